Source: an optimization exercise on an open RTL-to-GDS flow (aim: small area). Production flows keep margins and buffers that such runs may drop.
RTL that was checked went through simulation tests only; none was proved equivalent to the original.
Order is by start time. A run may have started before the one above it ended, and the first run may already hold edits.
Some runs may be left out. An edit can pass the tests and still lose a function that they never use.
Only the layout flow was run in runs 3, 4 and 9; the RTL was not checked for function there.
Power and IR drop assume default switching activity.

<file path="constraint.sdc">
create_clock -name core_clock -period 10.0 [get_ports {aclk}]
set_input_delay 2.0000 -clock core_clock [delete_from_list [all_inputs] [get_ports {aclk}]]
set_output_delay 2.0000 -clock core_clock [all_outputs]
set_load 0.01 [all_outputs]
</file>
<file path="run.sh">
#!/bin/bash
# synth_recipe.tcl (not shown) runs the flow's synth.tcl, then flattens the netlist and writes it again
# the make line also repeats each setting of config.mk as NAME=value (left out here)
make -C /OpenROAD-flow-scripts/flow DESIGN_CONFIG=/design/flow/config.mk WORK_HOME=/design/flow/orfs CLKGATE_MAP_FILE= SYNTH_SCRIPT=/design/flow/synth_recipe.tcl finish
</file>
<file path="design.v">
`timescale 1ns / 1ps
package mpar_pkg;
    localparam int SAMPLE_BITS   = 16;
    localparam int POOLED_BITS   = 15;
    localparam int MASK_BITS     = 4;
    localparam int PLANE_BITS    = 6;
    localparam int CFG_DATA_BITS = 9;
    localparam int CFG_ADDR_BITS = 2;
    localparam int HALF_BITS     = 7;
    localparam int ENTRY_BITS    = SAMPLE_BITS + 2;
    localparam logic [HALF_BITS-1:0]  HALF_M1_RESET   = HALF_BITS'(111);
    localparam logic [PLANE_BITS-1:0] PLANES_M1_RESET = PLANE_BITS'(3);
endpackage
`timescale 1ns / 1ps
module mpar_cell #(
    parameter int LEN = 1
) (
    input  logic                              aclk,
    input  logic                              shift,
    input  logic [mpar_pkg::ENTRY_BITS-1:0]   d,
    output logic [mpar_pkg::ENTRY_BITS-1:0]   q
);
    localparam int EB = mpar_pkg::ENTRY_BITS;
    logic [LEN*EB-1:0] sr;
    always_ff @(posedge aclk) begin
        if (shift) begin
            if (LEN == 1) sr <= d;
            else          sr <= {sr[(LEN-1)*EB-1:0], d};
        end
    end
    assign q = sr[LEN*EB-1 -: EB];
endmodule
`timescale 1ns / 1ps
module mpar_line
(
    input  logic                              aclk,
    input  logic                              shift,
    input  logic [mpar_pkg::HALF_BITS-1:0]    half_m1,
    input  logic [mpar_pkg::ENTRY_BITS-1:0]   d,
    output logic [mpar_pkg::ENTRY_BITS-1:0]   q
);
    localparam int EB = mpar_pkg::ENTRY_BITS;
    localparam int HB = mpar_pkg::HALF_BITS;
    logic [EB-1:0] stage [HB+1];
    mpar_cell #(.LEN(1)) u_head (
        .aclk (aclk), .shift (shift), .d (d), .q (stage[HB])
    );
    for (genvar k = HB - 1; k >= 0; k--) begin : g_seg
        logic [EB-1:0] seg_q;
        mpar_cell #(.LEN(1 << k)) u_seg (
            .aclk (aclk), .shift (shift), .d (stage[k+1]), .q (seg_q)
        );
        assign stage[k] = half_m1[k] ? seg_q : stage[k+1];
    end
    assign q = stage[0];
endmodule
`timescale 1ns / 1ps
module mpar_window
(
    input  logic signed [mpar_pkg::SAMPLE_BITS-1:0] a,
    input  logic signed [mpar_pkg::SAMPLE_BITS-1:0] b,
    output logic signed [mpar_pkg::SAMPLE_BITS-1:0] max_ab,
    output logic                                    a_wins,
    output logic                                    b_wins
);
    logic ge;
    assign ge     = a >= b;
    assign max_ab = ge ? a : b;
    assign a_wins = ge;
    assign b_wins = !ge || (a == b);
endmodule
`timescale 1ns / 1ps
module max_pool_argmax_relu
(
    input  logic                     aclk,
    input  logic                     aresetn,
    input  logic                     cfg_wen,
    input  logic [mpar_pkg::CFG_ADDR_BITS-1:0] cfg_addr,
    input  logic [mpar_pkg::CFG_DATA_BITS-1:0] cfg_wdata,
    input  logic                     s_valid,
    output logic                     s_ready,
    input  logic signed [mpar_pkg::SAMPLE_BITS-1:0] s_sample,
    output logic                     m_valid,
    input  logic                     m_ready,
    output logic [mpar_pkg::POOLED_BITS-1:0]   m_pooled,
    output logic [mpar_pkg::MASK_BITS-1:0]     m_winner_mask,
    output logic [mpar_pkg::PLANE_BITS-1:0]    m_plane_index,
    output logic                     m_frame_last
);
    localparam int HB = mpar_pkg::HALF_BITS;
    localparam int PB = mpar_pkg::PLANE_BITS;
    localparam int SB = mpar_pkg::SAMPLE_BITS;
    logic [HB-1:0] half_m1_reg;
    logic [PB-1:0] planes_m1_reg;
    logic          cpar_reg, rpar_reg;
    logic [HB-1:0] cidx_reg, ridx_reg;
    logic [PB-1:0] plane_reg;
    logic signed [SB-1:0] left_reg;
    logic                 out_valid_reg;
    logic [mpar_pkg::POOLED_BITS-1:0] out_pooled_reg;
    logic [mpar_pkg::MASK_BITS-1:0]   out_mask_reg;
    logic [PB-1:0]        out_plane_reg;
    logic                 out_last_reg;
    logic          s_acc, restart, pair_end, row_end, plane_end, produce;
    logic          col_last, row_last, plane_last;
    logic [7:0]    w_half;
    logic [HB-1:0] half_m1_new;
    logic [PB-1:0] planes_m1_new;
    logic signed [SB-1:0] pair_max, top_max, all_max;
    logic          pair_a, pair_b, top_a, top_b, top_wins, bot_wins;
    logic [mpar_pkg::ENTRY_BITS-1:0] top_entry;
    assign s_ready = !out_valid_reg || m_ready;
    assign s_acc   = s_valid && s_ready;
    assign restart = cfg_wen && !cfg_addr[1];
    assign col_last   = cidx_reg == half_m1_reg;
    assign row_last   = ridx_reg == half_m1_reg;
    assign plane_last = plane_reg == planes_m1_reg;
    assign pair_end   = s_acc && cpar_reg;
    assign row_end    = pair_end && col_last;
    assign plane_end  = row_end && rpar_reg && row_last;
    assign produce    = pair_end && rpar_reg && !restart;
    assign w_half      = cfg_wdata[8:1];
    assign half_m1_new = (w_half == 8'd0) ? '0 :
                         w_half[7]        ? '1 : HB'(w_half - 8'd1);
    assign planes_m1_new = (cfg_wdata[6:0] == 7'd0) ? '0 :
                           cfg_wdata[6]             ? '1 : PB'(cfg_wdata[5:0] - 6'd1);
    mpar_window u_pair (
        .a      (left_reg),
        .b      (s_sample),
        .max_ab (pair_max),
        .a_wins (pair_a),
        .b_wins (pair_b)
    );
    mpar_line u_line (
        .aclk    (aclk),
        .shift   (pair_end),
        .half_m1 (half_m1_reg),
        .d       ({pair_b, pair_a, pair_max}),
        .q       (top_entry)
    );
    assign top_max = top_entry[SB-1:0];
    assign top_a   = top_entry[SB];
    assign top_b   = top_entry[SB+1];
    mpar_window u_rows (
        .a      (top_max),
        .b      (pair_max),
        .max_ab (all_max),
        .a_wins (top_wins),
        .b_wins (bot_wins)
    );
    always_ff @(posedge aclk) begin
        if (!aresetn) begin
            half_m1_reg   <= mpar_pkg::HALF_M1_RESET;
            planes_m1_reg <= mpar_pkg::PLANES_M1_RESET;
            cpar_reg      <= 1'b0;
            rpar_reg      <= 1'b0;
            cidx_reg      <= '0;
            ridx_reg      <= '0;
            plane_reg     <= '0;
            out_valid_reg <= 1'b0;
        end else begin
            if (produce) begin
                out_valid_reg <= 1'b1;
            end else if (m_ready) begin
                out_valid_reg <= 1'b0;
            end
            if (restart) begin
                if (!cfg_addr[0]) half_m1_reg   <= half_m1_new;
                else              planes_m1_reg <= planes_m1_new;
                cpar_reg  <= 1'b0;
                rpar_reg  <= 1'b0;
                cidx_reg  <= '0;
                ridx_reg  <= '0;
                plane_reg <= '0;
            end else if (s_acc) begin
                cpar_reg <= !cpar_reg;
                if (pair_end) begin
                    cidx_reg <= col_last ? '0 : cidx_reg + 1'b1;
                end
                if (row_end) begin
                    rpar_reg <= !rpar_reg;
                    if (rpar_reg) begin
                        ridx_reg <= row_last ? '0 : ridx_reg + 1'b1;
                    end
                end
                if (plane_end) begin
                    plane_reg <= plane_last ? '0 : plane_reg + 1'b1;
                end
            end
        end
    end
    always_ff @(posedge aclk) begin
        if (s_acc && !cpar_reg) begin
            left_reg <= s_sample;
        end
        if (produce) begin
            out_pooled_reg <= all_max[SB-1] ? '0 : all_max[mpar_pkg::POOLED_BITS-1:0];
            out_mask_reg   <= {pair_b & bot_wins, pair_a & bot_wins,
                               top_b & top_wins, top_a & top_wins};
            out_plane_reg  <= plane_reg;
            out_last_reg   <= plane_last && row_last && col_last;
        end
    end
    assign m_valid       = out_valid_reg;
    assign m_pooled      = out_pooled_reg;
    assign m_winner_mask = out_mask_reg;
    assign m_plane_index = out_plane_reg;
    assign m_frame_last  = out_last_reg;
endmodule
</file>
<file path="config.mk">
export PLATFORM = sky130hd
export DESIGN_NAME = max_pool_argmax_relu
export DESIGN_NICKNAME = max_pool_argmax_relu
export VERILOG_FILES = /design/flow/design.v
export SDC_FILE = /design/flow/constraint.sdc
export NUM_CORES = 4
export LEC_CHECK = 0
export CAP_MARGIN = 20
export CORE_MARGIN = 2
export CORE_UTILIZATION = 40
export SLEW_MARGIN = 20
</file>
==> results of run 1 <==
-- worst max-delay path, cell delays in order --
cell	delay, ns
sky130_fd_sc_hd__clkdlybuf4s50_1	0.91
sky130_fd_sc_hd__inv_1	0.14
sky130_fd_sc_hd__ha_1	0.36
sky130_fd_sc_hd__nand2_1	0.08
sky130_fd_sc_hd__nor4_1	0.27
sky130_fd_sc_hd__a311o_1	0.18
sky130_fd_sc_hd__nor3b_1	0.10
sky130_fd_sc_hd__a21boi_4	0.71
sky130_fd_sc_hd__buf_4	0.47
sky130_fd_sc_hd__nor2_1	0.09
sky130_fd_sc_hd__a21oi_1	0.16
sky130_fd_sc_hd__ha_1	0.27
sky130_fd_sc_hd__a21o_1	0.20
sky130_fd_sc_hd__a21oi_2	0.13
sky130_fd_sc_hd__nor2_1	0.05
sky130_fd_sc_hd__a2111o_1	0.41
sky130_fd_sc_hd__a2111oi_2	0.45
sky130_fd_sc_hd__o21ba_1	0.93
sky130_fd_sc_hd__mux2i_1	0.20
-- worst max path at each step --
| stage | startpoint | end | slack [ns] | cells past startpoint |
|---|---|---|---|---|
| detailed placement | s_sample[15] | out_pooled_reg[1] | 1.59 | 19 |
| global route | s_sample[15] | out_pooled_reg[1] | 1.96 | 19 |
| floorplan | m_ready | out_last_reg | 1.96 | 5 |
| CTS | s_sample[15] | out_pooled_reg[1] | 2.49 | 19 |
| global placement | s_sample[15] | out_pooled_reg[3] | 1.75 | 19 |
| finish | s_sample[15] | out_pooled_reg[1] | 2.39 | 19 |
-- per-layer routing --
layer,GRT usage (%),vias up,wire [µm]
met5,0,-,0
li1,-,12700,-
met2,14.5,517,44200
met3,2.37,207,4780
met4,4.69,0,3510
met1,16.9,14300,53700
-- power breakdown --
part	leakage [nW]	switching [mW]	total, mW	internal (mW)
clock	3.21	3.42	7.71	4.29
sequential	20.8	0.0870	11.3	11.3
combinational	2.45	0.316	0.435	0.119
total	26.5	3.83	19.5	15.7
-- Yosys cell counts, types with 2 or more instances --
cell type / number / area (µm²)
sky130_fd_sc_hd__nor4_1: 4 / 25.0
sky130_fd_sc_hd__nor3_1: 6 / 30.0
sky130_fd_sc_hd__a22o_1: 15 / 131
sky130_fd_sc_hd__o211ai_1: 16 / 120
sky130_fd_sc_hd__nand4_1: 10 / 62.6
sky130_fd_sc_hd__a21o_1: 20 / 150
sky130_fd_sc_hd__dfxtp_1: 36 / 721
sky130_fd_sc_hd__buf_1: 3 / 11.3
sky130_fd_sc_hd__mux2_2: 43 / 484
sky130_fd_sc_hd__xnor2_1: 22 / 193
sky130_fd_sc_hd__nor2_1: 62 / 233
sky130_fd_sc_hd__a21boi_0: 7 / 52.6
sky130_fd_sc_hd__o221a_2: 14 / 158
sky130_fd_sc_hd__clkbuf_1: 32 / 120
sky130_fd_sc_hd__nand3_1: 18 / 90.1
sky130_fd_sc_hd__mux2i_1: 47 / 470
sky130_fd_sc_hd__ha_1: 38 / 475
sky130_fd_sc_hd__edfxtp_1: 2346 / 70400
sky130_fd_sc_hd__nand2b_1: 22 / 138
sky130_fd_sc_hd__and4_1: 2 / 17.5
sky130_fd_sc_hd__o21a_1: 33 / 248
sky130_fd_sc_hd__buf_2: 6 / 30.0
sky130_fd_sc_hd__xor2_1: 24 / 210
sky130_fd_sc_hd__mux2_4: 2 / 30.0
sky130_fd_sc_hd__or2_2: 5 / 31.3
sky130_fd_sc_hd__o21ai_0: 36 / 180
sky130_fd_sc_hd__inv_1: 43 / 161
sky130_fd_sc_hd__a31oi_1: 3 / 18.8
sky130_fd_sc_hd__or3_1: 2 / 12.5
sky130_fd_sc_hd__and3_1: 3 / 18.8
sky130_fd_sc_hd__nor2b_1: 20 / 125
sky130_fd_sc_hd__inv_2: 2 / 7.51
sky130_fd_sc_hd__a21oi_1: 31 / 155
sky130_fd_sc_hd__nor3b_1: 2 / 15.0
sky130_fd_sc_hd__nand2_1: 62 / 233
sky130_fd_sc_hd__o31a_2: 2 / 20.0
-- final cells by class --
class / count / share of cell area (%)
Sequential cell: 2382 / 82.4
Clock buffer: 277 / 6.52
Multi-Input combinational cell: 589 / 5.02
Tap cell: 2495 / 3.61
Clock inverter: 111 / 1.15
Timing Repair Buffer: 92 / 1.11
Inverter: 46 / 0.230
Antenna cell: 3 / 0.00869
-- kinds of logic after synthesis --
logic type,count (synthesis),synth area share [%]
adder cells (fa/ha/maj),38,0.627
flip-flops,2382,93.8
XOR/XNOR,46,0.531
buffers and inverters,90,0.492
multiplexers,92,1.30
AND/OR/NAND/NOR,226,1.47
AO/OA/AOI/OAI,187,1.77
-- per-stage QoR --
step / utilization [%] / hold slack [ns]
final: 45.9 / 0.388
after global routing: 45.9 / 0.384
after CTS: 45.9 / 0.377
after detailed placement: 42.4 / 0.405
after global placement: 42.4 / 0.400
after floorplan: - / 0.400
==> impl_metrics.yaml, run 1 <==
sta:
  number_of_setup_violations_in_the_final_report: 0
  max_slew.worst_pin.slew_ns: 1.08
  layout_worst_path_cycle_share_pct: 76.1
  max_freq_mhz: 131
  finalCriticalPeriod_ns: 7.61
  final.setup_skew_ns: 0.0427
  layout_setup_ws_ns: 2.39
  max_slew_margin_pct: 27.8
  finalSetupTns_ns: 0
  timing_hold_violations_final: 0
  finalMaxSlewViolations: 0
  setup_repair_after_global_routing_missed_its_margin: "false"
finish:
  final_cell_mix: "2346 x sky130_fd_sc_hd__edfxtp_1, 216 x sky130_fd_sc_hd__clkbuf_16, 62 x sky130_fd_sc_hd__nand2_1"
  fillers: 15400
  fin_nets: 3393
  drive_gt1_share_pct: 11.2
  flow.area_growth_from_synthesis_pct: 13.9
  design_area_um2: 86400
  register_area_um2: 71200
  largest_register_ffs: 2286
  instances_no_fill: 5995
  mostFrequentLayoutCell: "sky130_fd_sc_hd__edfxtp_1"
  multi_input_area_um2: 4330
grt:
  globalRoute.totalOverflow: 0
  grt_pass1_wl_um: 161000
  groute.usage.overall_pct: 10.8
  grt_pass1_vias: 26800
  pin_count_of_the_biggest_net_entering_global_routing: 247
  number_of_antenna_violations_at_the_first_check_in_global_routing: 15
critical_path:
  setup.worst_path.start_class: "input pin"
  cp_max_fo: 33
  critPathCaptureType: "flop"
  r2r-end: "out_pooled_reg[1]"
  worstPathArrival_ns: 8.12
  startpoint_of_the_worst_slack_reg_to_reg_timing_path: "left_reg[15]"
  r2r.worst_path.cells: 17
  worstSetupPathType: "input pin to flop"
  timing.reg2reg.setup_slack_ns: 3.83
  crit_path_required_time_ns: 10.51
clock_network:
  post_cts_buffers: 0
  worst_skew_pair.late_latency_ns: 0.82
  cts_inserted_buffers: 212
  h-tree-depth: 4
  post_cts.resized_instances: 0
  tritoncts: "built"
  clk_pin_slew_ns: 0.06
  clk_root_buffer_cell: "sky130_fd_sc_hd__clkbuf_16"
  cts_sinks: 2382
  cts-hold-fix-buffers: 0
  max-clock-path-buffers: 3
placed_design:
  buffer_ports.inserted: 59
  dpl.cell_count: 5604
  detailed_place_hpwl_um: 54400
  dpl_cell_area_um2: 79800
  placement.setup.worst_slack_ns: 1.59
  gp_routability_congestion: 0.764
yosys:
  most_common_flop_cell_mapped_by_yosys: "sky130_fd_sc_hd__edfxtp_1"
  syn-cell-area_um2: 75900
  synth-seq-area-share_pct: 93.8
  yosys.cell_types.count: 58
  synth-edff-count: 2346
  post_synth.cell_area_avg_um2: 24.8
  synth_fp_nets: 3131
  synth-seq-cells: 2382
  post_synthesis_async_set_or_reset_flop_share_pct: 0
  postSynthCellCount: 3061
  ys_warn_count: 11
worst_hold_path:
  worstHoldPathType: "flop to flop"
  hold_end: "u_line.g_seg[1].u_seg.sr[34]"
  hold_path.startpoint: "u_line.g_seg[1].u_seg.sr[16]"
  hold_path_depth: 0
route:
  violation_count_after_the_first_detailed_route_iteration: 2877
  drt-wirelength-per-cell_um: 17.7
  drt_wl_total_um: 106000
  route.vias.total: 27700
  via_density_per_instance: 4.63
  number_of_nets_with_antenna_violations_after_routing: 0
  drtPass1Iterations: 5
  drc: 0
floorplan:
  die_area_um2: 193000
  ioPinCount: 60
  initial_core_util_pct: 40.3
  floorplan.die.height_um: 439
  rows: 159
  die_x_um: 439
  coreArea_um2: 188000
pwr:
  power.total_mw: 19.5
  leakage_nw: 26.5
  max-vdd-ir-drop_mv: 0.187
  pwr_density_cell_nw_per_um2: 225
run_status:
  outcome: "no timing/DRC/antenna violations"
flow_run:
  maxCapViolations: 0
==> inputs of run 2 (changes only) <==
--- a/config.mk
+++ b/config.mk
@@ -9,3 +9,5 @@
 export CORE_MARGIN = 2
-export CORE_UTILIZATION = 40
+export CORE_UTILIZATION = 65
+export CTS_BUF_LIST = sky130_fd_sc_hd__clkbuf_8 sky130_fd_sc_hd__clkbuf_16
+export CTS_CLUSTER_SIZE = 50
 export SLEW_MARGIN = 20
==> run 2 against run 1 <==
Utilization rose by 28 points; die area fell by 38%; still clean on timing, DRC and antenna; critical path depth is 1 higher; wire length increased by 4.9%; first-iteration DRC count up 1.1%; sequential power about the same.
==> impl_metrics.yaml, run 2 <==
clock_network:
  post_cts_buffers: 0
  cts-hold-fix-buffers: 0
  cts_inserted_buffers: 214
  tritoncts: "built"
  worst_skew_pair.late_latency_ns: 0.82
  max-clock-path-buffers: 3
  cts_sinks: 2382
  post_cts.resized_instances: 0
  h-tree-depth: 4
  clk_pin_slew_ns: 0.06
  clk_root_buffer_cell: "sky130_fd_sc_hd__clkbuf_16"
floorplan:
  ioPinCount: 60
  initial_core_util_pct: 65.4
  die_area_um2: 119000
  floorplan.die.height_um: 346
  coreArea_um2: 116000
  die_x_um: 346
  rows: 125
sta:
  setup_repair_after_global_routing_missed_its_margin: "false"
  finalSetupTns_ns: 0
  finalMaxSlewViolations: 0
  max_freq_mhz: 144
  hold_slack_ns: 0.393
  finalCriticalPeriod_ns: 6.93
  max_slew_margin_pct: 28.2
  layout_worst_path_cycle_share_pct: 69.3
  max_slew.worst_pin.slew_ns: 1.08
  number_of_setup_violations_in_the_final_report: 0
  layout_setup_ws_ns: 3.07
  timing_hold_violations_final: 0
  final.setup_skew_ns: 0.0377
placed_design:
  dpl.cell_count: 4630
  dpl_cell_area_um2: 78500
  placement.setup.worst_slack_ns: 1.92
  detailed_place_hpwl_um: 54100
  buffer_ports.inserted: 59
  gp_routability_congestion: 0.810
flow_run:
  maxCapViolations: 0
route:
  number_of_nets_with_antenna_violations_after_routing: 0
  drtPass1Iterations: 6
  drt_wl_total_um: 112000
  violation_count_after_the_first_detailed_route_iteration: 2908
  via_density_per_instance: 5.57
  drt-wirelength-per-cell_um: 22.2
  drc: 0
  route.vias.total: 28000
worst_hold_path:
  worstHoldPathType: "flop to flop"
yosys:
  postSynthCellCount: 3061
  synth_fp_nets: 3131
  ys_warn_count: 11
  yosys.area.top_type_share_pct: 92.9
  most_common_flop_cell_mapped_by_yosys: "sky130_fd_sc_hd__edfxtp_1"
  post_synth.cell_area_avg_um2: 24.8
  synth_top_area_cell: "sky130_fd_sc_hd__edfxtp_1"
  yosysMostFrequentCell: "sky130_fd_sc_hd__edfxtp_1"
  syn-cell-area_um2: 75900
  synth.cells.most_frequent: "2346 x sky130_fd_sc_hd__edfxtp_1, 62 x sky130_fd_sc_hd__nand2_1, 62 x sky130_fd_sc_hd__nor2_1"
  yosys.cell_types.count: 58
  post_synthesis_async_set_or_reset_flop_share_pct: 0
  ys_top_cells_by_area: "sky130_fd_sc_hd__edfxtp_1 93%, sky130_fd_sc_hd__dfxtp_1 0.95%, sky130_fd_sc_hd__mux2_2 0.64%, sky130_fd_sc_hd__ha_1 0.63%, sky130_fd_sc_hd__mux2i_1 0.62%"
  synth-seq-area-share_pct: 93.8
  synth-edff-count: 2346
  synth-seq-cells: 2382
grt:
  globalRoute.totalOverflow: 0
  pin_count_of_the_biggest_net_entering_global_routing: 213
  grt_pass1_wl_um: 166000
  number_of_antenna_violations_at_the_first_check_in_global_routing: 8
  grt_pass1_vias: 27500
  groute.usage.overall_pct: 18.6
finish:
  final_core_utilization_pct: 73.4
  flow.area_growth_from_synthesis_pct: 12.4
  final_cell_mix: "2346 x sky130_fd_sc_hd__edfxtp_1, 217 x sky130_fd_sc_hd__clkbuf_16, 89 x sky130_fd_sc_hd__inv_1"
  fin_nets: 3394
  design_area_um2: 85200
  largest_register_ffs: 2286
  mostFrequentLayoutCell: "sky130_fd_sc_hd__edfxtp_1"
  instances_no_fill: 5018
  drive_gt1_share_pct: 11.6
critical_path:
  cp_max_fo: 30
  critPathCaptureType: "flop"
  worstPathArrival_ns: 7.43
  worstSetupPathType: "input pin to flop"
  setup.worst_path.start_class: "input pin"
  crit_path_required_time_ns: 10.50
pwr:
  leakage_nw: 26.7
  power.total_mw: 19.5
  pwr_density_cell_nw_per_um2: 229
  max-vdd-ir-drop_mv: 0.208
run_status:
  outcome: "no timing/DRC/antenna violations"
==> run 2: cell counts after synthesis <==
No cell type changed its count.
==> run 2: cells by family after synthesis <==
| family | Yosys count | synth area share, % |
|---|---|---|
| adder cells (fa/ha/maj) | 38 | 0.627 |
| multiplexers | 92 | 1.30 |
| buffers and inverters | 90 | 0.492 |
| AO/OA/AOI/OAI | 187 | 1.77 |
| flip-flops | 2382 | 93.8 |
| XOR/XNOR | 46 | 0.531 |
| AND/OR/NAND/NOR | 226 | 1.47 |
==> run 2: area by class of cell <==
class	instances	area, µm²
clock inverter	167	1200
timing repair buffer	91	980
inverter	46	199
multi-input combinational	589	4330
antenna	1	2.50
clock buffer	218	5440
tap	1524	1910
sequential	2382	71200
fill	6378	30800
==> run 2: where the power goes <==
part           switching [mW]  internal (mW)
logic                   0.320          0.122
registers              0.0944           11.3
clock network            3.43           4.27
==> run 2: path summary, 6_finish.rpt <==
kind | cells after the start | start | slack (ns) | end
max | 20 | s_sample[15] | 3.07 | out_pooled_reg[10]
min | 0 | u_line.g_seg[3].u_seg.sr[67] | 0.39 | u_line.g_seg[3].u_seg.sr[85]
max reg2reg | 17 | left_reg[15] | 4.17 | out_pooled_reg[10]
min reg2reg | 0 | u_line.g_seg[3].u_seg.sr[67] | 0.39 | u_line.g_seg[3].u_seg.sr[85]
==> run 2: layer usage <==
metal | routed length [µm] | part of all wire (%) | vias to the layer above | GRT usage [%]
met5 | 0 | 0 | - | 0
li1 | - | - | 12700 | -
met3 | 5850 | 5.2 | 174 | 3.80
met2 | 48600 | 44 | 645 | 26.1
met1 | 54700 | 49 | 14400 | 30.1
met4 | 2370 | 2.1 | 0 | 5.93
==> run 2: critical path, stage by stage <==
cell and delay (ns):
sky130_fd_sc_hd__clkdlybuf4s50_1 0.46, sky130_fd_sc_hd__buf_4 0.24, sky130_fd_sc_hd__inv_1 0.09, sky130_fd_sc_hd__ha_1 0.33
sky130_fd_sc_hd__nand2_1 0.10, sky130_fd_sc_hd__nor4_1 0.07, sky130_fd_sc_hd__a311o_1 0.32, sky130_fd_sc_hd__nor3b_1 0.41
sky130_fd_sc_hd__a21boi_4 0.24, sky130_fd_sc_hd__buf_16 0.24, sky130_fd_sc_hd__nor2_1 0.13, sky130_fd_sc_hd__a21oi_1 0.07
sky130_fd_sc_hd__ha_1 0.32, sky130_fd_sc_hd__a21o_1 0.19, sky130_fd_sc_hd__a21oi_2 0.15, sky130_fd_sc_hd__nor2_1 0.05
sky130_fd_sc_hd__a2111o_1 0.40, sky130_fd_sc_hd__a2111oi_2 0.45, sky130_fd_sc_hd__o21ba_1 0.92, sky130_fd_sc_hd__mux2i_1 0.20
==> inputs of run 3 (changes only) <==
--- a/design.v
+++ b/design.v
@@ -96,3 +96,4 @@
     logic [HB-1:0] cidx_reg, ridx_reg;
-    logic [PB-1:0] plane_reg;
+    logic          plane_zero_reg, plane_adv_reg;
+    logic [PB-1:0] plane;
     logic signed [SB-1:0] left_reg;
@@ -116,3 +117,6 @@
     assign row_last   = ridx_reg == half_m1_reg;
-    assign plane_last = plane_reg == planes_m1_reg;
+    assign plane      = plane_zero_reg ? '0 :
+                        !plane_adv_reg ? out_plane_reg :
+                        (out_plane_reg == planes_m1_reg) ? '0 : out_plane_reg + 1'b1;
+    assign plane_last = plane == planes_m1_reg;
     assign pair_end   = s_acc && cpar_reg;
@@ -158,3 +162,4 @@
             ridx_reg      <= '0;
-            plane_reg     <= '0;
+            plane_zero_reg <= 1'b1;
+            plane_adv_reg <= 1'b0;
             out_valid_reg <= 1'b0;
@@ -173,3 +178,4 @@
                 ridx_reg  <= '0;
-                plane_reg <= '0;
+                plane_zero_reg <= 1'b1;
+                plane_adv_reg  <= 1'b0;
             end else if (s_acc) begin
@@ -185,4 +191,5 @@
                 end
-                if (plane_end) begin
-                    plane_reg <= plane_last ? '0 : plane_reg + 1'b1;
+                if (produce) begin
+                    plane_zero_reg <= 1'b0;
+                    plane_adv_reg  <= plane_end;
                 end
@@ -199,3 +206,3 @@
                                top_b & top_wins, top_a & top_wins};
-            out_plane_reg  <= plane_reg;
+            out_plane_reg  <= plane;
             out_last_reg   <= plane_last && row_last && col_last;
--- a/config.mk
+++ b/config.mk
@@ -10,4 +10,5 @@
 export CORE_UTILIZATION = 65
-export CTS_BUF_LIST = sky130_fd_sc_hd__clkbuf_8 sky130_fd_sc_hd__clkbuf_16
-export CTS_CLUSTER_SIZE = 50
+export CTS_BUF_LIST = sky130_fd_sc_hd__clkbuf_16
+export CTS_CLUSTER_DIAMETER = 60
+export CTS_CLUSTER_SIZE = 30
 export SLEW_MARGIN = 20
==> run 3 against run 2 <==
Clock power down 19%; synthesized area decreased by 0.19%; global-route usage fell by 1.2 points; sequential share of layout area increased by 1.9 points; non-clock buffer count is 4 lower; utilization is 1.6 points lower; first-iteration DRC count rose by 4.3%; clock skew fell by 0.014 ns; worst setup slack got worse by 0.77 ns; cell count shrank 3.3%; critical endpoint is now out_pooled_reg[6].
==> impl_metrics.yaml, run 3 <==
yosys:
  postSynthCellCount: 3031
  synth-edff-count: 2346
  synth_comb_area_leader: "compound AO/OA/AOI/OAI gates"
  post_synth_xor_area_fraction_pct: 0.613
  ys_warn_count: 11
  synth-seq-area-share_pct: 93.9
  post_synth.cell_area_avg_um2: 25.0
  yosys.area_share.simple_pct: 1.37
  synthAdderAreaFrac_pct: 0.628
  synth-seq-cells: 2378
  most_common_flop_cell_mapped_by_yosys: "sky130_fd_sc_hd__edfxtp_1"
  synth_mux_area_share_pct: 1.21
  post_synthesis_async_set_or_reset_flop_share_pct: 0
  syn-cell-area_um2: 75700
  yosysMostFrequentCell: "sky130_fd_sc_hd__edfxtp_1"
  synth.cells.most_frequent: "2346 x sky130_fd_sc_hd__edfxtp_1, 69 x sky130_fd_sc_hd__nand2_1, 55 x sky130_fd_sc_hd__nor2_1"
  yosys.area.top_type_share_pct: 93.0
  synth_compound_area_share_pct: 1.80
  yosys.cell_types.count: 60
  synth_top_area_cell: "sky130_fd_sc_hd__edfxtp_1"
  ys_top_cells_by_area: "sky130_fd_sc_hd__edfxtp_1 93%, sky130_fd_sc_hd__dfxtp_1 0.85%, sky130_fd_sc_hd__mux2_2 0.68%, sky130_fd_sc_hd__ha_1 0.63%, sky130_fd_sc_hd__xor2_1 0.38%"
  synth_fp_nets: 3101
finish:
  drive_gt1_share_pct: 10.8
  final_core_utilization_pct: 71.8
  largest_register_ffs: 2286
  mostFrequentLayoutCell: "sky130_fd_sc_hd__edfxtp_1"
  n_antenna_cell: 0
  instances_no_fill: 4850
  register_area_um2: 71100
  multi_input_area_um2: 4260
  flow.area_growth_from_synthesis_pct: 9.89
  fin_nets: 3293
  fillers: 6453
  final_cell_mix: "2346 x sky130_fd_sc_hd__edfxtp_1, 143 x sky130_fd_sc_hd__clkbuf_16, 69 x sky130_fd_sc_hd__nand2_1"
worst_hold_path:
  hold_path_depth: 0
  hold_end: "u_line.g_seg[3].u_seg.sr[120]"
  worstHoldPathType: "flop to flop"
  hold_path.startpoint: "u_line.g_seg[3].u_seg.sr[102]"
clock_network:
  max-clock-path-buffers: 3
  worst_skew_pair.late_latency_ns: 0.74
  clk_root_buffer_cell: "sky130_fd_sc_hd__clkbuf_16"
  cts_sinks: 2378
  h-tree-depth: 4
  post_cts.resized_instances: 0
  clk_pin_slew_ns: 0.08
  tritoncts: "built"
  cts_inserted_buffers: 139
  post_cts_buffers: 0
  cts-hold-fix-buffers: 0
floorplan:
  coreArea_um2: 116000
  die_x_um: 345
  initial_core_util_pct: 65.3
  die_area_um2: 119000
  ioPinCount: 60
  floorplan.die.height_um: 345
  rows: 125
sta:
  finalMaxSlewViolations: 0
  max_slew_margin_pct: 27.0
  setup_repair_after_global_routing_missed_its_margin: "false"
  max_freq_mhz: 130
  finalCriticalPeriod_ns: 7.69
  finalSetupTns_ns: 0
  layout_worst_path_cycle_share_pct: 76.9
  max_slew.worst_pin.slew_ns: 1.10
  timing_hold_violations_final: 0
  final.setup_skew_ns: 0.0236
  number_of_setup_violations_in_the_final_report: 0
critical_path:
  setup.worst_path.start_class: "input pin"
  r2r.worst_path.cells: 15
  worstPathArrival_ns: 8.26
  cp_max_fo: 24
  r2r-end: "out_pooled_reg[6]"
  timing.reg2reg.setup_slack_ns: 3.68
  critPathCaptureType: "flop"
  crit_path_required_time_ns: 10.57
  worstSetupPathType: "input pin to flop"
  startpoint_of_the_worst_slack_reg_to_reg_timing_path: "left_reg[15]"
pwr:
  pwr_density_cell_nw_per_um2: 216
  max-vdd-ir-drop_mv: 0.228
  leakage_nw: 25.4
grt:
  grt_pass1_wl_um: 157000
  grtUsageMet3_pct: 3.75
  grt_pass1_vias: 26100
  globalRouteMet2Util_pct: 23.3
  globalRoute.totalOverflow: 0
  pin_count_of_the_biggest_net_entering_global_routing: 283
  groute.usage.overall_pct: 17.4
  grt.met1_usage_pct: 29.4
  number_of_antenna_violations_at_the_first_check_in_global_routing: 4
  grt-busiest-layer: "met1"
route:
  number_of_nets_with_antenna_violations_after_routing: 0
  drt_wl_total_um: 104000
  via_density_per_instance: 5.64
  violation_count_after_the_first_detailed_route_iteration: 3033
  route.vias.total: 27400
  drc: 0
  drtPass1Iterations: 5
  drt-wirelength-per-cell_um: 21.5
placed_design:
  detailed_place_hpwl_um: 55200
  gp_routability_congestion: 0.786
  buffer_ports.inserted: 59
  dpl.cell_count: 4606
run_status:
  outcome: "no timing/DRC/antenna violations"
flow_run:
  maxCapViolations: 0
-- run 3: per-layer routing --
metal	vias to the layer above	wire, µm
met5	-	20
li1	12400	-
met2	551	44100
met4	2	1980
met3	146	5820
met1	14200	52500
-- run 3: logic make-up after synthesis --
group                      after synthesis
DFF                                   2378
and+or+nand+nor                        212
AOI/OAI and AO/OA                      181
buffers and inverters                   91
muxes                                   78
xor gates and xnor gates                53
adders and majority gates               38
-- run 3: worst max-delay path, cell delays in order --
cell and delay (ns):
sky130_fd_sc_hd__clkdlybuf4s50_1 0.51, sky130_fd_sc_hd__inv_1 0.07, sky130_fd_sc_hd__ha_1 0.94, sky130_fd_sc_hd__nand2_2 0.20, sky130_fd_sc_hd__nor4_4 0.37, sky130_fd_sc_hd__and4_1 0.74, sky130_fd_sc_hd__nor3b_2 0.28, sky130_fd_sc_hd__a22o_1 0.26
sky130_fd_sc_hd__a221oi_2 0.40, sky130_fd_sc_hd__ha_1 0.23, sky130_fd_sc_hd__nand4_1 0.15, sky130_fd_sc_hd__nor4_1 0.43, sky130_fd_sc_hd__o21ai_0 0.17, sky130_fd_sc_hd__a31oi_1 0.23, sky130_fd_sc_hd__a21oi_1 0.17, sky130_fd_sc_hd__nor2_1 0.87
sky130_fd_sc_hd__o2bb2ai_1 0.22
-- run 3: power by group --
part           internal (mW)  total, mW  switching (mW)
Combinational          0.111      0.437           0.326
Clock                   2.99       6.21            3.23
Sequential              11.2       11.3          0.0853
-- run 3: area by class of cell --
cell class | instances | share of cell area, %
clock inverter | 101 | 1.48
timing repair buffer | 87 | 1.10
multi-input combinational | 562 | 5.12
sequential | 2378 | 85.4
tap | 1524 | 2.29
inverter | 55 | 0.280
clock buffer | 143 | 4.30
-- run 3: through the flow --
step / hold WS (ns) / total power [mW] / setup WS [ns] / cell area [µm²]
final: 0.407 / 18.0 / 2.31 / 83200
after global routing: 0.407 / 18.6 / 1.82 / 83200
after CTS: 0.402 / 18.2 / 2.22 / 83200
after detailed placement: 0.405 / 12.0 / 1.45 / 78400
after global placement: 0.401 / 12.0 / 1.64 / 78400
after floorplan: 0.400 / 11.9 / 1.81 / 75700
-- run 3: worst max-delay path by stage --
stage,slack (ns),startpoint,endpoint
after floorplan,1.81,m_ready,out_last_reg
after global placement,1.64,s_sample[15],out_pooled_reg[14]
after detailed placement,1.45,s_sample[15],out_pooled_reg[2]
after CTS,2.22,s_sample[15],out_pooled_reg[6]
after global routing,1.82,s_sample[15],out_pooled_reg[4]
final,2.31,s_sample[15],out_pooled_reg[6]
==> inputs of run 4 (changes only) <==
--- a/config.mk
+++ b/config.mk
@@ -10,5 +10,5 @@
 export CORE_UTILIZATION = 65
-export CTS_BUF_LIST = sky130_fd_sc_hd__clkbuf_16
-export CTS_CLUSTER_DIAMETER = 60
-export CTS_CLUSTER_SIZE = 30
+export CTS_BUF_LIST = sky130_fd_sc_hd__clkbuf_8
+export CTS_CLUSTER_DIAMETER = 50
+export CTS_CLUSTER_SIZE = 20
 export SLEW_MARGIN = 20
==> run 4 against run 3 <==
Critical path type unchanged; synthesized area unchanged; sequential power is essentially flat; fmax rose by 1.6%; critical endpoint is now out_pooled_reg[13]; synthesized cell count stayed put; sequential cell count is the same; global-route usage grew 0.11 points; register-to-register slack gained 0.02 ns; cell count increased by 0.62%; largest cell class unchanged; utilization fell by 1.1 points; worst setup slack improved by 0.12 ns.
==> impl_metrics.yaml, run 4 <==
grt:
  grt_pass1_wl_um: 157000
  grt_pass1_vias: 26300
  pin_count_of_the_biggest_net_entering_global_routing: 283
  number_of_antenna_violations_at_the_first_check_in_global_routing: 6
  groute.usage.overall_pct: 17.5
  globalRoute.totalOverflow: 0
sta:
  finalMaxSlewViolations: 0
  layout_worst_path_cycle_share_pct: 75.7
  final.setup_skew_ns: 0.0381
  timing_hold_violations_final: 0
  setup_repair_after_global_routing_missed_its_margin: "false"
  finalCriticalPeriod_ns: 7.57
  finalSetupTns_ns: 0
  max_slew.worst_pin.slew_ns: 1.07
  max_freq_mhz: 132
  max_slew_margin_pct: 28.6
  hold_slack_ns: 0.406
  number_of_setup_violations_in_the_final_report: 0
critical_path:
  worstPathArrival_ns: 8.26
  crit_path_required_time_ns: 10.69
  cp_top_family: "simple AND/OR/NAND/NOR gates"
  largest_stage_delay_on_the_critical_path_ns: 0.95
  cp.buffers_inverters: 2
  cp_cell_sequence: "clkdlybuf4s50_1 -> inv_1 -> ha_1 -> nand2_2 -> nor4_4 -> and4_1 -> nor3b_2 -> a22o_1 -> a221oi_2 -> ha_1 -> nand4_1 -> nor4_1 -> o21ai_0 -> a31oi_1 -> a21oi_1 -> nor2_1 -> o2bb2ai_1"
  timing.reg2reg.setup_slack_ns: 3.70
  critical_path_depth: 17
  critPathCaptureType: "flop"
  worstSetupPathType: "input pin to flop"
  setup.worst_path.start_class: "input pin"
  r2r-end: "out_pooled_reg[13]"
  r2r.worst_path.cells: 15
  cp_max_fo: 24
  timing.critical_path.slowest_stage_cell: "sky130_fd_sc_hd__ha_1"
  startpoint_of_the_worst_slack_reg_to_reg_timing_path: "left_reg[15]"
  worst_path_most_repeated_cell: "sky130_fd_sc_hd__ha_1"
yosys:
  synth_fp_nets: 3101
  ys_warn_count: 11
  synth_top_area_cell: "sky130_fd_sc_hd__edfxtp_1"
  post_synthesis_async_set_or_reset_flop_share_pct: 0
  postSynthCellCount: 3031
  synth-seq-cells: 2378
  synth-seq-area-share_pct: 93.9
  synth.cells.most_frequent: "2346 x sky130_fd_sc_hd__edfxtp_1, 69 x sky130_fd_sc_hd__nand2_1, 55 x sky130_fd_sc_hd__nor2_1"
  most_common_flop_cell_mapped_by_yosys: "sky130_fd_sc_hd__edfxtp_1"
  yosysMostFrequentCell: "sky130_fd_sc_hd__edfxtp_1"
  yosys.area.top_type_share_pct: 93.0
  ys_top_cells_by_area: "sky130_fd_sc_hd__edfxtp_1 93%, sky130_fd_sc_hd__dfxtp_1 0.85%, sky130_fd_sc_hd__mux2_2 0.68%, sky130_fd_sc_hd__ha_1 0.63%, sky130_fd_sc_hd__xor2_1 0.38%"
  synth-edff-count: 2346
  yosys.cell_types.count: 60
  post_synth.cell_area_avg_um2: 25.0
  syn-cell-area_um2: 75700
route:
  route.vias.total: 27400
  number_of_nets_with_antenna_violations_after_routing: 0
  drtPass1Iterations: 5
  violation_count_after_the_first_detailed_route_iteration: 3064
  via_density_per_instance: 5.62
  drt_wl_total_um: 105000
  drc: 0
  drt-wirelength-per-cell_um: 21.6
finish:
  fin_nets: 3316
  final_cell_mix: "2346 x sky130_fd_sc_hd__edfxtp_1, 170 x sky130_fd_sc_hd__clkbuf_8, 69 x sky130_fd_sc_hd__nand2_1"
  largest_register_ffs: 2286
  mostFrequentLayoutCell: "sky130_fd_sc_hd__edfxtp_1"
  design_area_um2: 81900
  flow.area_growth_from_synthesis_pct: 8.17
  drive_gt1_share_pct: 11.2
clock_network:
  cts_inserted_buffers: 162
  cts-hold-fix-buffers: 0
  clk_root_buffer_cell: "sky130_fd_sc_hd__clkbuf_8"
  max-clock-path-buffers: 3
  h-tree-depth: 4
  clk_pin_slew_ns: 0.11
  worst_skew_pair.late_latency_ns: 0.87
  post_cts.resized_instances: 0
  cts_sinks: 2378
  tritoncts: "built"
  post_cts_buffers: 0
worst_hold_path:
  hold_end: "u_line.g_seg[3].u_seg.sr[141]"
  hold_path_depth: 0
  worstHoldPathType: "flop to flop"
  hold_path.startpoint: "u_line.g_seg[3].u_seg.sr[123]"
pwr:
  max-vdd-ir-drop_mv: 0.159
  pwr_density_cell_nw_per_um2: 205
  leakage_nw: 24.9
floorplan:
  coreArea_um2: 116000
  die_x_um: 345
  initial_core_util_pct: 65.3
  floorplan.die.height_um: 345
  die_area_um2: 119000
  ioPinCount: 60
  rows: 125
placed_design:
  detailed_place_hpwl_um: 55200
  dpl_cell_area_um2: 78400
  gp_routability_congestion: 0.786
  buffer_ports.inserted: 59
run_status:
  outcome: "no timing/DRC/antenna violations"
flow_run:
  maxCapViolations: 0
run 4: cell types whose count changed in the layout (fill, tap and decap cells not counted), moves of 3 or more:
cell / change
sky130_fd_sc_hd__clkbuf_8: +170
sky130_fd_sc_hd__clkbuf_16: -143
sky130_fd_sc_hd__bufinv_16: +7
sky130_fd_sc_hd__clkinvlp_4: +7
sky130_fd_sc_hd__inv_1: +6
sky130_fd_sc_hd__inv_8: -6
sky130_fd_sc_hd__inv_12: -5
sky130_fd_sc_hd__clkinv_1: +4
sky130_fd_sc_hd__clkinv_16: -4
sky130_fd_sc_hd__clkinv_8: -3
sky130_fd_sc_hd__diode_2: +3
run 4: cells by family after synthesis:
kind of cell,count (synthesis),share of synthesized area (%)
AND/OR/NAND/NOR,212,1.37
XOR/XNOR,53,0.613
buffers and inverters,91,0.497
flip-flops,2378,93.9
adder cells (fa/ha/maj),38,0.628
AO/OA/AOI/OAI,181,1.80
multiplexers,78,1.21
run 4: worst max-delay path by stage:
stage	startpoint	to
after global placement	s_sample[15]	out_pooled_reg[14]
after CTS	s_sample[15]	out_pooled_reg[2]
after floorplan	m_ready	out_last_reg
final	s_sample[15]	out_pooled_reg[13]
after global routing	s_sample[15]	out_pooled_reg[2]
after detailed placement	s_sample[15]	out_pooled_reg[2]
run 4: layout make-up:
| type | count | area (µm²) |
|---|---|---|
| Sequential cell | 2378 | 71100 |
| Fill cell | 6581 | 34000 |
| Multi-Input combinational cell | 562 | 4260 |
| Clock buffer | 170 | 2340 |
| Tap cell | 1524 | 1910 |
| Clock inverter | 101 | 1150 |
| Timing Repair Buffer | 87 | 913 |
| Inverter | 55 | 233 |
| Antenna cell | 3 | 7.51 |
run 4: metal layers:
layer  up-vias  GRT usage (%)  share of wire, %  wire length [µm]
met5         -              0             0.019                20
met4         2           4.82               1.9              1990
met3       163           3.91               5.7              5970
met2       602           23.4                42             43900
met1     14200           29.6                51             53300
li1      12400              -                 -                 -
run 4: power by group:
group          leakage (nW)  switching [mW]  internal, mW
Sequential             20.7          0.0853          11.2
Clock                  1.76            2.99          2.07
Combinational          2.38           0.326         0.111
Total                  24.9            3.40          13.4
run 4: per-stage QoR:
stage | power (mW) | util, % | setup WS, ns | std cells
finish | 16.8 | 70.7 | 2.43 | 4880
floorplan | 11.9 | - | 1.81 | 3031
global route | 17.4 | 70.7 | 1.95 | 4880
CTS | 17.0 | 70.7 | 2.40 | 4877
detailed placement | 12.0 | 67.6 | 1.45 | 4606
global placement | 12.0 | 67.6 | 1.64 | 4606
==> inputs of run 5 (changes only) <==
--- a/design.v
+++ b/design.v
@@ -65,7 +65,8 @@
 );
-    logic ge;
-    assign ge     = a >= b;
-    assign max_ab = ge ? a : b;
-    assign a_wins = ge;
-    assign b_wins = !ge || (a == b);
+    logic lt, gt;
+    assign lt     = a < b;
+    assign gt     = a > b;
+    assign max_ab = lt ? b : a;
+    assign a_wins = !lt;
+    assign b_wins = !gt;
 endmodule
==> run 5 against run 4 <==
Clock skew rose by 0.0084 ns; critical path depth did not move; global-route usage fell by 0.13 points; sequential share of layout area decreased by 0.34 points; fmax grew 2.6%; synthesized cell count up 3.1%; sequential power is essentially flat; critical endpoint is now out_pooled_reg[1]; largest power group unchanged; highest routed layer is now met4.
==> impl_metrics.yaml, run 5 <==
run_status:
  outcome: "no timing/DRC/antenna violations"
pwr:
  power.share.clock_pct: 29.9
  leakage_nw: 24.9
  max-vdd-ir-drop_mv: 0.159
  internal_power_mw: 13.5
  seq_power_share_pct: 67.1
  power.total_mw: 16.8
  pwr-share-comb_pct: 3.0
  net-switching-power_mw: 3.39
  swShare_pct: 20.1
  pwr_density_cell_nw_per_um2: 205
sta:
  finalCriticalPeriod_ns: 7.38
  finalSetupTns_ns: 0
  timing_hold_violations_final: 0
  max_slew_margin_pct: 34.4
  finalMaxSlewViolations: 0
  max_slew.worst_pin.slew_ns: 0.984
  setup_repair_after_global_routing_missed_its_margin: "false"
  number_of_setup_violations_in_the_final_report: 0
  layout_worst_path_cycle_share_pct: 73.8
  final.setup_skew_ns: 0.0465
  max_freq_mhz: 136
grt:
  pin_count_of_the_biggest_net_entering_global_routing: 224
  grt_pass1_wl_um: 157000
  grt_pass1_vias: 26500
  globalRoute.totalOverflow: 0
  number_of_antenna_violations_at_the_first_check_in_global_routing: 5
  groute.usage.overall_pct: 17.4
yosys:
  syn-cell-area_um2: 76000
  postSynthCellCount: 3126
  synth_comb_area_leader: "simple AND/OR/NAND/NOR gates"
  synth_mux_area_share_pct: 1.34
  synth-seq-cells: 2378
  synth_top_area_cell: "sky130_fd_sc_hd__edfxtp_1"
  synth-seq-area-share_pct: 93.5
  post_synthesis_async_set_or_reset_flop_share_pct: 0
  most_common_flop_cell_mapped_by_yosys: "sky130_fd_sc_hd__edfxtp_1"
  ys_top_cells_by_area: "sky130_fd_sc_hd__edfxtp_1 93%, sky130_fd_sc_hd__mux2_2 1.1%, sky130_fd_sc_hd__dfxtp_1 0.84%, sky130_fd_sc_hd__ha_1 0.63%, sky130_fd_sc_hd__xnor2_1 0.32%"
  yosys.area_share.simple_pct: 1.85
  yosysMostFrequentCell: "sky130_fd_sc_hd__edfxtp_1"
  ys_warn_count: 11
  yosys.area.top_type_share_pct: 92.7
  post_synth_xor_area_fraction_pct: 0.576
  synth_compound_area_share_pct: 1.51
  synth_fp_nets: 3196
  synth-edff-count: 2346
  synth.cells.most_frequent: "2346 x sky130_fd_sc_hd__edfxtp_1, 71 x sky130_fd_sc_hd__mux2_2, 63 x sky130_fd_sc_hd__nor2_1"
  post_synth.cell_area_avg_um2: 24.3
  yosys.cell_types.count: 56
  synthAdderAreaFrac_pct: 0.626
critical_path:
  cp.buffers_inverters: 2
  cp_cell_sequence: "clkdlybuf4s50_1 -> inv_1 -> ha_2 -> nand4_1 -> or4_4 -> a21o_1 -> nand3_1 -> o21ai_0 -> and3_1 -> ha_1 -> nand4_1 -> nor3_1 -> o21ai_0 -> a21o_1 -> a21o_1 -> nand2_1 -> a211oi_1"
  timing.critical_path.slowest_stage_cell: "sky130_fd_sc_hd__ha_2"
  cp_top_family: "simple AND/OR/NAND/NOR gates"
  cp_max_fo: 68
  setup.worst_path.start_class: "input pin"
  worstSetupPathType: "input pin to flop"
  worst_path_most_repeated_cell: "sky130_fd_sc_hd__a21o_1"
  worstPathArrival_ns: 8.00
  largest_stage_delay_on_the_critical_path_ns: 0.97
  crit_path_required_time_ns: 10.62
  critPathCaptureType: "flop"
floorplan:
  die_x_um: 346
  ioPinCount: 60
  initial_core_util_pct: 65.5
  coreArea_um2: 116000
  rows: 125
  die_area_um2: 120000
  floorplan.die.height_um: 346
clock_network:
  clk_pin_slew_ns: 0.11
  max-clock-path-buffers: 3
  tritoncts: "built"
  post_cts.resized_instances: 0
  h-tree-depth: 4
  worst_skew_pair.late_latency_ns: 0.92
  cts_sinks: 2378
  cts-hold-fix-buffers: 0
  post_cts_buffers: 0
  cts_inserted_buffers: 161
  clk_root_buffer_cell: "sky130_fd_sc_hd__clkbuf_8"
flow_run:
  maxCapViolations: 0
finish:
  final_cell_mix: "2346 x sky130_fd_sc_hd__edfxtp_1, 166 x sky130_fd_sc_hd__clkbuf_8, 71 x sky130_fd_sc_hd__inv_1, 71 x sky130_fd_sc_hd__mux2_2, 62 x sky130_fd_sc_hd__nor2_1"
  fillers: 6706
  multi_input_area_um2: 4500
  flow.area_growth_from_synthesis_pct: 8.19
  register_area_um2: 71100
  fin_nets: 3399
  largest_register_ffs: 2286
  mostFrequentLayoutCell: "sky130_fd_sc_hd__edfxtp_1"
  drive_gt1_share_pct: 11.0
route:
  route.vias.total: 27800
  via_density_per_instance: 5.60
  violation_count_after_the_first_detailed_route_iteration: 2944
  drc: 0
  number_of_nets_with_antenna_violations_after_routing: 0
  drtPass1Iterations: 5
  drt_wl_total_um: 104000
  drt-wirelength-per-cell_um: 21.0
placed_design:
  buffer_ports.inserted: 59
  gp_routability_congestion: 0.808
  detailed_place_hpwl_um: 52700
worst_hold_path:
  worstHoldPathType: "flop to flop"
run 5: changes by cell type after synthesis, moves of 13 or more:
cell | before | now
sky130_fd_sc_hd__a21oi_1 | 26 | 47
sky130_fd_sc_hd__clkbuf_1 | 17 | 38
sky130_fd_sc_hd__mux2_4 | 15 | 2
sky130_fd_sc_hd__mux2_2 | 46 | 71
sky130_fd_sc_hd__nor3_1 | 3 | 24
sky130_fd_sc_hd__nand3b_1 | 0 | 16
sky130_fd_sc_hd__and3_1 | 2 | 17
sky130_fd_sc_hd__o22ai_1 | 2 | 16
sky130_fd_sc_hd__a22o_1 | 14 | 0
sky130_fd_sc_hd__o21a_1 | 21 | 4
sky130_fd_sc_hd__and2_1 | 4 | 21
run 5: cell type report:
type / instances / share of cell area [%]
diodes: 5 / 0.0152
clock buffers: 166 / 2.78
clock inverters: 109 / 1.44
inverters: 62 / 0.283
multi-input cells: 635 / 5.47
flip-flops and latches: 2378 / 86.5
well taps: 1524 / 2.32
repair buffers: 91 / 1.24
run 5: cell families after synthesis:
| logic type | Yosys count |
|---|---|
| flops | 2378 |
| buf+inv | 113 |
| compound gates | 177 |
| xor+xnor | 50 |
| mux | 92 |
| simple gates | 278 |
| fa+ha+maj | 38 |
run 5: metal layers:
metal,up-vias,part of all wire (%),GRT usage [%]
met5,-,0,0
met4,0,2.5,6.35
met3,172,5.8,4.14
met2,612,41,22.7
met1,14300,50,29.0
li1,12700,-,-
run 5: final timing paths:
path	startpoint	to	slack, ns	cells after the start
worst min-delay path	u_line.g_seg[6].u_seg.sr[805]	u_line.g_seg[6].u_seg.sr[823]	0.40	0
worst max-delay path	s_sample[15]	out_pooled_reg[1]	2.62	17
worst min register to register	u_line.g_seg[6].u_seg.sr[805]	u_line.g_seg[6].u_seg.sr[823]	0.40	0
worst max register to register	left_reg[15]	out_pooled_reg[1]	3.94	15
run 5: per-stage QoR:
stage                     std cells  setup slack (ns)  hold WS (ns)  area [µm²]  utilization, %
after floorplan                3126             0.304         0.400       76000               -
after global placement         4688              1.47         0.401       78700            67.8
after detailed placement       4688              1.72         0.405       78700            67.8
after CTS                      4963              2.76         0.409       82200            70.8
after global routing           4968              2.21         0.405       82200            70.9
final                          4970              2.62         0.401       82200            70.9
run 5: power groups by stage:
stage | Clock, mW | Sequential [mW] | Combinational, mW
4_1_cts | 5.27 | 11.3 | 0.508
2_1_floorplan | 0 | 11.6 | 0.352
3_5_place_dp | 0 | 11.5 | 0.510
6_report | 5.03 | 11.3 | 0.501
5_1_grt | 5.58 | 11.3 | 0.563
3_3_place_gp | 0 | 11.5 | 0.493
==> inputs of run 6 (changes only) <==
==> flow/run.sh (new file) <==
#!/bin/bash
# Standard ORFS layout, with clock tree and port buffering options passed through.
set -euo pipefail
export CTS_ARGS="-sink_clustering_enable -repair_clock_nets -dont_use_dummy_load -sink_clustering_size 20 -sink_clustering_max_diameter 50 -buf_list sky130_fd_sc_hd__clkbuf_8"
export BUFFER_PORTS_ARGS="-buffer_cell sky130_fd_sc_hd__buf_1"
bash standard.sh finish > standard.log 2>&1
==> standard.sh (new file) <==
#!/bin/bash
# synth_recipe.tcl (not shown) runs the flow's synth.tcl, then flattens the netlist and writes it again
# the make line also repeats each setting of config.mk as NAME=value (left out here)
make -C /OpenROAD-flow-scripts/flow DESIGN_CONFIG=/design/flow/config.mk WORK_HOME=/design/flow/orfs CLKGATE_MAP_FILE= SYNTH_SCRIPT=/design/flow/synth_recipe.tcl "${@:-finish}"
removed: run.sh
==> run 6 against run 5 <==
Sequential power barely moved; via count hardly changed; critical path type unchanged; global-route usage decreased by 0.20 points; worst setup slack gained 0.32 ns; sequential share of layout area increased by 1.8 points; critical path depth unchanged.
==> impl_metrics.yaml, run 6 <==
yosys:
  synth-seq-cells: 2378
  synth_fp_nets: 3196
  postSynthCellCount: 3126
  most_common_flop_cell_mapped_by_yosys: "sky130_fd_sc_hd__edfxtp_1"
  yosysMostFrequentCell: "sky130_fd_sc_hd__edfxtp_1"
  post_synthesis_async_set_or_reset_flop_share_pct: 0
  yosys.cell_types.count: 56
  ys_top_cells_by_area: "sky130_fd_sc_hd__edfxtp_1 93%, sky130_fd_sc_hd__mux2_2 1.1%, sky130_fd_sc_hd__dfxtp_1 0.84%, sky130_fd_sc_hd__ha_1 0.63%, sky130_fd_sc_hd__xnor2_1 0.32%"
  synth-edff-count: 2346
  synth_top_area_cell: "sky130_fd_sc_hd__edfxtp_1"
  ys_warn_count: 11
  post_synth.cell_area_avg_um2: 24.3
  synth-seq-area-share_pct: 93.5
  synth.cells.most_frequent: "2346 x sky130_fd_sc_hd__edfxtp_1, 71 x sky130_fd_sc_hd__mux2_2, 63 x sky130_fd_sc_hd__nor2_1"
  syn-cell-area_um2: 76000
  yosys.area.top_type_share_pct: 92.7
flow_run:
  maxCapViolations: 0
floorplan:
  initial_core_util_pct: 65.5
  rows: 125
  floorplan.die.height_um: 346
  die_x_um: 346
  coreArea_um2: 116000
  die_area_um2: 120000
  ioPinCount: 60
pwr:
  leakage_nw: 24.1
  swShare_pct: 19.3
  net-switching-power_mw: 3.05
  max-vdd-ir-drop_mv: 0.136
  pwr-share-comb_pct: 3.1
  power.share.clock_pct: 25.6
  internal_power_mw: 12.8
  seq_power_share_pct: 71.4
  pwr_density_cell_nw_per_um2: 197
sta:
  finalCriticalPeriod_ns: 7.06
  max_slew_margin_pct: 23.5
  max_freq_mhz: 142
  max_slew.worst_pin.slew_ns: 1.15
  hold_slack_ns: 0.353
  number_of_setup_violations_in_the_final_report: 0
  finalMaxSlewViolations: 0
  final.setup_skew_ns: 0.0879
  layout_worst_path_cycle_share_pct: 70.6
  timing_hold_violations_final: 0
  finalSetupTns_ns: 0
  setup_repair_after_global_routing_missed_its_margin: "false"
clock_network:
  post_cts.resized_instances: 0
  cts_sinks: 2378
  tritoncts: "built"
  worst_skew_pair.late_latency_ns: 0.86
  clk_pin_slew_ns: 0.11
  cts_inserted_buffers: 161
  cts-hold-fix-buffers: 0
  post_cts_buffers: 0
  max-clock-path-buffers: 3
  clk_root_buffer_cell: "sky130_fd_sc_hd__clkbuf_8"
  h-tree-depth: 4
critical_path:
  cp_max_fo: 68
  largest_stage_delay_on_the_critical_path_ns: 0.97
  critical_path_depth: 17
  critPathCaptureType: "flop"
  r2r.worst_path.cells: 15
  worstSetupPathType: "input pin to flop"
  timing.critical_path.slowest_stage_cell: "sky130_fd_sc_hd__ha_2"
  cp_top_family: "simple AND/OR/NAND/NOR gates"
  setup.worst_path.start_class: "input pin"
  worst_path_most_repeated_cell: "sky130_fd_sc_hd__a21o_1"
  cp.buffers_inverters: 2
  worstPathArrival_ns: 7.67
  cp_cell_sequence: "buf_1 -> inv_1 -> ha_2 -> nand4_1 -> or4_4 -> a21o_1 -> nand3_1 -> o21ai_0 -> and3_1 -> ha_1 -> a21oi_1 -> nor2b_1 -> a2111oi_0 -> a21o_1 -> and4b_1 -> nor2_1 -> a211oi_1"
  crit_path_required_time_ns: 10.60
grt:
  pin_count_of_the_biggest_net_entering_global_routing: 223
  groute.usage.overall_pct: 17.2
  grt_pass1_wl_um: 157000
  globalRoute.totalOverflow: 0
  grt_pass1_vias: 26600
  number_of_antenna_violations_at_the_first_check_in_global_routing: 6
placed_design:
  gp_routability_congestion: 0.827
  buffer_ports.inserted: 59
  detailed_place_hpwl_um: 52500
  dpl.cell_count: 4682
route:
  route.vias.total: 27800
  via_density_per_instance: 5.74
  number_of_nets_with_antenna_violations_after_routing: 0
  drt_wl_total_um: 103000
  drc: 0
  drtPass1Iterations: 5
  drt-wirelength-per-cell_um: 21.3
  violation_count_after_the_first_detailed_route_iteration: 2847
finish:
  instances_no_fill: 4847
  drive_gt1_share_pct: 8.49
  fillers: 6884
  final_cell_mix: "2346 x sky130_fd_sc_hd__edfxtp_1, 161 x sky130_fd_sc_hd__clkbuf_8, 71 x sky130_fd_sc_hd__mux2_2"
  mostFrequentLayoutCell: "sky130_fd_sc_hd__edfxtp_1"
  fin_nets: 3392
  flow.area_growth_from_synthesis_pct: 5.97
  largest_register_ffs: 2286
  final_core_utilization_pct: 69.4
worst_hold_path:
  hold_path_depth: 0
  worstHoldPathType: "flop to flop"
run_status:
  outcome: "no timing/DRC/antenna violations"
-- run 6: metrics by stage --
step                area [µm²]  total power, mW  setup slack [ns]
finish                   80500             15.9              2.94
global route             80500             16.5              2.42
CTS                      80500             16.1              2.85
detailed placement       78300             12.0              1.97
global placement         78300             12.0              2.18
floorplan                76000             11.9             0.304
-- run 6: worst register-to-register path, cell delays in order (launching register included) --
cell and delay, ns:
sky130_fd_sc_hd__edfxtp_1 0.42, sky130_fd_sc_hd__ha_2 1.00, sky130_fd_sc_hd__nand4_1 0.29, sky130_fd_sc_hd__or4_4 0.63
sky130_fd_sc_hd__a21o_1 0.21, sky130_fd_sc_hd__nand3_1 0.44, sky130_fd_sc_hd__o21ai_0 0.19, sky130_fd_sc_hd__and3_1 0.24
sky130_fd_sc_hd__ha_1 0.35, sky130_fd_sc_hd__a21oi_1 0.20, sky130_fd_sc_hd__nor2b_1 0.06, sky130_fd_sc_hd__a2111oi_0 0.41
sky130_fd_sc_hd__a21o_1 0.31, sky130_fd_sc_hd__and4b_1 0.63, sky130_fd_sc_hd__nor2_1 0.18, sky130_fd_sc_hd__a211oi_1 0.28
-- run 6: kinds of logic after synthesis --
logic type	share of synthesized area [%]
DFF	93.5
and+or+nand+nor	1.85
AOI/OAI and AO/OA	1.51
buffers and inverters	0.571
muxes	1.34
xor gates and xnor gates	0.576
adders and majority gates	0.626
-- run 6: path summary, 6_finish.rpt --
kind / startpoint / end / slack (ns)
setup / recovery: s_sample[15] / out_pooled_reg[0] / 2.94
hold / removal: u_line.g_seg[2].u_seg.sr[15] / u_line.g_seg[2].u_seg.sr[33] / 0.35
hold reg to reg: u_line.g_seg[2].u_seg.sr[15] / u_line.g_seg[2].u_seg.sr[33] / 0.35
setup reg to reg: left_reg[15] / out_pooled_reg[0] / 3.98
-- run 6: power groups by stage --
| stage | Combinational, mW | Sequential [mW] | Clock [mW] |
|---|---|---|---|
| after floorplan | 0.352 | 11.6 | 0 |
| after global placement | 0.475 | 11.5 | 0 |
| after detailed placement | 0.494 | 11.5 | 0 |
| after CTS | 0.493 | 11.3 | 4.28 |
| after global routing | 0.549 | 11.3 | 4.60 |
| final | 0.489 | 11.3 | 4.05 |
-- run 6: final cells by class --
type	count	area, µm²	share of cell area [%]
well taps	1524	1910	2.37
repair buffers	84	583	0.724
diodes	3	7.51	0.00932
inverters	62	233	0.289
clock buffers	161	2220	2.75
flip-flops and latches	2378	71100	88.3
multi-input cells	635	4510	5.60
-- run 6: layer usage --
layer	track usage, %	vias to the layer above	part of all wire, %
li1	-	12600	-
met1	29.5	14500	51
met2	22.5	591	41
met3	3.19	180	5.0
met4	5.79	2	2.5
met5	0	-	0.0087
==> inputs of run 7 (changes only) <==
--- a/design.v
+++ b/design.v
@@ -10,2 +10,3 @@
     localparam int ENTRY_BITS    = SAMPLE_BITS + 2;
+    localparam int LINE_BITS     = ENTRY_BITS / 2;
     localparam logic [HALF_BITS-1:0]  HALF_M1_RESET   = HALF_BITS'(111);
@@ -17,9 +18,9 @@
 ) (
-    input  logic                              aclk,
-    input  logic                              shift,
-    input  logic [mpar_pkg::ENTRY_BITS-1:0]   d,
-    output logic [mpar_pkg::ENTRY_BITS-1:0]   q
-);
-    localparam int EB = mpar_pkg::ENTRY_BITS;
-    logic [LEN*EB-1:0] sr;
+    input  logic                             aclk,
+    input  logic                             shift,
+    input  logic [mpar_pkg::LINE_BITS-1:0]   d,
+    output logic [mpar_pkg::LINE_BITS-1:0]   q
+);
+    localparam int LB = mpar_pkg::LINE_BITS;
+    logic [LEN*LB-1:0] sr;
     always_ff @(posedge aclk) begin
@@ -27,6 +28,6 @@
             if (LEN == 1) sr <= d;
-            else          sr <= {sr[(LEN-1)*EB-1:0], d};
-        end
-    end
-    assign q = sr[LEN*EB-1 -: EB];
+            else          sr <= {sr[(LEN-1)*LB-1:0], d};
+        end
+    end
+    assign q = sr[LEN*LB-1 -: LB];
 endmodule
@@ -35,17 +36,16 @@
 (
-    input  logic                              aclk,
-    input  logic                              shift,
-    input  logic [mpar_pkg::HALF_BITS-1:0]    half_m1,
-    input  logic [mpar_pkg::ENTRY_BITS-1:0]   d,
-    output logic [mpar_pkg::ENTRY_BITS-1:0]   q
-);
-    localparam int EB = mpar_pkg::ENTRY_BITS;
+    input  logic                             aclk,
+    input  logic                             shift,
+    input  logic [mpar_pkg::HALF_BITS-1:0]   half_m1,
+    input  logic [mpar_pkg::LINE_BITS-1:0]   d,
+    output logic [mpar_pkg::LINE_BITS-1:0]   q_old,
+    output logic [mpar_pkg::LINE_BITS-1:0]   q_new
+);
+    localparam int LB = mpar_pkg::LINE_BITS;
     localparam int HB = mpar_pkg::HALF_BITS;
-    logic [EB-1:0] stage [HB+1];
-    mpar_cell #(.LEN(1)) u_head (
-        .aclk (aclk), .shift (shift), .d (d), .q (stage[HB])
-    );
+    logic [LB-1:0] stage [HB+1];
+    assign stage[HB] = d;
     for (genvar k = HB - 1; k >= 0; k--) begin : g_seg
-        logic [EB-1:0] seg_q;
-        mpar_cell #(.LEN(1 << k)) u_seg (
+        logic [LB-1:0] seg_q;
+        mpar_cell #(.LEN(2 << k)) u_seg (
             .aclk (aclk), .shift (shift), .d (stage[k+1]), .q (seg_q)
@@ -54,3 +54,8 @@
     end
-    assign q = stage[0];
+    mpar_cell #(.LEN(1)) u_tail1 (
+        .aclk (aclk), .shift (shift), .d (stage[0]), .q (q_new)
+    );
+    mpar_cell #(.LEN(1)) u_tail0 (
+        .aclk (aclk), .shift (shift), .d (q_new), .q (q_old)
+    );
 endmodule
@@ -93,2 +98,3 @@
     localparam int SB = mpar_pkg::SAMPLE_BITS;
+    localparam int LB = mpar_pkg::LINE_BITS;
     logic [HB-1:0] half_m1_reg;
@@ -112,3 +118,3 @@
     logic          pair_a, pair_b, top_a, top_b, top_wins, bot_wins;
-    logic [mpar_pkg::ENTRY_BITS-1:0] top_entry;
+    logic [mpar_pkg::ENTRY_BITS-1:0] top_entry, pair_entry;
     assign s_ready = !out_valid_reg || m_ready;
@@ -138,8 +144,10 @@
     );
+    assign pair_entry = {pair_b, pair_a, pair_max};
     mpar_line u_line (
         .aclk    (aclk),
-        .shift   (pair_end),
+        .shift   (s_acc),
         .half_m1 (half_m1_reg),
-        .d       ({pair_b, pair_a, pair_max}),
-        .q       (top_entry)
+        .d       (cpar_reg ? pair_entry[2*LB-1:LB] : left_reg[LB-1:0]),
+        .q_old   (top_entry[2*LB-1:LB]),
+        .q_new   (top_entry[LB-1:0])
     );
@@ -200,4 +208,5 @@
     always_ff @(posedge aclk) begin
-        if (s_acc && !cpar_reg) begin
-            left_reg <= s_sample;
+        if (s_acc) begin
+            if (!cpar_reg) left_reg <= s_sample;
+            else           left_reg[LB-1:0] <= pair_entry[LB-1:0];
         end
==> run 7 against run 6 <==
Via count fell by 4.5%; register-to-register slack improved by 0.45 ns; synthesized area fell by 1.1%; synthesized cell count fell by 4.1%; cell count fell by 2.5%; combinational power fell by about 10%; critical path type unchanged; sequential power rose by 4%; wire length fell by 4.4%; sequential share of layout area rose by 0.82 points; still clean; worst setup slack improved by 0.42 ns.
==> impl_metrics.yaml, run 7 <==
worst_hold_path:
  worstHoldPathType: "flop to flop"
sta:
  finalMaxSlewViolations: 0
  max_slew_margin_pct: 29.7
  final.setup_skew_ns: 0.107
  timing_hold_violations_final: 0
  finalCriticalPeriod_ns: 6.64
  finalSetupTns_ns: 0
  number_of_setup_violations_in_the_final_report: 0
  max_freq_mhz: 151
  max_slew.worst_pin.slew_ns: 1.05
  layout_worst_path_cycle_share_pct: 66.4
  setup_repair_after_global_routing_missed_its_margin: "false"
critical_path:
  crit_path_required_time_ns: 10.60
  critPathCaptureType: "flop"
  setup.worst_path.start_class: "input pin"
  worstPathArrival_ns: 7.24
  worstSetupPathType: "input pin to flop"
  cp_max_fo: 19
floorplan:
  initial_core_util_pct: 65.7
  rows: 124
  coreArea_um2: 115000
  die_area_um2: 118000
  ioPinCount: 60
  floorplan.die.height_um: 344
  die_x_um: 344
clock_network:
  post_cts.resized_instances: 0
  worst_skew_pair.late_latency_ns: 0.86
  cts_inserted_buffers: 161
  tritoncts: "built"
  clk_pin_slew_ns: 0.09
  max-clock-path-buffers: 3
  cts_sinks: 2378
  h-tree-depth: 4
  post_cts_buffers: 0
  clk_root_buffer_cell: "sky130_fd_sc_hd__clkbuf_8"
  cts-hold-fix-buffers: 0
yosys:
  syn-cell-area_um2: 75200
  synth_top_area_cell: "sky130_fd_sc_hd__edfxtp_1"
  post_synth.cell_area_avg_um2: 25.1
  yosys.area.top_type_share_pct: 93.7
  synth.cells.most_frequent: "2346 x sky130_fd_sc_hd__edfxtp_1, 82 x sky130_fd_sc_hd__nor2_1, 69 x sky130_fd_sc_hd__nand2_1"
  synth_fp_nets: 3067
  postSynthCellCount: 2997
  yosys.cell_types.count: 71
  ys_top_cells_by_area: "sky130_fd_sc_hd__edfxtp_1 94%, sky130_fd_sc_hd__dfxtp_1 0.85%, sky130_fd_sc_hd__ha_1 0.63%, sky130_fd_sc_hd__nor2_1 0.41%, sky130_fd_sc_hd__nand2_1 0.34%"
  ys_warn_count: 12
  synth-seq-cells: 2378
  synth-edff-count: 2346
  synth-seq-area-share_pct: 94.5
  post_synthesis_async_set_or_reset_flop_share_pct: 0
  most_common_flop_cell_mapped_by_yosys: "sky130_fd_sc_hd__edfxtp_1"
  yosysMostFrequentCell: "sky130_fd_sc_hd__edfxtp_1"
finish:
  mostFrequentLayoutCell: "sky130_fd_sc_hd__edfxtp_1"
  fin_nets: 3282
  largest_register_ffs: 2286
  drive_gt1_share_pct: 7.69
  fillers: 6636
  multi_input_area_um2: 3800
  register_area_um2: 71100
  final_cell_mix: "2346 x sky130_fd_sc_hd__edfxtp_1, 161 x sky130_fd_sc_hd__clkbuf_8, 81 x sky130_fd_sc_hd__nor2_1"
  flow.area_growth_from_synthesis_pct: 6.11
route:
  drtPass1Iterations: 5
  violation_count_after_the_first_detailed_route_iteration: 2408
  number_of_nets_with_antenna_violations_after_routing: 0
  drt-wirelength-per-cell_um: 20.9
  drt_wl_total_um: 98600
  routed-wl-met2_um: 41700
  drc: 0
  via_density_per_instance: 5.62
  route.vias.total: 26600
  dr.max_layer_used: "met4"
  wirelength_met1_um: 50300
  met3_length_um: 4280
placed_design:
  buffer_ports.inserted: 59
  gp_routability_congestion: 0.808
  detailed_place_hpwl_um: 51300
grt:
  globalRoute.totalOverflow: 0
  grt_pass1_vias: 25600
  number_of_antenna_violations_at_the_first_check_in_global_routing: 5
  pin_count_of_the_biggest_net_entering_global_routing: 242
  groute.usage.overall_pct: 16.6
  grt_pass1_wl_um: 149000
pwr:
  leakage_nw: 26.3
  seq_power_share_pct: 72.4
  swShare_pct: 19.1
  power.total_mw: 16.2
  power.share.clock_pct: 24.9
  max-vdd-ir-drop_mv: 0.147
  pwr_density_cell_nw_per_um2: 203
  net-switching-power_mw: 3.11
  pwr-share-comb_pct: 2.7
  internal_power_mw: 13.1
flow_run:
  maxCapViolations: 0
run_status:
  outcome: "no timing/DRC/antenna violations"
[run 7: cell families after synthesis]
family | share of synthesized area, %
DFF | 94.5
and+or+nand+nor | 1.58
AOI/OAI and AO/OA | 1.66
buffers and inverters | 0.434
xor gates and xnor gates | 0.617
muxes | 0.549
adders and majority gates | 0.632
[run 7: worst paths after layout]
kind         slack (ns)                      endpoint  cells after the start                    startpoint
min                0.35  u_line.g_seg[5].u_seg.sr[80]                      0  u_line.g_seg[5].u_seg.sr[71]
min reg2reg        0.35  u_line.g_seg[5].u_seg.sr[80]                      0  u_line.g_seg[5].u_seg.sr[71]
max reg2reg        4.43             out_pooled_reg[2]                     16                  left_reg[10]
max                3.36             out_pooled_reg[2]                     18                  s_sample[14]
[run 7: metal layers]
| metal | GRT usage, % | vias to the layer above |
|---|---|---|
| li1 | - | 12200 |
| met1 | 27.7 | 13700 |
| met2 | 22.6 | 490 |
| met3 | 3.31 | 160 |
| met4 | 5.39 | 0 |
| met5 | 0 | - |
[run 7: per-stage QoR]
| stage | area [µm²] | worst slack, ns | utilization [%] | std cells | hold WS, ns |
|---|---|---|---|---|---|
| 2_1_floorplan | 75200 | -27.59 | - | 2997 | 0.400 |
| 3_3_place_gp | 77500 | 2.09 | 67.7 | 4559 | 0.400 |
| 3_5_place_dp | 77500 | 2.04 | 67.7 | 4559 | 0.405 |
| 4_1_cts | 79700 | 2.90 | 69.6 | 4720 | 0.343 |
| 5_1_grt | 79800 | 2.97 | 69.7 | 4724 | 0.340 |
| 6_report | 79800 | 3.36 | 69.7 | 4726 | 0.353 |
[run 7: power by group through the flow]
stage	Sequential [mW]	Combinational [mW]	Clock, mW
4_1_cts	11.8	0.443	4.25
2_1_floorplan	12.5	0.301	0
5_1_grt	11.8	0.489	4.57
6_report	11.8	0.438	4.04
3_5_place_dp	12.0	0.446	0
3_3_place_gp	12.0	0.430	0
[run 7: final cells by class]
cell class	instances	area share [%]
Clock buffer	161	2.78
Timing Repair Buffer	90	0.797
Multi-Input combinational cell	540	4.76
Sequential cell	2378	89.1
Antenna cell	4	0.0125
Tap cell	1512	2.37
Inverter	41	0.198
[run 7: critical path: stages]
cell                        delay, ns
sky130_fd_sc_hd__buf_1           0.34
sky130_fd_sc_hd__inv_1           0.09
sky130_fd_sc_hd__ha_1            0.38
sky130_fd_sc_hd__a21oi_2         0.16
sky130_fd_sc_hd__nand2_2         0.09
sky130_fd_sc_hd__a221o_1         0.50
sky130_fd_sc_hd__o31ai_1         0.45
sky130_fd_sc_hd__and2_2          0.64
sky130_fd_sc_hd__mux2i_1         0.35
sky130_fd_sc_hd__ha_1            0.29
sky130_fd_sc_hd__nor2b_1         0.13
sky130_fd_sc_hd__o21a_1          0.17
sky130_fd_sc_hd__o21a_1          0.16
sky130_fd_sc_hd__o21ai_0         0.14
sky130_fd_sc_hd__a221oi_1        0.11
sky130_fd_sc_hd__o21bai_1        0.42
sky130_fd_sc_hd__nand2_1         0.48
sky130_fd_sc_hd__o2bb2ai_1       0.32
==> inputs of run 8 (changes only) <==
--- a/design.v
+++ b/design.v
@@ -126,3 +126,3 @@
                         !plane_adv_reg ? out_plane_reg :
-                        (out_plane_reg == planes_m1_reg) ? '0 : out_plane_reg + 1'b1;
+                        out_last_reg   ? '0 : out_plane_reg + 1'b1;
     assign plane_last = plane == planes_m1_reg;
==> run 8 against run 7 <==
Clock-buffer cell count fell by 2; clock power barely moved; utilization fell by 0.065 points; worst hold slack got worse by 0.0066 ns; register-to-register slack improved by 0.31 ns; die area barely moved; fmax rose by 5.4%; total power fell by 0.15%; cell count rose by 0.38%; clock skew fell by 0.010 ns; sequential power barely moved; largest cell class unchanged; highest routed layer is now met5.
==> impl_metrics.yaml, run 8 <==
clock_network:
  cts-hold-fix-buffers: 0
  cts_sinks: 2378
  worst_skew_pair.late_latency_ns: 0.82
  cts_inserted_buffers: 159
  post_cts_buffers: 0
  max-clock-path-buffers: 3
  post_cts.resized_instances: 0
  clk_root_buffer_cell: "sky130_fd_sc_hd__clkbuf_8"
  h-tree-depth: 4
  tritoncts: "built"
  clk_pin_slew_ns: 0.09
pwr:
  pwr_density_cell_nw_per_um2: 203
  leakage_nw: 26.5
  max-vdd-ir-drop_mv: 0.140
  power.total_mw: 16.2
route:
  drt_wl_total_um: 97200
  via_density_per_instance: 5.64
  number_of_nets_with_antenna_violations_after_routing: 0
  drt-wirelength-per-cell_um: 20.5
  violation_count_after_the_first_detailed_route_iteration: 2877
  route.vias.total: 26800
  drtPass1Iterations: 4
  drc: 0
grt:
  grt_pass1_vias: 25400
  pin_count_of_the_biggest_net_entering_global_routing: 220
  groute.usage.overall_pct: 16.2
  globalRoute.totalOverflow: 0
  number_of_antenna_violations_at_the_first_check_in_global_routing: 5
  grt_pass1_wl_um: 147000
floorplan:
  initial_core_util_pct: 65.6
  coreArea_um2: 115000
  ioPinCount: 60
  die_x_um: 344
  rows: 124
  die_area_um2: 118000
  floorplan.die.height_um: 344
finish:
  largest_register_ffs: 2286
  instances_no_fill: 4744
  drive_gt1_share_pct: 6.97
  final_cell_mix: "2346 x sky130_fd_sc_hd__edfxtp_1, 159 x sky130_fd_sc_hd__clkbuf_8, 82 x sky130_fd_sc_hd__nand2_1"
  fin_nets: 3302
  mostFrequentLayoutCell: "sky130_fd_sc_hd__edfxtp_1"
  flow.area_growth_from_synthesis_pct: 6.11
critical_path:
  timing.reg2reg.setup_slack_ns: 4.74
  worstPathArrival_ns: 6.74
  crit_path_required_time_ns: 10.45
  critPathCaptureType: "flop"
  r2r.worst_path.cells: 16
  setup.worst_path.start_class: "input pin"
  cp_max_fo: 33
  worstSetupPathType: "input pin to flop"
placed_design:
  gp_routability_congestion: 0.786
  detailed_place_hpwl_um: 48400
  dpl.cell_count: 4582
  buffer_ports.inserted: 59
yosys:
  synth-edff-count: 2346
  synth-seq-cells: 2378
  post_synth.cell_area_avg_um2: 24.9
  post_synthesis_async_set_or_reset_flop_share_pct: 0
  synth_fp_nets: 3084
  synth-seq-area-share_pct: 94.6
  yosys.area.top_type_share_pct: 93.8
  most_common_flop_cell_mapped_by_yosys: "sky130_fd_sc_hd__edfxtp_1"
  yosys.cell_types.count: 51
  ys_warn_count: 12
  yosysMostFrequentCell: "sky130_fd_sc_hd__edfxtp_1"
  synth_top_area_cell: "sky130_fd_sc_hd__edfxtp_1"
  ys_top_cells_by_area: "sky130_fd_sc_hd__edfxtp_1 94%, sky130_fd_sc_hd__dfxtp_1 0.85%, sky130_fd_sc_hd__ha_1 0.63%, sky130_fd_sc_hd__mux2i_1 0.48%, sky130_fd_sc_hd__nand2_1 0.41%"
  postSynthCellCount: 3014
  syn-cell-area_um2: 75100
  synth.cells.most_frequent: "2346 x sky130_fd_sc_hd__edfxtp_1, 83 x sky130_fd_sc_hd__nand2_1, 72 x sky130_fd_sc_hd__nor2_1"
sta:
  final.setup_skew_ns: 0.0965
  max_slew.worst_pin.slew_ns: 1.01
  layout_worst_path_cycle_share_pct: 63.0
  max_freq_mhz: 159
  finalCriticalPeriod_ns: 6.30
  setup_repair_after_global_routing_missed_its_margin: "false"
  finalMaxSlewViolations: 0
  finalSetupTns_ns: 0
  timing_hold_violations_final: 0
  max_slew_margin_pct: 32.5
  number_of_setup_violations_in_the_final_report: 0
flow_run:
  maxCapViolations: 0
worst_hold_path:
  worstHoldPathType: "flop to flop"
  hold_path_depth: 0
run_status:
  outcome: "no timing/DRC/antenna violations"
-- run 8: critical path, cell delays in order --
cell and delay, ns:
sky130_fd_sc_hd__buf_1 0.25, sky130_fd_sc_hd__inv_1 0.08, sky130_fd_sc_hd__ha_1 0.30, sky130_fd_sc_hd__nand4_1 0.20, sky130_fd_sc_hd__nor4_2 0.43, sky130_fd_sc_hd__o21ai_1 0.24
sky130_fd_sc_hd__a31oi_1 0.36, sky130_fd_sc_hd__or2_2 0.53, sky130_fd_sc_hd__mux2i_1 0.47, sky130_fd_sc_hd__ha_1 0.33, sky130_fd_sc_hd__a21o_1 0.18, sky130_fd_sc_hd__a21oi_1 0.15
sky130_fd_sc_hd__nor2b_1 0.06, sky130_fd_sc_hd__o21ai_0 0.16, sky130_fd_sc_hd__a21oi_1 0.10, sky130_fd_sc_hd__o32a_2 0.62, sky130_fd_sc_hd__nand3b_1 0.17, sky130_fd_sc_hd__o31ai_1 0.09
-- run 8: cell families after synthesis --
logic type / count (synthesis) / share of synthesized area, %
AO/OA/AOI/OAI: 154 / 1.39
XOR/XNOR: 42 / 0.490
buffers and inverters: 78 / 0.405
AND/OR/NAND/NOR: 274 / 1.78
multiplexers: 50 / 0.689
adder cells (fa/ha/maj): 38 / 0.633
flip-flops: 2378 / 94.6
-- run 8: path summary, 6_finish.rpt --
path	startpoint	to
setup / recovery	s_sample[13]	out_pooled_reg[1]
hold / removal	u_line.g_seg[5].u_seg.sr[267]	u_line.g_seg[5].u_seg.sr[276]
setup reg to reg	left_reg[13]	out_pooled_reg[1]
hold reg to reg	u_line.g_seg[5].u_seg.sr[267]	u_line.g_seg[5].u_seg.sr[276]
-- run 8: per-layer routing --
layer	global-route usage, %	vias to the layer above	share of wire (%)
met5	0	-	0.030
met4	4.37	4	1.9
met3	3.21	152	4.5
met2	21.7	535	42
met1	27.9	13900	52
li1	-	12200	-
-- run 8: through the flow --
| step | utilization [%] | hold WS (ns) | area (µm²) | setup WS, ns |
|---|---|---|---|---|
| final | 69.6 | 0.347 | 79700 | 3.70 |
| after detailed placement | 67.7 | 0.405 | 77500 | 2.54 |
| after floorplan | - | 0.400 | 75100 | -27.52 |
| after CTS | 69.6 | 0.348 | 79700 | 3.38 |
| after global placement | 67.7 | 0.401 | 77500 | 2.64 |
| after global routing | 69.6 | 0.368 | 79700 | 3.27 |
-- run 8: final cells by class --
| class | instances | area [µm²] |
|---|---|---|
| fillers | 6658 | 34800 |
| repair buffers | 94 | 641 |
| flip-flops and latches | 2378 | 71100 |
| diodes | 2 | 5.00 |
| inverters | 41 | 158 |
| multi-input cells | 558 | 3750 |
| clock buffers | 159 | 2190 |
| well taps | 1512 | 1890 |
-- run 8: report_power, final --
group	internal, mW	total [mW]	switching, mW
Sequential	11.6	11.8	0.178
Clock	1.43	4.03	2.60
Combinational	0.0964	0.416	0.320
Total	13.1	16.2	3.10
==> inputs of run 9 (changes only) <==
--- a/design.v
+++ b/design.v
@@ -52,10 +52,14 @@
         );
-        assign stage[k] = half_m1[k] ? seg_q : stage[k+1];
-    end
+        assign stage[k] = ~(half_m1[k] ? seg_q : stage[k+1]);
+    end
+    localparam logic [LB-1:0] TAIL_INV = (HB % 2 == 1) ? '1 : '0;
+    logic [LB-1:0] tail1_q, tail0_q;
     mpar_cell #(.LEN(1)) u_tail1 (
-        .aclk (aclk), .shift (shift), .d (stage[0]), .q (q_new)
+        .aclk (aclk), .shift (shift), .d (stage[0]), .q (tail1_q)
     );
     mpar_cell #(.LEN(1)) u_tail0 (
-        .aclk (aclk), .shift (shift), .d (q_new), .q (q_old)
-    );
+        .aclk (aclk), .shift (shift), .d (tail1_q), .q (tail0_q)
+    );
+    assign q_new = tail1_q ^ TAIL_INV;
+    assign q_old = tail0_q ^ TAIL_INV;
 endmodule
==> run 9 against run 8 <==
Sequential power hardly changed; register-to-register slack worse by 0.48 ns; worst hold slack got worse by 0.0041 ns; via count down 0.11%; critical path type unchanged; largest cell class unchanged; highest routed layer is now met4.
==> impl_metrics.yaml, run 9 <==
grt:
  number_of_antenna_violations_at_the_first_check_in_global_routing: 1
  pin_count_of_the_biggest_net_entering_global_routing: 213
  grt_pass1_vias: 25700
  globalRoute.totalOverflow: 0
  grt_pass1_wl_um: 149000
  groute.usage.overall_pct: 16.5
yosys:
  synthAdderAreaFrac_pct: 0.631
  most_common_flop_cell_mapped_by_yosys: "sky130_fd_sc_hd__edfxtp_1"
  synth_top_area_cell: "sky130_fd_sc_hd__edfxtp_1"
  yosys.cell_types.count: 58
  synth-edff-count: 2346
  synth.cells.most_frequent: "2346 x sky130_fd_sc_hd__edfxtp_1, 69 x sky130_fd_sc_hd__nor2_1, 57 x sky130_fd_sc_hd__nand2_1"
  synth-seq-cells: 2378
  synth_fp_nets: 3106
  ys_warn_count: 12
  ys_top_cells_by_area: "sky130_fd_sc_hd__edfxtp_1 94%, sky130_fd_sc_hd__dfxtp_1 0.85%, sky130_fd_sc_hd__ha_1 0.63%, sky130_fd_sc_hd__mux2i_1 0.48%, sky130_fd_sc_hd__a21oi_1 0.37%"
  postSynthCellCount: 3036
  post_synthesis_async_set_or_reset_flop_share_pct: 0
  syn-cell-area_um2: 75300
  post_synth.cell_area_avg_um2: 24.8
  synth-seq-area-share_pct: 94.4
  yosysMostFrequentCell: "sky130_fd_sc_hd__edfxtp_1"
  synth_mux_area_share_pct: 0.688
  synth_comb_area_leader: "simple AND/OR/NAND/NOR gates"
  synth_compound_area_share_pct: 1.49
  post_synth_xor_area_fraction_pct: 0.523
  yosys.area_share.simple_pct: 1.78
  yosys.area.top_type_share_pct: 93.5
finish:
  largest_register_ffs: 2286
  flow.area_growth_from_synthesis_pct: 5.98
  drive_gt1_share_pct: 7.10
  mostFrequentLayoutCell: "sky130_fd_sc_hd__edfxtp_1"
  final_cell_mix: "2346 x sky130_fd_sc_hd__edfxtp_1, 161 x sky130_fd_sc_hd__clkbuf_8, 69 x sky130_fd_sc_hd__nor2_1"
  fillers: 6579
  fin_nets: 3313
placed_design:
  gp_routability_congestion: 0.841
  placement.setup.worst_slack_ns: 1.87
  buffer_ports.inserted: 59
  detailed_place_hpwl_um: 50100
critical_path:
  r2r-end: "out_pooled_reg[5]"
  startpoint_of_the_worst_slack_reg_to_reg_timing_path: "left_reg[15]"
  worst_setup_path_startpoint: "s_sample[15]"
  r2r.worst_path.cells: 15
  cp.buffers_inverters: 3
  critical_path_depth: 17
  cp_top_family: "simple AND/OR/NAND/NOR gates"
  worstSetupPathType: "input pin to flop"
  setup.worst_path.end: "out_pooled_reg[5]"
  critPathCaptureType: "flop"
  timing.reg2reg.setup_slack_ns: 4.26
  crit_path_required_time_ns: 10.46
  cp_cell_sequence: "buf_1 -> inv_1 -> ha_1 -> nand4_1 -> nor2_1 -> and4_1 -> or4_1 -> and2_2 -> mux2i_1 -> ha_1 -> a21o_1 -> a21o_1 -> a21oi_1 -> o21ai_0 -> o211ai_1 -> buf_4 -> o32ai_1"
  largest_stage_delay_on_the_critical_path_ns: 0.79
  worstPathArrival_ns: 7.34
  timing.critical_path.slowest_stage_cell: "sky130_fd_sc_hd__and4_1"
  cp_max_fo: 21
  setup.worst_path.start_class: "input pin"
sta:
  setup_repair_after_global_routing_missed_its_margin: "false"
  max_slew_margin_pct: 28.8
  layout_setup_ws_ns: 3.13
  finalMaxSlewViolations: 0
  number_of_setup_violations_in_the_final_report: 0
  final.setup_skew_ns: 0.117
  finalSetupTns_ns: 0
  finalCriticalPeriod_ns: 6.87
  max_slew.worst_pin.slew_ns: 1.07
  layout_worst_path_cycle_share_pct: 68.7
  max_freq_mhz: 145
  timing_hold_violations_final: 0
floorplan:
  initial_core_util_pct: 65.7
  die_x_um: 344
  ioPinCount: 60
  floorplan.die.height_um: 344
  rows: 124
  coreArea_um2: 115000
  die_area_um2: 119000
clock_network:
  post_cts_buffers: 0
  post_cts.resized_instances: 0
  tritoncts: "built"
  h-tree-depth: 4
  clk_pin_slew_ns: 0.11
  max-clock-path-buffers: 3
  cts_inserted_buffers: 161
  cts-hold-fix-buffers: 0
  worst_skew_pair.late_latency_ns: 0.85
  cts_sinks: 2378
  clk_root_buffer_cell: "sky130_fd_sc_hd__clkbuf_8"
route:
  drt-wirelength-per-cell_um: 20.7
  drt_wl_total_um: 98300
  route.vias.total: 26700
  number_of_nets_with_antenna_violations_after_routing: 0
  violation_count_after_the_first_detailed_route_iteration: 2602
  drc: 0
  via_density_per_instance: 5.63
  drtPass1Iterations: 7
run_status:
  outcome: "no timing/DRC/antenna violations"
worst_hold_path:
  hold_path.startpoint: "u_line.g_seg[5].u_seg.sr[531]"
  worstHoldPathType: "flop to flop"
flow_run:
  maxCapViolations: 0
pwr:
  swShare_pct: 19.1
  max-vdd-ir-drop_mv: 0.140
  internal_power_mw: 13.1
  pwr-share-comb_pct: 2.6
  pwr_density_cell_nw_per_um2: 203
  net-switching-power_mw: 3.10
  power.share.clock_pct: 24.9
  leakage_nw: 26.5
  seq_power_share_pct: 72.5
run 9: cell count changes in the layout (fill, tap and decap cells not counted), moves of 9 or more:
cell / change
sky130_fd_sc_hd__a21oi_1: +30
sky130_fd_sc_hd__inv_1: +12
sky130_fd_sc_hd__mux2_2: -12
sky130_fd_sc_hd__mux2_4: +9
sky130_fd_sc_hd__nand2_1: -26
sky130_fd_sc_hd__nand3b_1: -14
sky130_fd_sc_hd__nor3_1: +14
sky130_fd_sc_hd__o31ai_1: -35
sky130_fd_sc_hd__o32ai_1: +15
run 9: routing by layer:
metal	vias up	global-route usage, %	share of wire (%)
met4	0	4.97	2.1
met5	-	0	0
met1	13800	27.6	51
met3	160	3.10	4.1
li1	12300	-	-
met2	489	22.5	43
run 9: worst reg2reg max path, delay by kind of cell (launching register included):
kind | cells | cell delay (ns)
AND/OR/NAND/NOR | 5 | 2.08
multiplexers | 1 | 0.44
adder cells (fa/ha/maj) | 2 | 0.96
AO/OA/AOI/OAI | 6 | 1.30
flip-flops | 1 | 0.38
buffers and inverters | 1 | 0.29
run 9: cell type report:
type | instances | area [µm²] | share of cell area (%)
Tap cell | 1512 | 1890 | 2.37
Inverter | 52 | 199 | 0.249
Multi-Input combinational cell | 559 | 3850 | 4.83
Sequential cell | 2378 | 71100 | 89.0
Antenna cell | 1 | 2.50 | 0.00313
Clock buffer | 161 | 2220 | 2.77
Timing Repair Buffer | 91 | 603 | 0.755
run 9: worst min path at each step:
| stage | depth (start not counted) | slack [ns] | end |
|---|---|---|---|
| CTS | 0 | 0.34 | u_line.g_seg[5].u_seg.sr[540] |
| detailed placement | 0 | 0.40 | u_line.g_seg[1].u_seg.sr[19] |
| floorplan | 0 | 0.40 | u_line.g_seg[0].u_seg.sr[10] |
| global route | 0 | 0.35 | u_line.g_seg[5].u_seg.sr[540] |
| global placement | 0 | 0.40 | u_line.g_seg[3].u_seg.sr[26] |
| finish | 0 | 0.34 | u_line.g_seg[5].u_seg.sr[540] |
run 9: kinds of logic after synthesis:
kind of cell | Yosys count
and+or+nand+nor | 261
xor gates and xnor gates | 45
muxes | 47
buffers and inverters | 99
adders and majority gates | 38
AOI/OAI and AO/OA | 168
DFF | 2378
run 9: power groups by stage:
stage               combinational (mW)  sequential (mW)  clock [mW]
floorplan                        0.298             12.5           0
global placement                 0.420             12.0           0
detailed placement               0.436             12.0           0
CTS                              0.433             11.8        4.25
global route                     0.476             11.8        4.56
finish                           0.425             11.8        4.03
run 9: through the flow:
step	total power, mW	hold slack [ns]	instance area (µm²)	util, %	cells
after floorplan	12.8	0.400	75400	-	3036
after global placement	12.4	0.400	77600	67.7	4591
after detailed placement	12.4	0.405	77600	67.7	4592
after CTS	16.5	0.344	79800	69.6	4753
after global routing	16.9	0.351	79900	69.6	4754
final	16.2	0.343	79900	69.6	4754
==> inputs of run 10 (changes only) <==
--- a/design.v
+++ b/design.v
@@ -52,14 +52,10 @@
         );
-        assign stage[k] = ~(half_m1[k] ? seg_q : stage[k+1]);
-    end
-    localparam logic [LB-1:0] TAIL_INV = (HB % 2 == 1) ? '1 : '0;
-    logic [LB-1:0] tail1_q, tail0_q;
+        assign stage[k] = half_m1[k] ? seg_q : stage[k+1];
+    end
     mpar_cell #(.LEN(1)) u_tail1 (
-        .aclk (aclk), .shift (shift), .d (stage[0]), .q (tail1_q)
+        .aclk (aclk), .shift (shift), .d (stage[0]), .q (q_new)
     );
     mpar_cell #(.LEN(1)) u_tail0 (
-        .aclk (aclk), .shift (shift), .d (tail1_q), .q (tail0_q)
-    );
-    assign q_new = tail1_q ^ TAIL_INV;
-    assign q_old = tail0_q ^ TAIL_INV;
+        .aclk (aclk), .shift (shift), .d (q_new), .q (q_old)
+    );
 endmodule
--- a/config.mk
+++ b/config.mk
@@ -9,3 +9,3 @@
 export CORE_MARGIN = 2
-export CORE_UTILIZATION = 65
+export CORE_UTILIZATION = 72
 export CTS_BUF_LIST = sky130_fd_sc_hd__clkbuf_8
==> run 10 against run 9 <==
Register-to-register slack improved by 0.50 ns; worst setup slack improved by 0.63 ns; design area fell by 0.58%; sequential share of layout area rose by 0.52 points; wire length rose by 2.2%.
==> impl_metrics.yaml, run 10 <==
yosys:
  yosysMostFrequentCell: "sky130_fd_sc_hd__edfxtp_1"
  synth_fp_nets: 3084
  syn-cell-area_um2: 75100
  ys_warn_count: 12
  most_common_flop_cell_mapped_by_yosys: "sky130_fd_sc_hd__edfxtp_1"
  synth-seq-area-share_pct: 94.6
  synth.cells.most_frequent: "2346 x sky130_fd_sc_hd__edfxtp_1, 83 x sky130_fd_sc_hd__nand2_1, 72 x sky130_fd_sc_hd__nor2_1"
  ys_top_cells_by_area: "sky130_fd_sc_hd__edfxtp_1 94%, sky130_fd_sc_hd__dfxtp_1 0.85%, sky130_fd_sc_hd__ha_1 0.63%, sky130_fd_sc_hd__mux2i_1 0.48%, sky130_fd_sc_hd__nand2_1 0.41%"
  synth-seq-cells: 2378
  yosys.area.top_type_share_pct: 93.8
  synth-edff-count: 2346
  synth_top_area_cell: "sky130_fd_sc_hd__edfxtp_1"
  postSynthCellCount: 3014
  post_synthesis_async_set_or_reset_flop_share_pct: 0
  post_synth.cell_area_avg_um2: 24.9
  yosys.cell_types.count: 51
placed_design:
  gp_routability_congestion: 0.831
  placement.setup.worst_slack_ns: 2.55
  detailed_place_hpwl_um: 53200
  buffer_ports.inserted: 59
grt:
  grt_pass1_wl_um: 151000
  grt_pass1_vias: 26000
  pin_count_of_the_biggest_net_entering_global_routing: 192
  globalRoute.totalOverflow: 0
  number_of_antenna_violations_at_the_first_check_in_global_routing: 5
  groute.usage.overall_pct: 18.9
critical_path:
  cp_max_fo: 33
  worstPathArrival_ns: 6.74
  critPathCaptureType: "flop"
  crit_path_required_time_ns: 10.50
  worstSetupPathType: "input pin to flop"
  setup.worst_path.start_class: "input pin"
route:
  violation_count_after_the_first_detailed_route_iteration: 2720
  drt-wirelength-per-cell_um: 21.8
  number_of_nets_with_antenna_violations_after_routing: 0
  via_density_per_instance: 5.86
  route.vias.total: 26900
  drc: 0
  drt_wl_total_um: 100000
  drtPass1Iterations: 5
sta:
  layout_worst_path_cycle_share_pct: 62.4
  setup_repair_after_global_routing_missed_its_margin: "false"
  layout_setup_ws_ns: 3.76
  finalSetupTns_ns: 0
  max_freq_mhz: 160
  max_slew_margin_pct: 24.3
  finalCriticalPeriod_ns: 6.24
  finalMaxSlewViolations: 0
  timing_hold_violations_final: 0
  number_of_setup_violations_in_the_final_report: 0
  final.setup_skew_ns: 0.0841
  max_slew.worst_pin.slew_ns: 1.14
floorplan:
  die_x_um: 327
  initial_core_util_pct: 72.6
  die_area_um2: 107000
  ioPinCount: 60
  coreArea_um2: 103000
  rows: 118
  floorplan.die.height_um: 327
flow_run:
  maxCapViolations: 0
clock_network:
  worst_skew_pair.late_latency_ns: 0.86
  max-clock-path-buffers: 3
  cts_sinks: 2378
  h-tree-depth: 4
  cts_inserted_buffers: 153
  clk_pin_slew_ns: 0.11
  cts-hold-fix-buffers: 0
  tritoncts: "built"
  post_cts.resized_instances: 0
  clk_root_buffer_cell: "sky130_fd_sc_hd__clkbuf_8"
  post_cts_buffers: 0
pwr:
  max-vdd-ir-drop_mv: 0.200
  pwr_density_cell_nw_per_um2: 203
  leakage_nw: 26.4
finish:
  drive_gt1_share_pct: 6.53
  flow.area_growth_from_synthesis_pct: 5.66
  largest_register_ffs: 2286
  mostFrequentLayoutCell: "sky130_fd_sc_hd__edfxtp_1"
  final_cell_mix: "2346 x sky130_fd_sc_hd__edfxtp_1, 153 x sky130_fd_sc_hd__clkbuf_8, 82 x sky130_fd_sc_hd__nand2_1"
  fillers: 4953
  fin_nets: 3287
run_status:
  outcome: "no timing/DRC/antenna violations"
worst_hold_path:
  worstHoldPathType: "flop to flop"
[run 10: cell families after synthesis]
family	count (synthesis)	synth area share, %
DFF	2378	94.6
buffers and inverters	78	0.405
xor gates and xnor gates	42	0.490
AOI/OAI and AO/OA	154	1.39
and+or+nand+nor	274	1.78
muxes	50	0.689
adders and majority gates	38	0.633
[run 10: power by group]
| group | leakage [nW] | total (mW) | switching [mW] | internal (mW) |
|---|---|---|---|---|
| Combinational | 2.05 | 0.418 | 0.325 | 0.0930 |
| Clock | 1.10 | 3.92 | 2.54 | 1.38 |
| Sequential | 23.2 | 11.8 | 0.192 | 11.6 |
| Total | 26.4 | 16.1 | 3.06 | 13.1 |
[run 10: layout make-up]
class	count	area, µm²	share of cell area (%)
diodes	5	12.5	0.0158
inverters	41	158	0.199
repair buffers	85	546	0.687
clock buffers	153	2110	2.65
well taps	1380	1730	2.17
multi-input cells	558	3750	4.73
flip-flops and latches	2378	71100	89.5
[run 10: metrics by stage]
step                      cells  area, µm²  utilization [%]  power (mW)  hold slack [ns]
after global routing       4596      79400             76.7        16.7            0.390
after floorplan            3014      75100                -        12.8            0.400
after CTS                  4595      79400             76.7        16.3            0.378
after global placement     4442      77300             74.7        12.4            0.401
final                      4600      79400             76.7        16.1            0.377
after detailed placement   4442      77300             74.7        12.4            0.405
[run 10: critical path, cell delays in order]
cell and delay (ns):
sky130_fd_sc_hd__buf_1 0.28, sky130_fd_sc_hd__inv_1 0.08, sky130_fd_sc_hd__ha_1 0.30, sky130_fd_sc_hd__nand4_1 0.19
sky130_fd_sc_hd__nor4_2 0.42, sky130_fd_sc_hd__o21ai_1 0.22, sky130_fd_sc_hd__a31oi_1 0.34, sky130_fd_sc_hd__or2_2 0.55
sky130_fd_sc_hd__mux2i_1 0.40, sky130_fd_sc_hd__ha_1 0.31, sky130_fd_sc_hd__nor2b_1 0.14, sky130_fd_sc_hd__o21a_1 0.16
sky130_fd_sc_hd__o21ai_0 0.15, sky130_fd_sc_hd__a21oi_1 0.10, sky130_fd_sc_hd__o21ba_2 0.21, sky130_fd_sc_hd__o32a_2 0.60
sky130_fd_sc_hd__nand3b_1 0.19, sky130_fd_sc_hd__o31ai_1 0.08
[run 10: metal layers]
metal,global-route usage (%),part of all wire [%]
met1,30.6,47
met2,27.0,45
met3,4.00,5.8
met4,5.40,2.0
met5,0,0.031
[run 10: worst paths after layout]
| kind | endpoint | slack [ns] | startpoint | cells past startpoint |
|---|---|---|---|---|
| max | out_pooled_reg[1] | 3.76 | s_sample[13] | 18 |
| min | u_line.g_seg[1].u_seg.sr[34] | 0.38 | u_line.g_seg[1].u_seg.sr[25] | 0 |
| max reg2reg | out_pooled_reg[1] | 4.76 | left_reg[12] | 16 |
| min reg2reg | u_line.g_seg[1].u_seg.sr[34] | 0.38 | u_line.g_seg[1].u_seg.sr[25] | 0 |
==> inputs of run 11 (changes only) <==
--- a/design.v
+++ b/design.v
@@ -106,5 +106,7 @@
     logic signed [SB-1:0] left_reg;
+    logic [SB-1:0]        left_next;
     logic                 out_valid_reg;
-    logic [mpar_pkg::POOLED_BITS-1:0] out_pooled_reg;
-    logic [mpar_pkg::MASK_BITS-1:0]   out_mask_reg;
+    logic [mpar_pkg::POOLED_BITS-1:0] res_pooled;
+    logic [mpar_pkg::MASK_BITS-1:0]   res_mask;
+    logic [mpar_pkg::MASK_BITS-2:0]   out_mask_reg;
     logic [PB-1:0]        out_plane_reg;
@@ -163,2 +165,13 @@
     );
+    assign res_pooled = all_max[SB-1] ? '0 : all_max[mpar_pkg::POOLED_BITS-1:0];
+    assign res_mask   = {pair_b & bot_wins, pair_a & bot_wins,
+                         top_b & top_wins, top_a & top_wins};
+    always_comb begin
+        if (!cpar_reg) begin
+            left_next = s_sample;
+        end else begin
+            left_next = {res_mask[mpar_pkg::MASK_BITS-1], res_pooled};
+            if (!rpar_reg) left_next[LB-1:0] = pair_entry[LB-1:0];
+        end
+    end
     always_ff @(posedge aclk) begin
@@ -209,9 +222,6 @@
         if (s_acc) begin
-            if (!cpar_reg) left_reg <= s_sample;
-            else           left_reg[LB-1:0] <= pair_entry[LB-1:0];
+            left_reg <= left_next;
         end
         if (produce) begin
-            out_pooled_reg <= all_max[SB-1] ? '0 : all_max[mpar_pkg::POOLED_BITS-1:0];
-            out_mask_reg   <= {pair_b & bot_wins, pair_a & bot_wins,
-                               top_b & top_wins, top_a & top_wins};
+            out_mask_reg   <= res_mask[mpar_pkg::MASK_BITS-2:0];
             out_plane_reg  <= plane;
@@ -221,4 +231,4 @@
     assign m_valid       = out_valid_reg;
-    assign m_pooled      = out_pooled_reg;
-    assign m_winner_mask = out_mask_reg;
+    assign m_pooled      = left_reg[mpar_pkg::POOLED_BITS-1:0];
+    assign m_winner_mask = {left_reg[SB-1], out_mask_reg};
     assign m_plane_index = out_plane_reg;
--- a/config.mk
+++ b/config.mk
@@ -9,3 +9,3 @@
 export CORE_MARGIN = 2
-export CORE_UTILIZATION = 72
+export CORE_UTILIZATION = 65
 export CTS_BUF_LIST = sky130_fd_sc_hd__clkbuf_8
==> run 11 against run 10 <==
Still clean on timing, DRC and antenna; sequential cell count shrank 16; total power grew 0.24%; register-to-register slack lost 0.31 ns; non-clock buffer count grew 1; fmax shrank 5.1%; synthesized area shrank 0.66%; worst setup slack lost 0.33 ns; first-iteration DRC count shrank 7.7%; critical endpoint is now left_reg[11]; highest routed layer is now met4.
==> impl_metrics.yaml, run 11 <==
grt:
  grt_pass1_wl_um: 148000
  globalRoute.totalOverflow: 0
  groute.usage.overall_pct: 16.5
  pin_count_of_the_biggest_net_entering_global_routing: 192
  grt_pass1_vias: 25300
  number_of_antenna_violations_at_the_first_check_in_global_routing: 5
yosys:
  synth-edff-count: 2330
  synth-seq-cells: 2362
  synth_fp_nets: 3017
  ys_warn_count: 12
  synth_top_area_cell: "sky130_fd_sc_hd__edfxtp_1"
  synth-seq-area-share_pct: 94.6
  yosysMostFrequentCell: "sky130_fd_sc_hd__edfxtp_1"
  postSynthCellCount: 2949
  yosys.cell_types.count: 70
  yosys.area.top_type_share_pct: 93.7
  syn-cell-area_um2: 74600
  ys_top_cells_by_area: "sky130_fd_sc_hd__edfxtp_1 94%, sky130_fd_sc_hd__dfxtp_1 0.86%, sky130_fd_sc_hd__ha_1 0.60%, sky130_fd_sc_hd__mux2_2 0.42%, sky130_fd_sc_hd__nand2_1 0.37%"
  synth.cells.most_frequent: "2330 x sky130_fd_sc_hd__edfxtp_1, 73 x sky130_fd_sc_hd__nand2_1, 60 x sky130_fd_sc_hd__nor2_1"
  post_synth.cell_area_avg_um2: 25.3
  post_synthesis_async_set_or_reset_flop_share_pct: 0
  most_common_flop_cell_mapped_by_yosys: "sky130_fd_sc_hd__edfxtp_1"
sta:
  setup_repair_after_global_routing_missed_its_margin: "false"
  finalSetupTns_ns: 0
  layout_setup_ws_ns: 3.42
  max_freq_mhz: 152
  number_of_setup_violations_in_the_final_report: 0
  hold_slack_ns: 0.364
  layout_worst_path_cycle_share_pct: 65.8
  finalMaxSlewViolations: 0
  max_slew.worst_pin.slew_ns: 1.03
  finalCriticalPeriod_ns: 6.58
  final.setup_skew_ns: 0.108
  max_slew_margin_pct: 31.4
  timing_hold_violations_final: 0
route:
  drt_wl_total_um: 96800
  violation_count_after_the_first_detailed_route_iteration: 2511
  drc: 0
  drtPass1Iterations: 5
  route.vias.total: 26300
  wirelength_met1_um: 49500
  routed-wl-met2_um: 40900
  dr.max_layer_used: "met4"
  met3_length_um: 4200
  via_density_per_instance: 5.63
  number_of_nets_with_antenna_violations_after_routing: 0
  drt-wirelength-per-cell_um: 20.7
critical_path:
  worstSetupPathType: "input pin to flop"
  largest_stage_delay_on_the_critical_path_ns: 0.62
  cp.buffers_inverters: 3
  critPathCaptureType: "flop"
  setup.worst_path.start_class: "input pin"
  cp_cell_sequence: "buf_1 -> inv_1 -> ha_1 -> nand4_2 -> o21bai_1 -> a2111oi_1 -> nand3_2 -> nand2_2 -> nor2_1 -> a21oi_1 -> inv_1 -> ha_1 -> nand2b_1 -> nand3_1 -> nor3_1 -> a41oi_1 -> o211ai_1 -> maj3_2 -> o21ai_2 -> nor3b_2 -> a21o_1"
  worstPathArrival_ns: 7.22
  cp_max_fo: 20
  cp_top_family: "compound AO/OA/AOI/OAI gates"
  crit_path_required_time_ns: 10.64
  timing.critical_path.slowest_stage_cell: "sky130_fd_sc_hd__nand2_2"
floorplan:
  floorplan.die.height_um: 343
  coreArea_um2: 114000
  rows: 124
  initial_core_util_pct: 65.4
  die_area_um2: 118000
  ioPinCount: 60
  die_x_um: 343
clock_network:
  clk_root_buffer_cell: "sky130_fd_sc_hd__clkbuf_8"
  h-tree-depth: 4
  tritoncts: "built"
  cts_inserted_buffers: 161
  post_cts_buffers: 0
  worst_skew_pair.late_latency_ns: 0.86
  max-clock-path-buffers: 3
  clk_pin_slew_ns: 0.11
  post_cts.resized_instances: 0
  cts-hold-fix-buffers: 0
  cts_sinks: 2362
placed_design:
  gp_routability_congestion: 0.815
  detailed_place_hpwl_um: 48800
  dpl.cell_count: 4513
  buffer_ports.inserted: 59
  dpl_cell_area_um2: 77000
  placement.setup.worst_slack_ns: 2.26
pwr:
  power.total_mw: 16.2
  max-vdd-ir-drop_mv: 0.161
  pwr_density_cell_nw_per_um2: 204
  leakage_nw: 26.1
finish:
  largest_register_ffs: 2286
  final_cell_mix: "2330 x sky130_fd_sc_hd__edfxtp_1, 161 x sky130_fd_sc_hd__clkbuf_8, 73 x sky130_fd_sc_hd__nand2_1"
  final_core_utilization_pct: 69.4
  fin_nets: 3232
  mostFrequentLayoutCell: "sky130_fd_sc_hd__edfxtp_1"
  instances_no_fill: 4679
  fillers: 6728
  design_area_um2: 79200
  drive_gt1_share_pct: 8.10
  flow.area_growth_from_synthesis_pct: 6.13
run_status:
  outcome: "no timing/DRC/antenna violations"
worst_hold_path:
  worstHoldPathType: "flop to flop"
flow_run:
  maxCapViolations: 0
-- run 11: area by class of cell --
class / instances / area [µm²] / area share, %
flip-flops and latches: 2362 / 70600 / 89.1
diodes: 5 / 12.5 / 0.0158
well taps: 1512 / 1890 / 2.39
multi-input cells: 518 / 3770 / 4.76
inverters: 35 / 131 / 0.166
repair buffers: 86 / 578 / 0.730
clock buffers: 161 / 2220 / 2.80
-- run 11: metal layers --
layer,global-route usage [%],up-vias
li1,-,12000
met1,28.0,13700
met2,22.1,465
met3,3.09,170
met4,4.97,0
met5,0,-
-- run 11: final timing paths --
check	from	to	slack, ns	cells after the start
worst max-delay path	s_sample[15]	left_reg[11]	3.42	21
worst min-delay path	u_line.g_seg[3].u_seg.sr[115]	u_line.g_seg[3].u_seg.sr[124]	0.36	0
worst max register to register	left_reg[5]	left_reg[11]	4.45	19
worst min register to register	u_line.g_seg[3].u_seg.sr[115]	u_line.g_seg[3].u_seg.sr[124]	0.36	0
-- run 11: cells by family (layout without fill, tap and decap cells) --
kind of cell / Yosys count / in the layout / synth area share [%]
AOI/OAI and AO/OA: 149 / 149 / 1.53
xor gates and xnor gates: 47 / 47 / 0.552
buffers and inverters: 69 / 282 / 0.376
adders and majority gates: 37 / 37 / 0.619
muxes: 48 / 48 / 0.785
DFF: 2362 / 2362 / 94.6
other: 0 / 5 / 0
and+or+nand+nor: 237 / 237 / 1.54
-- run 11: power breakdown --
group          internal [mW]  switching, mW  leakage, nW
sequential              11.5          0.187         23.1
combinational          0.111          0.332         1.91
clock                   1.45           2.58         1.16
==> inputs of run 12 (changes only) <==
--- a/config.mk
+++ b/config.mk
@@ -7,3 +7,3 @@
 export LEC_CHECK = 0
-export CAP_MARGIN = 20
+export CAP_MARGIN = 5
 export CORE_MARGIN = 2
@@ -13,2 +13,2 @@
 export CTS_CLUSTER_SIZE = 20
-export SLEW_MARGIN = 20
+export SLEW_MARGIN = 5
==> run 12 against run 11 <==
Sequential cell count stayed put; critical path type unchanged; clock power about the same; worst setup slack got worse by 0.41 ns; die area did not move; non-clock buffer count unchanged; largest cell class unchanged.
==> impl_metrics.yaml, run 12 <==
yosys:
  post_synth_xor_area_fraction_pct: 0.552
  post_synth.cell_area_avg_um2: 25.3
  synth_compound_area_share_pct: 1.53
  ys_warn_count: 12
  most_common_flop_cell_mapped_by_yosys: "sky130_fd_sc_hd__edfxtp_1"
  synthAdderAreaFrac_pct: 0.619
  synth_top_area_cell: "sky130_fd_sc_hd__edfxtp_1"
  synth-seq-cells: 2362
  synth_comb_area_leader: "simple AND/OR/NAND/NOR gates"
  syn-cell-area_um2: 74600
  yosys.area.top_type_share_pct: 93.7
  synth.cells.most_frequent: "2330 x sky130_fd_sc_hd__edfxtp_1, 73 x sky130_fd_sc_hd__nand2_1, 60 x sky130_fd_sc_hd__nor2_1"
  yosys.area_share.simple_pct: 1.54
  post_synthesis_async_set_or_reset_flop_share_pct: 0
  yosys.cell_types.count: 70
  yosysMostFrequentCell: "sky130_fd_sc_hd__edfxtp_1"
  synth_fp_nets: 3017
  postSynthCellCount: 2949
  ys_top_cells_by_area: "sky130_fd_sc_hd__edfxtp_1 94%, sky130_fd_sc_hd__dfxtp_1 0.86%, sky130_fd_sc_hd__ha_1 0.60%, sky130_fd_sc_hd__mux2_2 0.42%, sky130_fd_sc_hd__nand2_1 0.37%"
  synth-seq-area-share_pct: 94.6
  synth_mux_area_share_pct: 0.785
  synth-edff-count: 2330
clock_network:
  cts_sinks: 2362
  cts-hold-fix-buffers: 0
  post_cts_buffers: 0
  post_cts.resized_instances: 0
  worst_skew_pair.late_latency_ns: 0.86
  h-tree-depth: 4
  clk_root_buffer_cell: "sky130_fd_sc_hd__clkbuf_8"
  clk_pin_slew_ns: 0.10
  cts_inserted_buffers: 160
  tritoncts: "built"
  max-clock-path-buffers: 3
grt:
  number_of_antenna_violations_at_the_first_check_in_global_routing: 4
  grt_pass1_vias: 25400
  grtUsageMet3_pct: 3.35
  groute.usage.overall_pct: 16.4
  globalRouteMet2Util_pct: 22.2
  pin_count_of_the_biggest_net_entering_global_routing: 192
  grt_pass1_wl_um: 147000
  globalRoute.totalOverflow: 0
  grt-busiest-layer: "met1"
  grt.met1_usage_pct: 27.6
sta:
  layout_worst_path_cycle_share_pct: 69.9
  finalSetupTns_ns: 0
  setup_repair_after_global_routing_missed_its_margin: "false"
  max_freq_mhz: 143
  number_of_setup_violations_in_the_final_report: 0
  max_slew.worst_pin.slew_ns: 1.36
  finalMaxSlewViolations: 0
  timing_hold_violations_final: 0
  finalCriticalPeriod_ns: 6.99
  final.setup_skew_ns: 0.115
  max_slew_margin_pct: 8.59
pwr:
  power.total_mw: 16.1
  max-vdd-ir-drop_mv: 0.168
  pwr_density_cell_nw_per_um2: 204
  leakage_nw: 26.1
route:
  via_density_per_instance: 5.63
  drt_wl_total_um: 97000
  drt-wirelength-per-cell_um: 20.7
  drc: 0
  drtPass1Iterations: 6
  route.vias.total: 26300
  violation_count_after_the_first_detailed_route_iteration: 2500
  number_of_nets_with_antenna_violations_after_routing: 0
critical_path:
  crit_path_required_time_ns: 10.62
  setup.worst_path.start_class: "input pin"
  r2r.worst_path.cells: 19
  critPathCaptureType: "flop"
  worst_setup_path_startpoint: "s_sample[13]"
  cp_max_fo: 20
  startpoint_of_the_worst_slack_reg_to_reg_timing_path: "left_reg[5]"
  worstSetupPathType: "input pin to flop"
  timing.reg2reg.setup_slack_ns: 4.03
  r2r-end: "left_reg[11]"
  worstPathArrival_ns: 7.61
finish:
  final_cell_mix: "2330 x sky130_fd_sc_hd__edfxtp_1, 160 x sky130_fd_sc_hd__clkbuf_8, 73 x sky130_fd_sc_hd__nand2_1"
  fin_nets: 3231
  largest_register_ffs: 2286
  mostFrequentLayoutCell: "sky130_fd_sc_hd__edfxtp_1"
  instances_no_fill: 4677
  flow.area_growth_from_synthesis_pct: 6.08
  drive_gt1_share_pct: 7.97
floorplan:
  die_area_um2: 118000
  floorplan.die.height_um: 343
  ioPinCount: 60
  rows: 124
  die_x_um: 343
  coreArea_um2: 114000
  initial_core_util_pct: 65.4
worst_hold_path:
  worstHoldPathType: "flop to flop"
  hold_path_depth: 0
  hold_end: "u_line.g_seg[5].u_seg.sr[487]"
  hold_path.startpoint: "u_line.g_seg[5].u_seg.sr[478]"
placed_design:
  detailed_place_hpwl_um: 49000
  gp_routability_congestion: 0.815
  buffer_ports.inserted: 59
  dpl.cell_count: 4513
flow_run:
  maxCapViolations: 0
run_status:
  outcome: "no timing/DRC/antenna violations"
[run 12: cell count changes in the layout (fill, tap and decap cells not counted), sizes merged]
cell | before | now
clkbuf | 161 | 160
diode | 5 | 4
[run 12: cell type report]
type / instances / area (µm²)
inverters: 35 / 131
diodes: 4 / 10.0
multi-input cells: 518 / 3760
fillers: 6716 / 35000
clock buffers: 160 / 2200
repair buffers: 86 / 574
well taps: 1512 / 1890
flip-flops and latches: 2362 / 70600
[run 12: metal layers]
metal,up-vias,share of wire (%)
li1,12000,-
met1,13700,52
met2,452,42
met3,153,4.2
met4,2,2.0
met5,-,0.010
[run 12: power breakdown]
group | internal, mW | switching, mW
logic | 0.111 | 0.332
clock network | 1.44 | 2.58
registers | 11.5 | 0.187
total | 13.1 | 3.10
[run 12: worst max-delay path, stage by stage]
cell	delay (ns)
sky130_fd_sc_hd__buf_1	0.24
sky130_fd_sc_hd__inv_1	0.13
sky130_fd_sc_hd__ha_1	0.35
sky130_fd_sc_hd__nand4_2	0.12
sky130_fd_sc_hd__o21bai_1	0.10
sky130_fd_sc_hd__a2111oi_1	0.59
sky130_fd_sc_hd__nand3_2	0.17
sky130_fd_sc_hd__nand2_2	0.62
sky130_fd_sc_hd__nor2_1	0.08
sky130_fd_sc_hd__a21oi_1	0.24
sky130_fd_sc_hd__inv_1	0.09
sky130_fd_sc_hd__ha_1	0.20
sky130_fd_sc_hd__nand2b_1	0.17
sky130_fd_sc_hd__nand3_1	0.10
sky130_fd_sc_hd__nor3_1	0.06
sky130_fd_sc_hd__a41oi_1	0.17
sky130_fd_sc_hd__o211ai_1	0.13
sky130_fd_sc_hd__maj3_2	0.36
sky130_fd_sc_hd__o21ai_1	0.90
sky130_fd_sc_hd__nor3b_2	0.59
sky130_fd_sc_hd__a21o_1	0.19
[run 12: cells by family (layout without fill, tap and decap cells)]
logic type | after synthesis | after routing
mux | 48 | 48
simple gates | 237 | 237
buf+inv | 69 | 281
xor+xnor | 47 | 47
flops | 2362 | 2362
compound gates | 149 | 149
fa+ha+maj | 37 | 37
other cells | 0 | 4
[run 12: metrics by stage]
step	setup WS (ns)	util (%)	cell area (µm²)	hold slack, ns
final	3.01	69.3	79200	0.364
after global routing	2.66	69.3	79200	0.375
after CTS	3.14	69.3	79200	0.359
after detailed placement	2.28	67.4	77000	0.405
after global placement	2.28	67.4	77000	0.400
after floorplan	-9.24	-	74600	0.400
[run 12: worst max path at each step]
stage	to	slack, ns	cells past startpoint
CTS	left_reg[11]	3.14	21
floorplan	cidx_reg[0]	-9.24	7
global placement	left_reg[9]	2.28	21
global route	left_reg[9]	2.66	21
finish	left_reg[11]	3.01	21
detailed placement	left_reg[11]	2.28	21
==> inputs of run 13 (changes only) <==
--- a/config.mk
+++ b/config.mk
@@ -7,3 +7,4 @@
 export LEC_CHECK = 0
-export CAP_MARGIN = 5
+export ABC_AREA = 1
+export CAP_MARGIN = 20
 export CORE_MARGIN = 2
@@ -13,2 +14,2 @@
 export CTS_CLUSTER_SIZE = 20
-export SLEW_MARGIN = 5
+export SLEW_MARGIN = 20
==> run 13 against run 12 <==
Utilization rose by 0.061 points; clock skew shrank 0.017 ns; cell count rose by 4.7%; die area grew 0.19%; register-to-register slack improved by 0.41 ns; largest cell class unchanged.
==> impl_metrics.yaml, run 13 <==
run_status:
  outcome: "no timing/DRC/antenna violations"
yosys:
  yosys.area.top_type_share_pct: 93.6
  synth_comb_area_leader: "simple AND/OR/NAND/NOR gates"
  synth-edff-count: 2330
  synth.cells.most_frequent: "2330 x sky130_fd_sc_hd__edfxtp_1, 239 x sky130_fd_sc_hd__nand2_1, 127 x sky130_fd_sc_hd__inv_1"
  synth-seq-cells: 2362
  syn-cell-area_um2: 74800
  ys_top_cells_by_area: "sky130_fd_sc_hd__edfxtp_1 94%, sky130_fd_sc_hd__nand2_1 1.2%, sky130_fd_sc_hd__dfxtp_1 0.86%, sky130_fd_sc_hd__inv_1 0.64%, sky130_fd_sc_hd__ha_1 0.60%"
  post_synthesis_async_set_or_reset_flop_share_pct: 0
  yosys.area_share.simple_pct: 2.92
  yosys.cell_types.count: 50
  post_synth_xor_area_fraction_pct: 0.246
  yosysMostFrequentCell: "sky130_fd_sc_hd__edfxtp_1"
  synth-seq-area-share_pct: 94.4
  ys_warn_count: 12
  synth_compound_area_share_pct: 0.947
  postSynthCellCount: 3161
  most_common_flop_cell_mapped_by_yosys: "sky130_fd_sc_hd__edfxtp_1"
  synth_top_area_cell: "sky130_fd_sc_hd__edfxtp_1"
  post_synth.cell_area_avg_um2: 23.7
  synth_mux_area_share_pct: 0
  synth_fp_nets: 3229
  synthAdderAreaFrac_pct: 0.602
route:
  drtPass1Iterations: 5
  drc: 0
  violation_count_after_the_first_detailed_route_iteration: 2764
  route.vias.total: 27100
  drt_wl_total_um: 103000
  number_of_nets_with_antenna_violations_after_routing: 0
  via_density_per_instance: 5.55
  drt-wirelength-per-cell_um: 21.0
pwr:
  seq_power_share_pct: 72.2
  pwr-share-comb_pct: 3.3
  swShare_pct: 19.6
  max-vdd-ir-drop_mv: 0.135
  pwr_density_cell_nw_per_um2: 205
  leakage_nw: 26.6
  internal_power_mw: 13.0
  net-switching-power_mw: 3.17
  power.share.clock_pct: 24.5
clock_network:
  post_cts_buffers: 0
  tritoncts: "built"
  post_cts.resized_instances: 0
  clk_pin_slew_ns: 0.11
  cts_sinks: 2362
  max-clock-path-buffers: 3
  cts-hold-fix-buffers: 0
  clk_root_buffer_cell: "sky130_fd_sc_hd__clkbuf_8"
  worst_skew_pair.late_latency_ns: 0.86
  cts_inserted_buffers: 158
  h-tree-depth: 4
critical_path:
  crit_path_required_time_ns: 10.64
  cp_max_fo: 25
  largest_stage_delay_on_the_critical_path_ns: 0.60
  setup.worst_path.start_class: "input pin"
  worstSetupPathType: "input pin to flop"
  cp_top_family: "simple AND/OR/NAND/NOR gates"
  critPathCaptureType: "flop"
  cp.buffers_inverters: 3
  timing.critical_path.slowest_stage_cell: "sky130_fd_sc_hd__nand2_2"
  worstPathArrival_ns: 7.13
finish:
  largest_register_ffs: 2286
  fin_nets: 3449
  drive_gt1_share_pct: 7.37
  final_cell_mix: "2330 x sky130_fd_sc_hd__edfxtp_1, 237 x sky130_fd_sc_hd__nand2_1, 158 x sky130_fd_sc_hd__clkbuf_8"
  fillers: 6713
  flow.area_growth_from_synthesis_pct: 5.97
  final_core_utilization_pct: 69.4
  mostFrequentLayoutCell: "sky130_fd_sc_hd__edfxtp_1"
  multi_input_area_um2: 3530
  register_area_um2: 70600
grt:
  globalRoute.totalOverflow: 0
  groute.usage.overall_pct: 17.4
  number_of_antenna_violations_at_the_first_check_in_global_routing: 13
  pin_count_of_the_biggest_net_entering_global_routing: 233
  grt_pass1_vias: 26100
  grt_pass1_wl_um: 153000
floorplan:
  die_x_um: 343
  rows: 124
  floorplan.die.height_um: 343
  die_area_um2: 118000
  initial_core_util_pct: 65.5
  coreArea_um2: 114000
  ioPinCount: 60
flow_run:
  maxCapViolations: 0
sta:
  layout_worst_path_cycle_share_pct: 64.9
  timing_hold_violations_final: 0
  max_slew.worst_pin.slew_ns: 1.01
  layout_setup_ws_ns: 3.51
  setup_repair_after_global_routing_missed_its_margin: "false"
  number_of_setup_violations_in_the_final_report: 0
  max_freq_mhz: 154
  max_slew_margin_pct: 32.0
  finalMaxSlewViolations: 0
  finalSetupTns_ns: 0
  final.setup_skew_ns: 0.0981
  finalCriticalPeriod_ns: 6.49
placed_design:
  detailed_place_hpwl_um: 55100
  buffer_ports.inserted: 59
  placement.setup.worst_slack_ns: 2.80
  gp_routability_congestion: 0.810
worst_hold_path:
  worstHoldPathType: "flop to flop"
==> run 13: worst paths after layout <==
kind | start | end | slack (ns) | cells after the start
worst min-delay path | u_line.g_seg[6].u_seg.sr[64] | u_line.g_seg[6].u_seg.sr[73] | 0.37 | 0
worst max register to register | left_reg[6] | left_reg[1] | 4.44 | 22
worst max-delay path | s_sample[5] | left_reg[1] | 3.51 | 25
worst min register to register | u_line.g_seg[6].u_seg.sr[64] | u_line.g_seg[6].u_seg.sr[73] | 0.37 | 0
==> run 13: kinds of logic after synthesis <==
group                    count (synthesis)
flip-flops                            2362
AND/OR/NAND/NOR                        466
buffers and inverters                  154
AO/OA/AOI/OAI                          122
adder cells (fa/ha/maj)                 36
XOR/XNOR                                21
==> run 13: per-stage QoR <==
step	hold slack [ns]	std cells	cell area, µm²	power, mW
6_report	0.374	4895	79200	16.2
5_1_grt	0.382	4892	79200	16.8
4_1_cts	0.370	4890	79200	16.4
3_5_place_dp	0.405	4732	77000	12.5
3_3_place_gp	0.401	4732	77000	12.4
2_1_floorplan	0.400	3161	74800	12.8
==> run 13: power groups by stage <==
stage | combinational, mW | clock [mW] | sequential, mW
floorplan | 0.372 | 0 | 12.5
global placement | 0.523 | 0 | 11.9
detailed placement | 0.534 | 0 | 11.9
CTS | 0.531 | 4.17 | 11.7
global route | 0.591 | 4.46 | 11.8
finish | 0.529 | 3.98 | 11.7
==> run 13: layer usage <==
metal / track usage (%) / vias to the layer above / wire length [µm]
li1: - / 12500 / -
met2: 23.5 / 610 / 42900
met3: 3.77 / 172 / 6400
met5: 0 / - / 55
met1: 29.0 / 13900 / 51400
met4: 5.44 / 10 / 2220
==> run 13: area by class of cell <==
cell class,count,share of cell area (%)
Multi-Input combinational cell,645,4.46
Tap cell,1512,2.39
Clock buffer,158,2.74
Timing Repair Buffer,84,0.677
Antenna cell,4,0.0126
Inverter,130,0.620
Sequential cell,2362,89.1

[port drivers added, routing unchanged]
Ports are ideal in the flow. The routed layouts listed here were re-timed in OpenROAD.
Step 1, drivers: a clkbuf_16 drives aclk and a buf_2 each remaining input, both assumed.
Step 2 moves the port delays by t, midway between the first and last clock arrival at a register: inputs arrive t later, outputs are due t later. That takes back most of the time a late clock gives input paths.
Three values: no drivers, after step 1, after step 2; two values: the first two.
run | t (ns) | setup slack, ns | worst data-port slew with drivers (ns)
run 1 | 0.874 | 2.392 / 2.439 / 1.565 | 0.25
run 2 | 0.871 | 3.073 / 3.117 / 2.246 | 0.17
run 3 | 0.800 | 2.307 / 2.350 / 1.549 | 0.14
run 4 | 0.913 | 2.428 / 2.469 / 1.556 | 0.14
run 5 | 0.959 | 2.622 / 2.587 / 1.628 | 0.13
run 6 | 0.881 | 2.939 / 2.918 / 2.037 | 0.14
run 7 | 0.881 | 3.363 / 3.348 / 2.468 | 0.18
run 8 | 0.847 | 3.702 / 3.626 / 2.779 | 0.14
run 9 | 0.857 | 3.126 / 3.165 / 2.308 | 0.05
run 10 | 0.890 | 3.760 / 3.688 / 2.798 | 0.15
run 11 | 0.869 | 3.425 / 3.457 / 2.589 | 0.19
run 12 | 0.873 | 3.013 / 3.039 / 2.167 | 0.19
run 13 | 0.893 | 3.514 / 3.475 / 2.581 | 0.21
After both steps every run listed still meets setup and hold. The setup slack of run 5, which loses most, moves by -0.035 ns with the drivers and by -0.994 ns with both steps.
